This design comes from an exercise in tuning for a short achievable clock period and few clock cycles per item on the open sky130 flow, not from production work.
RTL that was checked went through simulation tests only; none was proved equivalent to the original.
Runs are listed by start time; runs that overlapped did not see each other's results, and the first one shown may already differ from the original design.
The series may have gaps, and a smaller design here may also do less where the tests do not look.
For runs 2 to 4 and 6, only the layout was checked, not whether the RTL still works.
Power figures rest on the tool's default switching activity, not on a simulated workload.

==> flow/design.v <==
package mbp_pkg;
	localparam int ByteW      = 8;
	localparam int WordW      = 64;
	localparam int NumWords   = 7;
	localparam int LenW       = 6;
	localparam int WordSelW   = 3;
	localparam int CfgIdxW    = 3;
	localparam int MinPattern = 7;
	localparam int MaxPattern = 56;
	localparam int MatchReset = 2;
	localparam logic [CfgIdxW-1:0] CFG_LENGTH = 3'd0;
	localparam logic [ByteW-1:0] CH_COLON = 8'h3A;
	localparam logic [ByteW-1:0] CH_LF    = 8'h0A;
	localparam logic [ByteW-1:0] CH_CR    = 8'h0D;
	localparam logic [ByteW-1:0] CH_SPACE = 8'h20;
	typedef enum logic [2:0] {
		KIND_DATA  = 3'd0,
		KIND_NAME  = 3'd1,
		KIND_VALUE = 3'd2,
		KIND_EOL   = 3'd3,
		KIND_END   = 3'd4
	} kind_t;
	typedef enum logic [1:0] {
		SRC_INPUT   = 2'd0,
		SRC_PATTERN = 2'd1,
		SRC_HELD    = 2'd2,
		SRC_ZERO    = 2'd3
	} out_src_t;
	typedef struct packed {
		logic     mc_inc;
		logic     mc_clr;
		logic     sel_replay;
		logic     rep_clr;
		logic     rep_inc;
		logic     hold_load;
		logic     out_load;
		kind_t    out_kind;
		out_src_t out_src;
		logic     out_last;
	} cmd_t;
	typedef struct packed {
		logic restart;
		logic out_free;
		logic byte_hit;
		logic match_done;
		logic mc_zero;
		logic replay_last;
		logic is_colon;
		logic is_lf;
		logic is_cr;
		logic is_space;
	} sts_t;
endpackage
module mbp_dpath (
	input  logic                              clk,
	input  logic                              arst_n,
	input  logic                              cfg_we,
	input  logic [mbp_pkg::CfgIdxW-1:0]       cfg_index,
	input  logic [mbp_pkg::WordW-1:0]         cfg_data,
	input  logic [mbp_pkg::ByteW-1:0]         body_byte,
	input  logic                              out_stall,
	input  mbp_pkg::cmd_t                     cmd,
	output mbp_pkg::sts_t                     sts,
	output logic                              out_valid,
	output logic [2:0]                        kind,
	output logic [mbp_pkg::ByteW-1:0]         out_byte,
	output logic                              last
);
	localparam int LenW = mbp_pkg::LenW;
	logic [mbp_pkg::WordW-1:0]    pat_q [mbp_pkg::NumWords];
	logic [mbp_pkg::LenW-1:0]     len_q;
	logic [mbp_pkg::LenW-1:0]     mc_q;
	logic [mbp_pkg::LenW-1:0]     rep_q;
	logic [mbp_pkg::ByteW-1:0]    held_q;
	logic                         out_valid_q;
	mbp_pkg::kind_t               out_kind_q;
	logic [mbp_pkg::ByteW-1:0]    out_byte_q;
	logic                         out_last_q;
	logic [mbp_pkg::LenW-1:0]     mc_eff;
	logic [mbp_pkg::LenW-1:0]     rd_addr;
	logic [mbp_pkg::WordSelW-1:0] wsel;
	logic [mbp_pkg::ByteW-1:0]    pat_rd;
	logic [mbp_pkg::ByteW-1:0]    out_src_byte;
	logic                         len_wr;
	logic                         out_free;
	function automatic logic [mbp_pkg::LenW-1:0] clamp_len(input logic [mbp_pkg::LenW-1:0] v);
		logic [mbp_pkg::LenW-1:0] r;
		r = v;
		if (v < LenW'(mbp_pkg::MinPattern)) r = LenW'(mbp_pkg::MinPattern);
		if (v > LenW'(mbp_pkg::MaxPattern)) r = LenW'(mbp_pkg::MaxPattern);
		clamp_len = r;
	endfunction
	assign len_wr   = cfg_we && (cfg_index == mbp_pkg::CFG_LENGTH);
	assign out_free = !out_valid_q || !out_stall;
	assign mc_eff  = (mc_q >= len_q) ? '0 : mc_q;
	assign rd_addr = cmd.sel_replay ? rep_q : mc_eff;
	assign wsel    = (rd_addr[5:3] == 3'd7) ? 3'd0 : rd_addr[5:3];
	assign pat_rd  = pat_q[wsel][{rd_addr[2:0], 3'b000} +: mbp_pkg::ByteW];
	always_comb begin
		sts.restart     = len_wr;
		sts.out_free    = out_free;
		sts.byte_hit    = (body_byte == pat_rd);
		sts.match_done  = (LenW'(mc_eff + 6'd1) == len_q);
		sts.mc_zero     = (mc_eff == '0);
		sts.replay_last = (rep_q == LenW'(mc_eff - 6'd1));
		sts.is_colon    = (body_byte == mbp_pkg::CH_COLON);
		sts.is_lf       = (body_byte == mbp_pkg::CH_LF);
		sts.is_cr       = (body_byte == mbp_pkg::CH_CR);
		sts.is_space    = (body_byte == mbp_pkg::CH_SPACE);
	end
	always_ff @(posedge clk or negedge arst_n) begin
		if (!arst_n) begin
			len_q <= LenW'(mbp_pkg::MinPattern);
			for (int w = 0; w < mbp_pkg::NumWords; w++) begin
				pat_q[w] <= '0;
			end
		end else if (cfg_we) begin
			if (cfg_index == mbp_pkg::CFG_LENGTH) begin
				len_q <= clamp_len(cfg_data[mbp_pkg::LenW-1:0]);
			end else begin
				pat_q[cfg_index - 3'd1] <= cfg_data;
			end
		end
	end
	always_ff @(posedge clk or negedge arst_n) begin
		if (!arst_n) begin
			mc_q  <= LenW'(mbp_pkg::MatchReset);
			rep_q <= '0;
		end else begin
			if (len_wr) begin
				mc_q <= LenW'(mbp_pkg::MatchReset);
			end else if (cmd.mc_clr) begin
				mc_q <= '0;
			end else if (cmd.mc_inc) begin
				mc_q <= LenW'(mc_eff + 6'd1);
			end
			if (cmd.rep_clr) begin
				rep_q <= '0;
			end else if (cmd.rep_inc) begin
				rep_q <= LenW'(rep_q + 6'd1);
			end
		end
	end
	always_comb begin
		case (cmd.out_src)
			mbp_pkg::SRC_INPUT:   out_src_byte = body_byte;
			mbp_pkg::SRC_PATTERN: out_src_byte = pat_rd;
			mbp_pkg::SRC_HELD:    out_src_byte = held_q;
			default:              out_src_byte = '0;
		endcase
	end
	always_ff @(posedge clk or negedge arst_n) begin
		if (!arst_n) begin
			out_valid_q <= 1'b0;
		end else if (cmd.out_load) begin
			out_valid_q <= 1'b1;
		end else if (out_valid_q && !out_stall) begin
			out_valid_q <= 1'b0;
		end
	end
	always_ff @(posedge clk) begin
		if (cmd.hold_load) begin
			held_q <= body_byte;
		end
		if (cmd.out_load) begin
			out_kind_q <= cmd.out_kind;
			out_byte_q <= out_src_byte;
			out_last_q <= cmd.out_last;
		end
	end
	assign out_valid = out_valid_q;
	assign kind      = out_kind_q;
	assign out_byte  = out_byte_q;
	assign last      = out_last_q;
endmodule
module mbp_ctrl (
	input  logic          clk,
	input  logic          arst_n,
	input  logic          in_valid,
	input  mbp_pkg::sts_t sts,
	output logic          in_stall,
	output mbp_pkg::cmd_t cmd
);
	typedef enum logic [2:0] {
		ST_RUN    = 3'b001,
		ST_REPLAY = 3'b010,
		ST_TAIL   = 3'b100
	} state_t;
	typedef enum logic [3:0] {
		PH_PRE   = 4'b0001,
		PH_NAME  = 4'b0010,
		PH_VALUE = 4'b0100,
		PH_DATA  = 4'b1000
	} phase_t;
	state_t state_q, state_d;
	phase_t phase_q, phase_d;
	logic   vs_q, vs_d;
	logic   accept;
	assign in_stall = !((state_q == ST_RUN) && sts.out_free);
	assign accept   = in_valid && !in_stall;
	always_comb begin
		state_d        = state_q;
		phase_d        = phase_q;
		vs_d           = vs_q;
		cmd            = '0;
		cmd.out_kind   = mbp_pkg::KIND_DATA;
		cmd.out_src    = mbp_pkg::SRC_INPUT;
		cmd.sel_replay = (state_q == ST_REPLAY);
		case (state_q)
			ST_RUN: begin
				if (accept) begin
					case (phase_q)
						PH_PRE, PH_DATA: begin
							if (sts.byte_hit) begin
								if (sts.match_done) begin
									if (phase_q == PH_DATA) begin
										cmd.out_load = 1'b1;
										cmd.out_kind = mbp_pkg::KIND_END;
										cmd.out_src  = mbp_pkg::SRC_ZERO;
										cmd.out_last = 1'b1;
									end
									cmd.mc_clr = 1'b1;
									vs_d       = 1'b0;
									phase_d    = PH_NAME;
								end else begin
									cmd.mc_inc = 1'b1;
								end
							end else if (phase_q == PH_DATA && !sts.mc_zero) begin
								cmd.hold_load = 1'b1;
								cmd.rep_clr   = 1'b1;
								state_d       = ST_REPLAY;
							end else begin
								if (phase_q == PH_DATA) begin
									cmd.out_load = 1'b1;
									cmd.out_last = 1'b1;
								end
								cmd.mc_clr = 1'b1;
							end
						end
						PH_NAME: begin
							if (sts.is_colon) begin
								phase_d = PH_VALUE;
								vs_d    = 1'b0;
							end else if (sts.is_lf) begin
								phase_d = PH_DATA;
							end else if (!sts.is_cr) begin
								cmd.out_load = 1'b1;
								cmd.out_kind = mbp_pkg::KIND_NAME;
								cmd.out_last = 1'b1;
							end
						end
						default: begin
							if (sts.is_lf) begin
								cmd.out_load = 1'b1;
								cmd.out_kind = mbp_pkg::KIND_EOL;
								cmd.out_src  = mbp_pkg::SRC_ZERO;
								cmd.out_last = 1'b1;
								vs_d         = 1'b0;
								phase_d      = PH_NAME;
							end else if (sts.is_cr || (sts.is_space && !vs_q)) begin
							end else begin
								cmd.out_load = 1'b1;
								cmd.out_kind = mbp_pkg::KIND_VALUE;
								cmd.out_last = 1'b1;
								vs_d         = 1'b1;
							end
						end
					endcase
				end
			end
			ST_REPLAY: begin
				if (sts.out_free) begin
					cmd.out_load = 1'b1;
					cmd.out_src  = mbp_pkg::SRC_PATTERN;
					cmd.rep_inc  = 1'b1;
					if (sts.replay_last) begin
						state_d = ST_TAIL;
					end
				end
			end
			ST_TAIL: begin
				if (sts.out_free) begin
					cmd.out_load = 1'b1;
					cmd.out_src  = mbp_pkg::SRC_HELD;
					cmd.out_last = 1'b1;
					cmd.mc_clr   = 1'b1;
					state_d      = ST_RUN;
				end
			end
			default: begin
				state_d = ST_RUN;
			end
		endcase
		if (sts.restart) begin
			state_d = ST_RUN;
			phase_d = PH_PRE;
			vs_d    = 1'b0;
		end
	end
	always_ff @(posedge clk or negedge arst_n) begin
		if (!arst_n) begin
			state_q <= ST_RUN;
			phase_q <= PH_PRE;
			vs_q    <= 1'b0;
		end else begin
			state_q <= state_d;
			phase_q <= phase_d;
			vs_q    <= vs_d;
		end
	end
endmodule
module multipart_boundary_parser (
	input  logic                        clk,
	input  logic                        arst_n,
	input  logic                        cfg_we,
	input  logic [mbp_pkg::CfgIdxW-1:0] cfg_index,
	input  logic [mbp_pkg::WordW-1:0]   cfg_data,
	input  logic                        in_valid,
	output logic                        in_stall,
	input  logic [mbp_pkg::ByteW-1:0]   body_byte,
	output logic                        out_valid,
	input  logic                        out_stall,
	output logic [2:0]                  kind,
	output logic [mbp_pkg::ByteW-1:0]   out_byte,
	output logic                        last
);
	mbp_pkg::cmd_t cmd;
	mbp_pkg::sts_t sts;
	mbp_ctrl u_ctrl (
		.clk      (clk),
		.arst_n   (arst_n),
		.in_valid (in_valid),
		.sts      (sts),
		.in_stall (in_stall),
		.cmd      (cmd)
	);
	mbp_dpath u_dpath (
		.clk       (clk),
		.arst_n    (arst_n),
		.cfg_we    (cfg_we),
		.cfg_index (cfg_index),
		.cfg_data  (cfg_data),
		.body_byte (body_byte),
		.out_stall (out_stall),
		.cmd       (cmd),
		.sts       (sts),
		.out_valid (out_valid),
		.kind      (kind),
		.out_byte  (out_byte),
		.last      (last)
	);
endmodule
==> flow/run.sh <==
#!/bin/bash
# synth_recipe.tcl (not shown) runs the flow's synth.tcl, then flattens the netlist and writes it again
# the make line also repeats each setting of config.mk as NAME=value (left out here)
make -C /OpenROAD-flow-scripts/flow DESIGN_CONFIG=/design/flow/config.mk WORK_HOME=/design/flow/orfs CLKGATE_MAP_FILE= SYNTH_SCRIPT=/design/flow/synth_recipe.tcl finish
==> flow/config.mk <==
export PLATFORM = sky130hd
export DESIGN_NAME = multipart_boundary_parser
export DESIGN_NICKNAME = multipart_boundary_parser
export VERILOG_FILES = /design/flow/design.v
export SDC_FILE = /design/flow/constraint.sdc
export NUM_CORES = 4
export LEC_CHECK = 0
export CAP_MARGIN = 20
export CORE_MARGIN = 2
export CORE_UTILIZATION = 40
export SLEW_MARGIN = 20
==> flow/constraint.sdc <==
create_clock -name core_clock -period 5.5 [get_ports {clk}]
set_input_delay 1.1000 -clock core_clock [delete_from_list [all_inputs] [get_ports {clk}]]
set_output_delay 1.1000 -clock core_clock [all_outputs]
set_load 0.01 [all_outputs]
==> run summary, run 1 <==
- Outcome: timing/DRC/antenna clean
- Starting Density: 40.6%
- Ant diodes: 0
- WS Path Type: reg -> reg
- Power Density: 400 nW/um2
- Min Tclk post-route: 5350 ps
- Reg clk slew, reported paths: 60 ps
- Share of cells above drive strength 1: 35.2%
- Worst r2r src: u_dpath.len_q[2]
- Clk Latency, worst-skew pair: 630 ps
- Max incr delay on CP: 540 ps
- Placed cell areas: 26,900 um2
- Mapped Area: 24,100 um2
- Largest net degree at the start of global routing: 124
- I/O Pins: 94
- Commonest register cell after synthesis: dfrtp_1
- Seq pwr share: 44.1%
- Final hold violations: 0
- Comb pwr share: 22.7%
- Average cell area after synthesis: 12.1 um2
- Dpl cells: 2,864
- Num CTS Buffers: 54
- Vias: 18,128
- DRT antenna net count: 0
- CTS sink cnt: 495
- Hold Path Class: in -> async
- DIE AREA: 62,100 um2
- # H-tree levels: 2
- Syn nets: 2,084
- Worst Setup Start Kind: register
- End of the worst register-to-register path: u_dpath.out_kind_q[2]
- Sw frac: 28.9%
- Initial antenna violation count: 1
- Worst setup EP type: register
- Reg2Reg Setup Slack: 150 ps
- Final Max Tran Viols: 0
- Global-route wire length before repair: 119 mm
- Critical path data arrival time: 5680 ps
- Core Util, Final: 49.0%
- Period utilization: 97.3%
- CP max FO: 19
- GRT Util Overall: 25.2%
- Total Wirelength: 79.1 mm
- Detailed router's first-iteration violation count: 1,800
- Sequential share of the synthesized area: 51.9%
- Drt drc: 0
- Crit path buf inv count: 5
- Worst slew pin tran: 972 ps
- Vias in the first global route: 18,401
- Synth top area share: 48.8%
- Synthesis-stage register bit count: 495
- CTS tree: built
- Clock Tree Buf Depth: 3
- DR WL/cell: 26.6 um
- Post-route cell area: 29,100 um2
- P_leak: 12.4 nW
- Die Y: 249 um
- Yosys cell types: 95
- DR pass1 iterations: 6
- Non-Filler Instances: 2,973
- Num rows: 89
- Delay-heaviest family, CP: compound AO/OA/AOI/OAI gates
- # nets final: 2,247
- Hold buffers post-CTS: 0
- Multi-input combinational cell area: 11,100 um2
- Synthesis Warnings: 3
- Number of port buffers: 93
- Critical-path cell list: inv_1 > ha_1 > a21o_1 > a2111oi_4 > a21boi_4 > buf_4 > nor2_4 > buf_12 > a21oi_1 > o22ai_1 > o221a_2 > o41ai_4 > buf_4 > a21oi_1 > a22o_1 > a2111o_1 > nor3_4 > mux2_2 > o21ai_1 > buf_4
- CTS Root Cell: clkbuf_16
- VDD IR-drop max: 0.259 mV
- Post-synth ARST share: 96.0%
- Register area: 12,500 um2
- R2R cell count: 20
- Fin Clk Skew: 28.4 ps
- Crit-path most repeated cell: buf_4
- Total grt overflow: 0
- Filler cell count: 5,234
- Max-Cap Viols: 0
- Int Power: 8.27 mW
- Die width: 249 um
- Vias per cell: 6.10
- Syn Inst Count: 1,994
- NetSw: 3.36 mW
- GP Congestion: 0.877
- Synth area leaders: dfrtp_1, mux2_2, edfxtp_1
- Fmax: 187 MHz
- Slew headroom: 35.0%
- Clock share of power: 33.1%
- Area Growth Syn to Fin: 20.8%
- Number of flops mapped to enable cells by yosys: 20
- Setup violations, final: 0
- Core area: 59,200 um2
- Yosys top cell by area: dfrtp_1
- Slowest cell on crit path: dfstp_2
- WP data required: 5830 ps
- Hpwl dp: 51.1 mm
- Tot Pwr: 11.6 mW
==> routing by layer <==
layer | track usage, % | up-vias | wire length, um
li1 | - | 7805 | -
met1 | 34.5 | 9405 | 34600
met2 | 39.8 | 735 | 36300
met3 | 4.24 | 183 | 5080
met4 | 10.3 | 0 | 3190
met5 | 0 | - | 0
==> worst max-delay path by stage <==
stage / slack (ps) / endpoint / startpoint / cells after the start
floorplan: 280 / u_dpath.out_byte_q[0] / u_dpath.mc_q[0] / 18
detailed placement: -390 / u_dpath.out_byte_q[3] / u_dpath.len_q[4] / 19
global placement: -360 / u_dpath.out_byte_q[3] / u_dpath.len_q[4] / 19
global route: -20 / u_dpath.out_kind_q[2] / u_dpath.len_q[2] / 20
finish: 150 / u_dpath.out_kind_q[2] / u_dpath.len_q[2] / 20
CTS: 40 / u_dpath.out_kind_q[2] / u_dpath.len_q[2] / 20
==> power by group through the flow <==
stage	combinational [mW]	clock, mW	sequential [mW]
finish	2.64	3.86	5.13
global route	2.85	4.06	5.22
CTS	2.60	3.91	5.11
detailed placement	2.59	0	5.17
global placement	2.52	0	5.13
floorplan	1.61	0	5.01
==> worst reg2reg max path, cell delays in order, from the launching register on <==
cell	delay, ps
dfstp_2	540
inv_1	40
ha_1	170
a21o_1	280
a2111oi_4	450
a21boi_4	300
buf_4	220
nor2_4	100
buf_12	170
a21oi_1	160
o22ai_1	110
o221a_2	320
o41ai_4	380
buf_4	180
a21oi_1	60
a22o_1	210
a2111o_1	470
nor3_4	200
mux2_2	360
o21ai_1	120
buf_4	220
==> layout make-up <==
type	instances	share of cell area, %
clock buffers	75	5.45
repair buffers	251	8.68
inverters	22	0.284
flip-flops and latches	495	43.0
multi-input cells	1333	38.2
well taps	773	3.33
clock inverters	24	1.05
==> layout by cell type (no fill, tap or decap), types with 10 or more instances in the layout <==
| cell type | netlist | layout |
|---|---|---|
| nor2_1 | 48 | 47 |
| buf_12 | 0 | 31 |
| dfrtp_1 | 469 | 469 |
| clkdlybuf4s50_1 | 0 | 92 |
| a221oi_1 | 32 | 31 |
| a32oi_1 | 15 | 15 |
| inv_1 | 22 | 22 |
| clkbuf_16 | 0 | 56 |
| a21oi_1 | 81 | 80 |
| o21ai_1 | 21 | 18 |
| mux2_2 | 467 | 467 |
| xnor2_1 | 15 | 15 |
| clkinv_2 | 0 | 11 |
| mux2i_1 | 54 | 54 |
| o22ai_1 | 17 | 17 |
| ha_1 | 10 | 10 |
| clkbuf_8 | 0 | 11 |
| buf_4 | 3 | 124 |
| nor3_1 | 12 | 12 |
| a31oi_1 | 29 | 29 |
| nand3_1 | 42 | 42 |
| edfxtp_1 | 20 | 20 |
| and2_1 | 16 | 15 |
| o211ai_1 | 23 | 23 |
| a211oi_1 | 14 | 11 |
| nand2_1 | 140 | 137 |
| o21ai_0 | 86 | 86 |
==> repair_timing <==
item / CTS / global route
pin swaps: 0 / 6
gates cloned: 0 / 0
setup buffers: 0 / 10
resized for setup: 4 / 21
setup endpoints to repair: 47 / 33
==> synthesized netlist by cell type, types with 5 or more instances <==
master and n:
a22oi_1 10, clkbuf_1 100, buf_1 7, mux2_1 5, mux2_2 467, nand4b_1 5
buf_2 33, nand2b_1 5, a32oi_1 15, xnor2_1 15, a211oi_1 14, o21ai_0 86
o22a_1 5, a222oi_1 8, a221oi_1 32, o21ai_1 21, a31oi_1 29, and2_1 16
nand3_1 42, a2111oi_0 6, nor3_1 12, nand4_1 6, a21oi_1 81, nor4_1 7
a211o_1 7, xor2_1 9, o221ai_1 9, nor2_1 48, nand2_1 140, dfrtp_1 469
and3_1 9, o22ai_1 17, o31ai_1 9, mux2i_1 54, inv_1 22, ha_1 10
o211ai_1 23, a21o_1 7, edfxtp_1 20, or3_1 7, dfstp_2 6
==> state kept, by name, summed over array words and instances (netlist names) <==
signal / cells
u_dpath.held_q: 8
u_dpath.len_q: 6
u_dpath.pat_q: 448
u_dpath.out_last_q: 1
u_dpath.mc_q: 6
u_dpath.out_kind_q: 3
u_dpath.rep_q: 6
u_ctrl.phase_q: 4
u_dpath.out_byte_q: 8
u_dpath.out_valid_q: 1
u_ctrl.vs_q: 1
u_ctrl.state_q: 3
==> through the flow <==
step	TNS (ps)	setup slack, ps	hold WS (ps)
after CTS	0	35.9	465
after global placement	-9170	-358	479
after detailed placement	-10450	-388	484
after floorplan	0	279	471
final	0	150	458
after global routing	-90.4	-15.3	494
==> cells by family (layout without fill, tap and decap cells) <==
kind of cell,count (synthesis),in the layout,share of synthesized area [%]
muxes,526,526,24.3
DFF,495,495,51.9
AOI/OAI and AO/OA,442,442,12.7
and+or+nand+nor,331,331,6.88
buffers and inverters,166,372,2.81
xor gates and xnor gates,24,24,0.874
adders and majority gates,10,10,0.520
Testbench counts, summed over its fixed seeds: cycles 45,492, bytes 41,712.
==> inputs of run 2 (changes only) <==
==> flow/design.v (replaced) <==
package mbp_pkg;
	localparam int ByteW      = 8;
	localparam int WordW      = 64;
	localparam int NumWords   = 7;
	localparam int LenW       = 6;
	localparam int CfgIdxW    = 3;
	localparam int MaxPattern = 56;
	localparam logic [ByteW-1:0] CH_COLON = 8'h3A;
	localparam logic [ByteW-1:0] CH_LF    = 8'h0A;
	localparam logic [ByteW-1:0] CH_CR    = 8'h0D;
	localparam logic [ByteW-1:0] CH_SPACE = 8'h20;
	localparam logic [2:0] KIND_DATA  = 3'd0;
	localparam logic [2:0] KIND_NAME  = 3'd1;
	localparam logic [2:0] KIND_VALUE = 3'd2;
	localparam logic [2:0] KIND_EOL   = 3'd3;
	localparam logic [2:0] KIND_END   = 3'd4;
	localparam int EntW = 3 + ByteW + 1 + LenW + 1;
endpackage
module mbp_dpath #(
	parameter int Depth  = 32,
	parameter int Margin = 5
) (
	input  logic                             clk,
	input  logic                             arst_n,
	input  logic [mbp_pkg::MaxPattern*8-1:0] pat,
	input  logic                             ent_valid,
	input  logic [mbp_pkg::EntW-1:0]         ent,
	input  logic                             out_stall,
	output logic                             in_stall,
	output logic                             out_valid,
	output logic [2:0]                       kind,
	output logic [7:0]                       out_byte,
	output logic                             last
);
	localparam int NP = mbp_pkg::MaxPattern;
	localparam int EW = mbp_pkg::EntW;
	localparam int CW = $clog2(Depth + 1);
	logic [EW-1:0]    slot_q [Depth];
	logic [Depth-1:0] wp_q, rp_q;
	logic [CW-1:0]    cnt_q;
	logic             full_q;
	logic          ov_q;
	logic [2:0]    ok_q;
	logic [7:0]    ob_q;
	logic          ol_q;
	logic          act_q;       
	logic [NP-1:0] rep_oh_q;    
	logic [5:0]    left_q;      
	logic          lz_q;        
	logic [7:0]    tail_q;      
	logic [EW-1:0] head;
	logic [7:0]    p_rep;
	always_comb begin
		head = '0;
		for (int i = 0; i < Depth; i++) head = head | ({EW{rp_q[i]}} & slot_q[i]);
		p_rep = '0;
		for (int i = 1; i < NP; i++) p_rep = p_rep | ({8{rep_oh_q[i]}} & pat[i*8 +: 8]);
	end
	logic [2:0] h_kind;
	logic [7:0] h_byte;
	logic       h_rep;
	logic [5:0] h_rep_m1;
	logic       h_rep_one;
	assign {h_kind, h_byte, h_rep, h_rep_m1, h_rep_one} = head;
	logic nonempty, adv, pop, push;
	assign nonempty = (cnt_q != '0);
	assign adv      = !ov_q || !out_stall;
	assign pop      = adv && !act_q && nonempty;
	assign push     = ent_valid;
	always_ff @(posedge clk) begin
		for (int i = 0; i < Depth; i++)
			if (push && wp_q[i]) slot_q[i] <= ent;
	end
	always_ff @(posedge clk or negedge arst_n) begin
		if (!arst_n) begin
			wp_q   <= Depth'(1);
			rp_q   <= Depth'(1);
			cnt_q  <= '0;
			full_q <= 1'b0;
		end else begin
			if (push) wp_q <= {wp_q[Depth-2:0], wp_q[Depth-1]};
			if (pop)  rp_q <= {rp_q[Depth-2:0], rp_q[Depth-1]};
			if (push && !pop)      cnt_q <= cnt_q + CW'(1);
			else if (!push && pop) cnt_q <= cnt_q - CW'(1);
			full_q <= (cnt_q >= CW'(Depth - Margin));
		end
	end
	assign in_stall = full_q;
	always_ff @(posedge clk or negedge arst_n) begin
		if (!arst_n) begin
			ov_q  <= 1'b0;
			act_q <= 1'b0;
		end else if (adv) begin
			if (act_q) begin
				ov_q <= 1'b1;
				if (lz_q) act_q <= 1'b0;
			end else if (nonempty) begin
				ov_q  <= 1'b1;
				act_q <= h_rep;
			end else begin
				ov_q <= 1'b0;
			end
		end
	end
	always_ff @(posedge clk) begin
		if (adv) begin
			if (act_q) begin
				ok_q <= mbp_pkg::KIND_DATA;
				if (!lz_q) begin
					ob_q     <= p_rep;
					ol_q     <= 1'b0;
					rep_oh_q <= rep_oh_q << 1;
					left_q   <= left_q - 6'd1;
					lz_q     <= (left_q == 6'd1);
				end else begin
					ob_q <= tail_q;
					ol_q <= 1'b1;
				end
			end else if (h_rep) begin
				ok_q     <= mbp_pkg::KIND_DATA;
				ob_q     <= pat[7:0];
				ol_q     <= 1'b0;
				rep_oh_q <= NP'(2);
				left_q   <= h_rep_m1;
				lz_q     <= h_rep_one;
				tail_q   <= h_byte;
			end else begin
				ok_q <= h_kind;
				ob_q <= h_byte;
				ol_q <= 1'b1;
			end
		end
	end
	assign out_valid = ov_q;
	assign kind      = ok_q;
	assign out_byte  = ob_q;
	assign last      = ol_q;
endmodule
module mbp_ctrl (
	input  logic                            clk,
	input  logic                            arst_n,
	input  logic                            cfg_we,
	input  logic [mbp_pkg::CfgIdxW-1:0]     cfg_index,
	input  logic [mbp_pkg::WordW-1:0]       cfg_data,
	input  logic                            accept,
	input  logic [mbp_pkg::ByteW-1:0]       body_byte,
	output logic [mbp_pkg::MaxPattern*8-1:0] pat,
	output logic                            ent_valid,
	output logic [mbp_pkg::EntW-1:0]        ent
);
	localparam int NP = mbp_pkg::MaxPattern;
	logic                   cw_q;
	logic [2:0]             ci_q;
	logic [63:0]            cd_q;
	logic [NP*8-1:0]        pat_q;
	logic [NP-1:0]          len_oh_q;    
	logic                   restart;
	always_ff @(posedge clk or negedge arst_n) begin
		if (!arst_n) begin
			cw_q <= 1'b0;
		end else begin
			cw_q <= cfg_we;
		end
	end
	always_ff @(posedge clk) begin
		ci_q <= cfg_index;
		cd_q <= cfg_data;
	end
	logic [5:0] len_cl;
	always_comb begin
		len_cl = cd_q[5:0];
		if (len_cl < 6'd7)  len_cl = 6'd7;
		if (len_cl > 6'd56) len_cl = 6'd56;
	end
	always_ff @(posedge clk or negedge arst_n) begin
		if (!arst_n) begin
			pat_q     <= '0;
			len_oh_q  <= NP'(1) << 6;
		end else begin
			if (cw_q) begin
				if (ci_q == 3'd0) begin
					for (int j = 0; j < NP; j++) len_oh_q[j] <= (6'(j + 1) == len_cl);
				end else begin
					for (int w = 1; w < 8; w++)
						if (ci_q == 3'(w)) pat_q[(w-1)*64 +: 64] <= cd_q;
				end
			end
		end
	end
	assign pat     = pat_q;
	assign restart = cw_q && (ci_q == 3'd0);
	function automatic logic [7:0] pb(input int i);
		pb = pat_q[i*8 +: 8];
	endfunction
	logic       bv_q;
	logic [7:0] b_q;
	logic       b_colon_q, b_lf_q, b_cr_q, b_space_q;
	always_ff @(posedge clk or negedge arst_n) begin
		if (!arst_n) begin
			bv_q <= 1'b0;
		end else begin
			bv_q <= accept;
		end
	end
	always_ff @(posedge clk) begin
		b_q       <= body_byte;
		b_colon_q <= (body_byte == mbp_pkg::CH_COLON);
		b_lf_q    <= (body_byte == mbp_pkg::CH_LF);
		b_cr_q    <= (body_byte == mbp_pkg::CH_CR);
		b_space_q <= (body_byte == mbp_pkg::CH_SPACE);
	end
	localparam logic [3:0] PH_PRE = 4'b0001, PH_NAME = 4'b0010, PH_VALUE = 4'b0100, PH_DATA = 4'b1000;
	logic [3:0]    ph_q;
	logic          vs_q;
	logic [NP-1:0] m_oh_q;
	logic [5:0]    m_q;
	logic [7:0]    exp_q;      
	logic [7:0]    nxt_q;      
	logic          lst_q;      
	logic          nlst_q;     
	logic [7:0] p_m2;          
	logic       l_m2;          
	always_comb begin
		p_m2 = '0;
		l_m2 = 1'b0;
		for (int i = 0; i + 2 < NP; i++) begin
			p_m2 = p_m2 | ({8{m_oh_q[i]}} & pb(i + 2));
			l_m2 = l_m2 | (m_oh_q[i] & len_oh_q[i + 2]);
		end
	end
	logic hit;
	assign hit = (b_q == exp_q);
	logic          ev_d;
	logic [2:0]    ek_d;
	logic [7:0]    eb_d;
	logic          er_d;
	logic [3:0]    ph_d;
	logic          vs_d;
	logic          adv_m, clr_m;
	always_comb begin
		ev_d  = 1'b0;
		ek_d  = mbp_pkg::KIND_DATA;
		eb_d  = b_q;
		er_d  = 1'b0;
		ph_d  = ph_q;
		vs_d  = vs_q;
		adv_m = 1'b0;
		clr_m = 1'b0;
		if (bv_q) begin
			if (ph_q[0] || ph_q[3]) begin
				if (hit) begin
					if (lst_q) begin
						if (ph_q[3]) begin
							ev_d = 1'b1;
							ek_d = mbp_pkg::KIND_END;
							eb_d = 8'h00;
						end
						clr_m = 1'b1;
						vs_d  = 1'b0;
						ph_d  = PH_NAME;
					end else begin
						adv_m = 1'b1;
					end
				end else begin
					ev_d  = ph_q[3];
					er_d  = (m_q != 6'd0);
					clr_m = 1'b1;
				end
			end else if (ph_q[1]) begin
				if (b_colon_q) begin
					ph_d = PH_VALUE;
					vs_d = 1'b0;
				end else if (b_lf_q) begin
					ph_d = PH_DATA;
				end else if (!b_cr_q) begin
					ev_d = 1'b1;
					ek_d = mbp_pkg::KIND_NAME;
				end
			end else begin
				if (b_lf_q) begin
					ev_d = 1'b1;
					ek_d = mbp_pkg::KIND_EOL;
					eb_d = 8'h00;
					vs_d = 1'b0;
					ph_d = PH_NAME;
				end else if (b_cr_q || (b_space_q && !vs_q)) begin
				end else begin
					ev_d = 1'b1;
					ek_d = mbp_pkg::KIND_VALUE;
					vs_d = 1'b1;
				end
			end
		end
	end
	always_ff @(posedge clk or negedge arst_n) begin
		if (!arst_n) begin
			ph_q   <= PH_PRE;
			vs_q   <= 1'b0;
			m_oh_q <= NP'(1) << 2;
			m_q    <= 6'd2;
			exp_q  <= 8'h00;
			nxt_q  <= 8'h00;
			lst_q  <= 1'b0;
			nlst_q <= 1'b0;
		end else if (restart) begin
			ph_q   <= PH_PRE;
			vs_q   <= 1'b0;
			m_oh_q <= NP'(1) << 2;
			m_q    <= 6'd2;
			exp_q  <= pb(2);
			nxt_q  <= pb(3);
			lst_q  <= 1'b0;
			nlst_q <= 1'b0;
		end else begin
			ph_q <= ph_d;
			vs_q <= vs_d;
			if (adv_m) begin
				m_oh_q <= m_oh_q << 1;
				m_q    <= m_q + 6'd1;
				exp_q  <= nxt_q;
				nxt_q  <= p_m2;
				lst_q  <= nlst_q;
				nlst_q <= l_m2;
			end else if (clr_m) begin
				m_oh_q <= NP'(1);
				m_q    <= 6'd0;
				exp_q  <= pb(0);
				nxt_q  <= pb(1);
				lst_q  <= 1'b0;
				nlst_q <= 1'b0;
			end
		end
	end
	logic                    ev_q;
	logic [mbp_pkg::EntW-1:0] e_q;
	always_ff @(posedge clk or negedge arst_n) begin
		if (!arst_n) begin
			ev_q <= 1'b0;
		end else begin
			ev_q <= ev_d;
		end
	end
	always_ff @(posedge clk) begin
		e_q <= {ek_d, eb_d, er_d, 6'(m_q - 6'd1), (m_q == 6'd1)};
	end
	assign ent_valid = ev_q;
	assign ent       = e_q;
endmodule
module multipart_boundary_parser (
	input  logic                        clk,
	input  logic                        arst_n,
	input  logic                        cfg_we,
	input  logic [mbp_pkg::CfgIdxW-1:0] cfg_index,
	input  logic [mbp_pkg::WordW-1:0]   cfg_data,
	input  logic                        in_valid,
	output logic                        in_stall,
	input  logic [mbp_pkg::ByteW-1:0]   body_byte,
	output logic                        out_valid,
	input  logic                        out_stall,
	output logic [2:0]                  kind,
	output logic [mbp_pkg::ByteW-1:0]   out_byte,
	output logic                        last
);
	logic [mbp_pkg::MaxPattern*8-1:0] pat;
	logic                             ent_valid;
	logic [mbp_pkg::EntW-1:0]         ent;
	logic                             accept;
	assign accept = in_valid && !in_stall;
	mbp_ctrl u_ctrl (
		.clk       (clk),
		.arst_n    (arst_n),
		.cfg_we    (cfg_we),
		.cfg_index (cfg_index),
		.cfg_data  (cfg_data),
		.accept    (accept),
		.body_byte (body_byte),
		.pat       (pat),
		.ent_valid (ent_valid),
		.ent       (ent)
	);
	mbp_dpath u_dpath (
		.clk       (clk),
		.arst_n    (arst_n),
		.pat       (pat),
		.ent_valid (ent_valid),
		.ent       (ent),
		.out_stall (out_stall),
		.in_stall  (in_stall),
		.out_valid (out_valid),
		.kind      (kind),
		.out_byte  (out_byte),
		.last      (last)
	);
endmodule
--- a/flow/config.mk
+++ b/flow/config.mk
@@ -5,7 +5,9 @@
 export SDC_FILE = /design/flow/constraint.sdc
 export NUM_CORES = 4
 export LEC_CHECK = 0
+export ABC_CLOCK_PERIOD_IN_PS = 2000
 export CAP_MARGIN = 20
 export CORE_MARGIN = 2
 export CORE_UTILIZATION = 40
+export SETUP_SLACK_MARGIN = 3.4
 export SLEW_MARGIN = 20
==> run 2 against run 1 <==
- first-iteration DRC count increased to 3.8 times the previous value
- via count rose by 130%
- clock skew up 30 ps
- largest cell class unchanged
- utilization grew 0.58 points
- critical endpoint is now out_byte[1]
- still clean
- worst setup slack better by 2700 ps
- die area rose by 130%
- routed wire length rose to 3.1 times the previous value
- combinational power is 19% lower
- critical path type is now reg -> out
==> run summary, run 2 <==
- Outcome: timing/DRC/antenna clean
- Drt drc: 0
- Final hold violations: 0
- Top Usage Layer GRT: met2
- Die width: 382 um
- DR WL/cell: 39.2 um
- Reg2Reg Setup Slack: 3010 ps
- Clk Latency, worst-skew pair: 820 ps
- Vias per cell: 6.77
- I/O Pins: 94
- Most frequent cells in the layout: edfxtp_1, dfrtp_1, mux2_2
- Vias: 42,061
- Num rows: 138
- Critical path data arrival time: 1550 ps
- Reg clk slew, reported paths: 60 ps
- Crit path buf inv count: 1
- Hold buffers post-CTS: 0
- Worst setup EP type: output port
- Post-synth ARST share: 45.6%
- Average cell area after synthesis: 15.1 um2
- Starting Density: 40.3%
- CTS Root Cell: clkbuf_16
- Mapped Area: 57,000 um2
- Worst r2r src: u_dpath.rep_oh_q[39]
- End of the worst register-to-register path: u_dpath.ob_q[4]
- # nets final: 4,281
- Yosys cell types: 60
- Max FFs per register: 608
- Min Tclk post-route: 2650 ps
- DR pass1 iterations: 9
- Total grt overflow: 0
- Initial antenna violation count: 15
- Hpwl dp: 140 mm
- Top post-synthesis cells by count: edfxtp_1, dfrtp_1, mux2_2, a22oi_1, clkbuf_1
- Worst Setup Start Kind: register
- Share of cells above drive strength 1: 34.2%
- Most frequent cell after synthesis: edfxtp_1
- Vias in the first global route: 39,612
- Hold slack final: 312 ps
- RSZ-0062 raised after global routing: true
- Synthesis-stage register bit count: 1,448
- Yosys top cell by area: edfxtp_1
- R2R cell count: 7
- P_leak: 26.8 nW
- Setup violations, final: 0
- Area Growth Syn to Fin: 23.2%
- M3 GR Usage: 12.2%
- Max-Cap Viols: 0
- Largest net degree at the start of global routing: 128
- Number of flops mapped to enable cells by yosys: 690
- Global-route wire length before repair: 330 mm
- Die Y: 382 um
- Power Density: 380 nW/um2
- Sequential share of the synthesized area: 68.7%
- Tot Pwr: 26.7 mW
- Core area: 142,000 um2
- Met1 Use GR: 42.7%
- Syn nets: 3,862
- Clock Tree Buf Depth: 3
- Detailed router's first-iteration violation count: 6,761
- CTS tree: built
- Hold Path Class: in -> async
- Total Wirelength: 243 mm
- WP data required: 4400 ps
- Number of port buffers: 93
- Final TNS setup: 0 ps
- Max incr delay on CP: 530 ps
- Delay-heaviest family, CP: flip-flops
- Worst path depth: 1
- Period utilization: 48.2%
- Slew headroom: 27.5%
- GR Util met2: 47.3%
- Post-route cell area: 70,300 um2
- Syn Inst Count: 3,770
- VDD IR-drop max: 0.284 mV
- Top reg by flops: u_dpath.slot_q
- Slowest cell on crit path: edfxtp_1
- Num CTS Buffers: 153
- GRT Util Overall: 32.7%
- GP Congestion: 1.02
- Synthesis Warnings: 3
- DRT antenna net count: 0
- DIE AREA: 146,000 um2
- CTS sink cnt: 1,448
- Fmax: 378 MHz
- Biggest regs: u_dpath.slot_q (608), u_ctrl.pat_q (448), u_ctrl.cd_q (64)
- # H-tree levels: 4
- CP max FO: 1
- Commonest non-fill, non-tap cell in the layout: edfxtp_1
- Critical-path cell list: buf_6
- Synth top area share: 36.3%
- Placed cell areas: 60,600 um2
- Synth area leaders: edfxtp_1, dfrtp_1, mux2_2
- Final Max Tran Viols: 0
- Worst slew pin tran: 1080 ps
- Fin Clk Skew: 58.3 ps
- Commonest register cell after synthesis: edfxtp_1
- WS Path Type: reg -> out
run 2: changes by cell type after synthesis, moves of 140 or more:
cell / delta
a221oi_1: +141
a22o_1: +229
edfxtp_1: +670
clkbuf_1: +140
dfrtp_1: +185
a22oi_1: +401
run 2: power breakdown:
part,internal [mW],switching [mW],total (mW)
clock,6.00,4.53,10.5
sequential,12.5,1.57,14.0
combinational,1.16,0.994,2.15
total,19.6,7.09,26.7
run 2: cells by family after synthesis:
logic type	share of synthesized area, %
buffers and inverters	2.08
XOR/XNOR	0.322
adder cells (fa/ha/maj)	0.276
AO/OA/AOI/OAI	13.3
AND/OR/NAND/NOR	4.89
multiplexers	10.4
flip-flops	68.7
run 2: worst register-to-register path: stages (launching register included):
cell and delay, ps:
edfxtp_1 530, buf_6 210, a22o_1 240, a221oi_2 220, nand4_1 150, or4_4 620, o211ai_1 140, o21ai_1 90
run 2: per-layer routing:
| layer | up-vias | part of all wire [%] |
|---|---|---|
| met5 | - | 0.091 |
| met4 | 22 | 6.8 |
| met3 | 1001 | 13 |
| met2 | 3513 | 42 |
| met1 | 21619 | 37 |
| li1 | 15906 | - |
run 2: repair_timing:
item,in CTS,in global routing
setup endpoints to repair,726,292
resized for setup,410,130
pin swaps,78,93
cloned,16,7
setup buffers,216,55
run 2: per-stage QoR:
step           utilization (%)  setup slack [ps]  std cells
6_report                  49.6              2850       6214
3_5_place_dp              42.8              1760       5630
4_1_cts                   48.8              2840       6146
3_3_place_gp              42.8              1780       5629
5_1_grt                   49.6              2840       6209
2_1_floorplan                -              2560       3770
run 2: worst max-delay path by stage:
| stage | startpoint | endpoint |
|---|---|---|
| 2_1_floorplan | out_stall | u_dpath.cnt_q[5] |
| 4_1_cts | u_dpath.ob_q[1] | out_byte[1] |
| 3_3_place_gp | out_stall | u_dpath.cnt_q[5] |
| 3_5_place_dp | out_stall | u_dpath.cnt_q[5] |
| 6_report | u_dpath.ob_q[1] | out_byte[1] |
| 5_1_grt | u_dpath.ob_q[6] | out_byte[6] |
run 2: final cells by class:
| class | count | area, um2 |
|---|---|---|
| Inverter | 12 | 55.1 |
| Multi-Input combinational cell | 2039 | 18000 |
| Clock inverter | 79 | 887 |
| Fill cell | 11905 | 71300 |
| Antenna cell | 6 | 15.0 |
| Timing Repair Buffer | 535 | 5420 |
| Tap cell | 1890 | 2360 |
| Sequential cell | 1448 | 39300 |
| Clock buffer | 205 | 4240 |
==> inputs of run 3 (changes only) <==
--- a/flow/design.v
+++ b/flow/design.v
@@ -17,8 +17,7 @@
 	localparam int EntW = 3 + ByteW + 1 + LenW + 1;
 endpackage
 module mbp_dpath #(
-	parameter int Depth  = 32,
-	parameter int Margin = 5
+	parameter int Depth = 32
 ) (
 	input  logic                             clk,
 	input  logic                             arst_n,
@@ -82,7 +81,7 @@
 			if (pop)  rp_q <= {rp_q[Depth-2:0], rp_q[Depth-1]};
 			if (push && !pop)      cnt_q <= cnt_q + CW'(1);
 			else if (!push && pop) cnt_q <= cnt_q - CW'(1);
-			full_q <= (cnt_q >= CW'(Depth - Margin));
+			full_q <= (cnt_q >= CW'(Depth - 1)) || (push && (cnt_q >= CW'(Depth - 2)));
 		end
 	end
 	assign in_stall = full_q;
@@ -102,32 +101,34 @@
 			end
 		end
 	end
+	always_ff @(posedge clk or negedge arst_n) begin
+		if (!arst_n) begin
+			ok_q <= '0;
+			ob_q <= '0;
+			ol_q <= 1'b0;
+		end else if (adv) begin
+			if (act_q) begin
+				ok_q <= mbp_pkg::KIND_DATA;
+				ob_q <= lz_q ? tail_q : p_rep;
+				ol_q <= lz_q;
+			end else begin
+				ok_q <= h_rep ? mbp_pkg::KIND_DATA : h_kind;
+				ob_q <= h_rep ? pat[7:0] : h_byte;
+				ol_q <= !h_rep;
+			end
+		end
+	end
 	always_ff @(posedge clk) begin
 		if (adv) begin
 			if (act_q) begin
-				ok_q <= mbp_pkg::KIND_DATA;
-				if (!lz_q) begin
-					ob_q     <= p_rep;
-					ol_q     <= 1'b0;
-					rep_oh_q <= rep_oh_q << 1;
-					left_q   <= left_q - 6'd1;
-					lz_q     <= (left_q == 6'd1);
-				end else begin
-					ob_q <= tail_q;
-					ol_q <= 1'b1;
-				end
-			end else if (h_rep) begin
-				ok_q     <= mbp_pkg::KIND_DATA;
-				ob_q     <= pat[7:0];
-				ol_q     <= 1'b0;
+				rep_oh_q <= rep_oh_q << 1;
+				left_q   <= left_q - 6'd1;
+				lz_q     <= (left_q == 6'd1);
+			end else begin
 				rep_oh_q <= NP'(2);
 				left_q   <= h_rep_m1;
 				lz_q     <= h_rep_one;
 				tail_q   <= h_byte;
-			end else begin
-				ok_q <= h_kind;
-				ob_q <= h_byte;
-				ol_q <= 1'b1;
 			end
 		end
 	end
@@ -137,78 +138,45 @@
 	assign last      = ol_q;
 endmodule
 module mbp_ctrl (
-	input  logic                            clk,
-	input  logic                            arst_n,
-	input  logic                            cfg_we,
-	input  logic [mbp_pkg::CfgIdxW-1:0]     cfg_index,
-	input  logic [mbp_pkg::WordW-1:0]       cfg_data,
-	input  logic                            accept,
-	input  logic [mbp_pkg::ByteW-1:0]       body_byte,
+	input  logic                             clk,
+	input  logic                             arst_n,
+	input  logic                             cfg_we,
+	input  logic [mbp_pkg::CfgIdxW-1:0]      cfg_index,
+	input  logic [mbp_pkg::WordW-1:0]        cfg_data,
+	input  logic                             accept,
+	input  logic [mbp_pkg::ByteW-1:0]        body_byte,
 	output logic [mbp_pkg::MaxPattern*8-1:0] pat,
-	output logic                            ent_valid,
-	output logic [mbp_pkg::EntW-1:0]        ent
+	output logic                             ent_valid,
+	output logic [mbp_pkg::EntW-1:0]         ent
 );
 	localparam int NP = mbp_pkg::MaxPattern;
-	logic                   cw_q;
-	logic [2:0]             ci_q;
-	logic [63:0]            cd_q;
-	logic [NP*8-1:0]        pat_q;
-	logic [NP-1:0]          len_oh_q;    
-	logic                   restart;
-	always_ff @(posedge clk or negedge arst_n) begin
-		if (!arst_n) begin
-			cw_q <= 1'b0;
-		end else begin
-			cw_q <= cfg_we;
-		end
-	end
-	always_ff @(posedge clk) begin
-		ci_q <= cfg_index;
-		cd_q <= cfg_data;
-	end
+	logic [NP*8-1:0] pat_q;
+	logic [5:0]      lm3_q;      
+	logic            restart;
 	logic [5:0] len_cl;
 	always_comb begin
-		len_cl = cd_q[5:0];
+		len_cl = cfg_data[5:0];
 		if (len_cl < 6'd7)  len_cl = 6'd7;
 		if (len_cl > 6'd56) len_cl = 6'd56;
 	end
+	assign restart = cfg_we && (cfg_index == 3'd0);
 	always_ff @(posedge clk or negedge arst_n) begin
 		if (!arst_n) begin
-			pat_q     <= '0;
-			len_oh_q  <= NP'(1) << 6;
-		end else begin
-			if (cw_q) begin
-				if (ci_q == 3'd0) begin
-					for (int j = 0; j < NP; j++) len_oh_q[j] <= (6'(j + 1) == len_cl);
-				end else begin
-					for (int w = 1; w < 8; w++)
-						if (ci_q == 3'(w)) pat_q[(w-1)*64 +: 64] <= cd_q;
-				end
+			pat_q <= '0;
+			lm3_q <= 6'd4;
+		end else if (cfg_we) begin
+			if (cfg_index == 3'd0) begin
+				lm3_q <= len_cl - 6'd3;
+			end else begin
+				for (int w = 1; w < 8; w++)
+					if (cfg_index == 3'(w)) pat_q[(w-1)*64 +: 64] <= cfg_data;
 			end
 		end
 	end
-	assign pat     = pat_q;
-	assign restart = cw_q && (ci_q == 3'd0);
+	assign pat = pat_q;
 	function automatic logic [7:0] pb(input int i);
 		pb = pat_q[i*8 +: 8];
 	endfunction
-	logic       bv_q;
-	logic [7:0] b_q;
-	logic       b_colon_q, b_lf_q, b_cr_q, b_space_q;
-	always_ff @(posedge clk or negedge arst_n) begin
-		if (!arst_n) begin
-			bv_q <= 1'b0;
-		end else begin
-			bv_q <= accept;
-		end
-	end
-	always_ff @(posedge clk) begin
-		b_q       <= body_byte;
-		b_colon_q <= (body_byte == mbp_pkg::CH_COLON);
-		b_lf_q    <= (body_byte == mbp_pkg::CH_LF);
-		b_cr_q    <= (body_byte == mbp_pkg::CH_CR);
-		b_space_q <= (body_byte == mbp_pkg::CH_SPACE);
-	end
 	localparam logic [3:0] PH_PRE = 4'b0001, PH_NAME = 4'b0010, PH_VALUE = 4'b0100, PH_DATA = 4'b1000;
 	logic [3:0]    ph_q;
 	logic          vs_q;
@@ -219,17 +187,16 @@
 	logic          lst_q;      
 	logic          nlst_q;     
 	logic [7:0] p_m2;          
-	logic       l_m2;          
 	always_comb begin
 		p_m2 = '0;
-		l_m2 = 1'b0;
-		for (int i = 0; i + 2 < NP; i++) begin
-			p_m2 = p_m2 | ({8{m_oh_q[i]}} & pb(i + 2));
-			l_m2 = l_m2 | (m_oh_q[i] & len_oh_q[i + 2]);
-		end
+		for (int i = 0; i + 2 < NP; i++) p_m2 = p_m2 | ({8{m_oh_q[i]}} & pb(i + 2));
 	end
-	logic hit;
-	assign hit = (b_q == exp_q);
+	logic hit, b_colon, b_lf, b_cr, b_space;
+	assign hit     = (body_byte == exp_q);
+	assign b_colon = (body_byte == mbp_pkg::CH_COLON);
+	assign b_lf    = (body_byte == mbp_pkg::CH_LF);
+	assign b_cr    = (body_byte == mbp_pkg::CH_CR);
+	assign b_space = (body_byte == mbp_pkg::CH_SPACE);
 	logic          ev_d;
 	logic [2:0]    ek_d;
 	logic [7:0]    eb_d;
@@ -240,13 +207,13 @@
 	always_comb begin
 		ev_d  = 1'b0;
 		ek_d  = mbp_pkg::KIND_DATA;
-		eb_d  = b_q;
+		eb_d  = body_byte;
 		er_d  = 1'b0;
 		ph_d  = ph_q;
 		vs_d  = vs_q;
 		adv_m = 1'b0;
 		clr_m = 1'b0;
-		if (bv_q) begin
+		if (accept) begin
 			if (ph_q[0] || ph_q[3]) begin
 				if (hit) begin
 					if (lst_q) begin
@@ -267,23 +234,23 @@
 					clr_m = 1'b1;
 				end
 			end else if (ph_q[1]) begin
-				if (b_colon_q) begin
+				if (b_colon) begin
 					ph_d = PH_VALUE;
 					vs_d = 1'b0;
-				end else if (b_lf_q) begin
+				end else if (b_lf) begin
 					ph_d = PH_DATA;
-				end else if (!b_cr_q) begin
+				end else if (!b_cr) begin
 					ev_d = 1'b1;
 					ek_d = mbp_pkg::KIND_NAME;
 				end
 			end else begin
-				if (b_lf_q) begin
+				if (b_lf) begin
 					ev_d = 1'b1;
 					ek_d = mbp_pkg::KIND_EOL;
 					eb_d = 8'h00;
 					vs_d = 1'b0;
 					ph_d = PH_NAME;
-				end else if (b_cr_q || (b_space_q && !vs_q)) begin
+				end else if (b_cr || (b_space && !vs_q)) begin
 				end else begin
 					ev_d = 1'b1;
 					ek_d = mbp_pkg::KIND_VALUE;
@@ -320,7 +287,7 @@
 				exp_q  <= nxt_q;
 				nxt_q  <= p_m2;
 				lst_q  <= nlst_q;
-				nlst_q <= l_m2;
+				nlst_q <= (m_q == lm3_q);
 			end else if (clr_m) begin
 				m_oh_q <= NP'(1);
 				m_q    <= 6'd0;
@@ -331,7 +298,7 @@
 			end
 		end
 	end
-	logic                    ev_q;
+	logic                     ev_q;
 	logic [mbp_pkg::EntW-1:0] e_q;
 	always_ff @(posedge clk or negedge arst_n) begin
 		if (!arst_n) begin
==> run 3 against run 2 <==
- hold slack worse by 11 ps
- routed wire length down 1.5%
- combinational power is 47% higher
- power is 2.5% lower
==> run summary, run 3 <==
- Commonest non-fill, non-tap cell in the layout: edfxtp_1
- VDD IR-drop max: 0.385 mV
- Vias: 40,049
- Critical path data arrival time: 1540 ps
- End of the worst register-to-register path: u_dpath.ob_q[0]
- Mapped Area: 53,600 um2
- Average cell area after synthesis: 15.2 um2
- Detailed router's first-iteration violation count: 6,611
- WS Path Type: reg -> out
- Filler cell count: 11,160
- Share of cells above drive strength 1: 36.7%
- Num CTS Buffers: 142
- Final TNS setup: 0 ps
- Synth area leaders: edfxtp_1, dfrtp_1, mux2_2
- Largest net degree at the start of global routing: 115
- Synth top area share: 38.0%
- CTS tree: built
- Worst slew pin tran: 1070 ps
- Multi-input combinational cell area: 18,000 um2
- Worst Setup Start Kind: register
- GP Congestion: 1.01
- Synthesis-stage register bit count: 1,319
- Min Tclk post-route: 2640 ps
- Delay-heaviest family, CP: flip-flops
- Clk Latency, worst-skew pair: 850 ps
- WP data required: 4400 ps
- R2R cell count: 8
- CP max FO: 2
- Worst setup EP type: output port
- Die width: 370 um
- DIE AREA: 137,000 um2
- CTS sink cnt: 1,319
- Crit path buf inv count: 1
- Commonest register cell after synthesis: edfxtp_1
- Synthesis Warnings: 3
- Num rows: 134
- Period utilization: 48.1%
- Yosys top cell by area: edfxtp_1
- Biggest regs: u_dpath.slot_q (608), u_ctrl.pat_q (448), u_dpath.rep_oh_q (55)
- Non-Filler Instances: 5,860
- Outcome: timing/DRC/antenna clean
- Die Y: 370 um
- Reg clk slew, reported paths: 60 ps
- I/O Pins: 94
- Fin Clk Skew: 120 ps
- Initial antenna violation count: 19
- Starting Density: 40.2%
- Most frequent cells in the layout: edfxtp_1, dfrtp_1, a22oi_1
- RSZ-0062 raised after global routing: true
- Max FFs per register: 608
- # nets final: 4,055
- Syn Inst Count: 3,532
- Max incr delay on CP: 560 ps
- Slew headroom: 28.3%
- Setup violations, final: 0
- P_leak: 25.5 nW
- Worst r2r src: u_dpath.rep_oh_q[9]
- Vias in the first global route: 38,102
- Global-route wire length before repair: 323 mm
- Slowest cell on crit path: dfrtp_2
- Area Growth Syn to Fin: 25.5%
- Post-synth ARST share: 47.2%
- Yosys cell types: 64
- Top post-synthesis cells by count: edfxtp_1, dfrtp_1, mux2_2, a22oi_1, clkbuf_1
- Final Max Tran Viols: 0
- Max-Cap Viols: 0
- Core area: 133,000 um2
- DRT antenna net count: 0
- Hold Path Class: in -> async
- Reg2Reg Setup Slack: 3050 ps
- Critical-path cell list: buf_6
- Vias per cell: 6.83
- Total grt overflow: 0
- Syn nets: 3,625
- Register area: 36,500 um2
- Power Density: 387 nW/um2
- Fmax: 378 MHz
- DR pass1 iterations: 10
- Top reg by flops: u_dpath.slot_q
- Drt drc: 0
- Dpl cells: 5,264
- Number of port buffers: 93
- GRT Util Overall: 34.5%
- # H-tree levels: 4
- Final hold violations: 0
- Clock Tree Buf Depth: 3
- CTS Root Cell: clkbuf_16
- Most frequent cell after synthesis: edfxtp_1
- Tot Pwr: 26.1 mW
- Sequential share of the synthesized area: 67.7%
- Number of flops mapped to enable cells by yosys: 678
- Hold slack final: 301 ps
- Total Wirelength: 240 mm
- Hpwl dp: 139 mm
- DR WL/cell: 40.9 um
run 3: layer usage:
layer / share of wire, % / up-vias / routed length [um] / GRT usage, %
li1: - / 15004 / - / -
met2: 41 / 3420 / 98900 / 48.7
met3: 14 / 965 / 33000 / 12.8
met4: 7.3 / 16 / 17500 / 20.2
met5: 0.058 / - / 140 / 0
met1: 38 / 20644 / 90300 / 45.3
run 3: final cells by class:
| type | count | share of cell area [%] |
|---|---|---|
| Sequential cell | 1319 | 54.2 |
| Clock buffer | 194 | 5.72 |
| Tap cell | 1768 | 3.29 |
| Clock inverter | 70 | 1.43 |
| Antenna cell | 10 | 0.0372 |
| Multi-Input combinational cell | 1928 | 26.8 |
| Timing Repair Buffer | 555 | 8.43 |
| Inverter | 16 | 0.108 |
run 3: kinds of logic after synthesis:
family	Yosys count	synth area share, %
AO/OA/AOI/OAI	907	13.2
XOR/XNOR	26	0.425
adder cells (fa/ha/maj)	13	0.317
buffers and inverters	291	2.34
flip-flops	1319	67.7
multiplexers	529	11.1
AND/OR/NAND/NOR	447	4.87
run 3: how the worst max path moves through the flow:
stage                    start               end  slack (ps)  cells past startpoint
2_1_floorplan        out_stall  u_dpath.cnt_q[5]        1510                     12
3_3_place_gp      cfg_index[2]   u_ctrl.nxt_q[7]        1720                      6
3_5_place_dp      cfg_index[2]   u_ctrl.nxt_q[7]        1680                      6
4_1_cts        u_dpath.ob_q[6]       out_byte[6]        2890                      1
5_1_grt        u_dpath.ob_q[6]       out_byte[6]        2840                      1
6_report       u_dpath.ob_q[4]       out_byte[4]        2860                      1
run 3: stage by stage:
stage | utilization, % | setup WS (ps) | cell area [um2]
after floorplan | - | 1510 | 55000
after global placement | 43.3 | 1720 | 57700
after detailed placement | 43.3 | 1680 | 57700
after CTS | 49.6 | 2890 | 66000
after global routing | 50.4 | 2840 | 67200
final | 50.5 | 2860 | 67200
run 3: timing repair:
| action | in CTS | in global routing |
|---|---|---|
| setup buffers | 252 | 60 |
| pin swaps | 70 | 82 |
| endpoints found under the setup margin | 1048 | 146 |
| hold buffers | 0 | 0 |
| cloned | 8 | 2 |
| resized for setup | 391 | 156 |
run 3: power breakdown:
group	total, mW	switching, mW	internal [mW]
sequential	13.1	1.54	11.5
clock	9.82	4.25	5.57
combinational	3.15	1.51	1.64
==> inputs of run 4 (changes only) <==
--- a/flow/design.v
+++ b/flow/design.v
@@ -17,7 +17,7 @@
 	localparam int EntW = 3 + ByteW + 1 + LenW + 1;
 endpackage
 module mbp_dpath #(
-	parameter int Depth = 32
+	parameter int Depth = 16
 ) (
 	input  logic                             clk,
 	input  logic                             arst_n,
@@ -33,10 +33,9 @@
 );
 	localparam int NP = mbp_pkg::MaxPattern;
 	localparam int EW = mbp_pkg::EntW;
-	localparam int CW = $clog2(Depth + 1);
 	logic [EW-1:0]    slot_q [Depth];
 	logic [Depth-1:0] wp_q, rp_q;
-	logic [CW-1:0]    cnt_q;
+	logic [Depth-1:0] occ_q;     
 	logic             full_q;
 	logic          ov_q;
 	logic [2:0]    ok_q;
@@ -44,16 +43,17 @@
 	logic          ol_q;
 	logic          act_q;       
 	logic [NP-1:0] rep_oh_q;    
+	logic [7:0]    pr_q;        
 	logic [5:0]    left_q;      
 	logic          lz_q;        
 	logic [7:0]    tail_q;      
 	logic [EW-1:0] head;
-	logic [7:0]    p_rep;
+	logic [7:0]    p_rep1;      
 	always_comb begin
 		head = '0;
 		for (int i = 0; i < Depth; i++) head = head | ({EW{rp_q[i]}} & slot_q[i]);
-		p_rep = '0;
-		for (int i = 1; i < NP; i++) p_rep = p_rep | ({8{rep_oh_q[i]}} & pat[i*8 +: 8]);
+		p_rep1 = '0;
+		for (int i = 1; i + 1 < NP; i++) p_rep1 = p_rep1 | ({8{rep_oh_q[i]}} & pat[(i+1)*8 +: 8]);
 	end
 	logic [2:0] h_kind;
 	logic [7:0] h_byte;
@@ -62,7 +62,7 @@
 	logic       h_rep_one;
 	assign {h_kind, h_byte, h_rep, h_rep_m1, h_rep_one} = head;
 	logic nonempty, adv, pop, push;
-	assign nonempty = (cnt_q != '0);
+	assign nonempty = occ_q[0];
 	assign adv      = !ov_q || !out_stall;
 	assign pop      = adv && !act_q && nonempty;
 	assign push     = ent_valid;
@@ -74,14 +74,14 @@
 		if (!arst_n) begin
 			wp_q   <= Depth'(1);
 			rp_q   <= Depth'(1);
-			cnt_q  <= '0;
+			occ_q  <= '0;
 			full_q <= 1'b0;
 		end else begin
 			if (push) wp_q <= {wp_q[Depth-2:0], wp_q[Depth-1]};
 			if (pop)  rp_q <= {rp_q[Depth-2:0], rp_q[Depth-1]};
-			if (push && !pop)      cnt_q <= cnt_q + CW'(1);
-			else if (!push && pop) cnt_q <= cnt_q - CW'(1);
-			full_q <= (cnt_q >= CW'(Depth - 1)) || (push && (cnt_q >= CW'(Depth - 2)));
+			if (push && !pop)      occ_q <= {occ_q[Depth-2:0], 1'b1};
+			else if (!push && pop) occ_q <= {1'b0, occ_q[Depth-1:1]};
+			full_q <= occ_q[Depth-2] || (push && occ_q[Depth-3]);
 		end
 	end
 	assign in_stall = full_q;
@@ -109,7 +109,7 @@
 		end else if (adv) begin
 			if (act_q) begin
 				ok_q <= mbp_pkg::KIND_DATA;
-				ob_q <= lz_q ? tail_q : p_rep;
+				ob_q <= lz_q ? tail_q : pr_q;
 				ol_q <= lz_q;
 			end else begin
 				ok_q <= h_rep ? mbp_pkg::KIND_DATA : h_kind;
@@ -122,10 +122,12 @@
 		if (adv) begin
 			if (act_q) begin
 				rep_oh_q <= rep_oh_q << 1;
+				pr_q     <= p_rep1;
 				left_q   <= left_q - 6'd1;
 				lz_q     <= (left_q == 6'd1);
 			end else begin
 				rep_oh_q <= NP'(2);
+				pr_q     <= pat[15:8];
 				left_q   <= h_rep_m1;
 				lz_q     <= h_rep_one;
 				tail_q   <= h_byte;
@@ -180,19 +182,55 @@
 	localparam logic [3:0] PH_PRE = 4'b0001, PH_NAME = 4'b0010, PH_VALUE = 4'b0100, PH_DATA = 4'b1000;
 	logic [3:0]    ph_q;
 	logic          vs_q;
+	logic          adv_q;      
+	logic          clr_q;      
 	logic [NP-1:0] m_oh_q;
 	logic [5:0]    m_q;
-	logic [7:0]    exp_q;      
-	logic [7:0]    nxt_q;      
-	logic          lst_q;      
-	logic          nlst_q;     
-	logic [7:0] p_m2;          
+	logic [7:0]    pe_q;       
+	logic [7:0]    pa_q;       
+	logic          le_q;       
+	logic          la_q;       
+	logic [NP-1:0] m_oh;
+	logic [5:0]    m_cur;
+	logic [7:0]    exp_b;      
+	logic          lst;        
 	always_comb begin
-		p_m2 = '0;
-		for (int i = 0; i + 2 < NP; i++) p_m2 = p_m2 | ({8{m_oh_q[i]}} & pb(i + 2));
+		if (adv_q) begin
+			m_oh  = m_oh_q << 1;
+			m_cur = m_q + 6'd1;
+			exp_b = pa_q;
+			lst   = la_q;
+		end else if (clr_q) begin
+			m_oh  = NP'(1);
+			m_cur = 6'd0;
+			exp_b = pb(0);
+			lst   = 1'b0;
+		end else begin
+			m_oh  = m_oh_q;
+			m_cur = m_q;
+			exp_b = pe_q;
+			lst   = le_q;
+		end
+	end
+	logic [7:0] p_q2;          
+	logic [7:0] p_nx;          
+	logic       l_nx;          
+	always_comb begin
+		p_q2 = '0;
+		for (int i = 0; i + 2 < NP; i++) p_q2 = p_q2 | ({8{m_oh_q[i]}} & pb(i + 2));
+		if (adv_q) begin
+			p_nx = p_q2;
+			l_nx = (m_q == lm3_q);
+		end else if (clr_q) begin
+			p_nx = pb(1);
+			l_nx = 1'b0;
+		end else begin
+			p_nx = pa_q;
+			l_nx = la_q;
+		end
 	end
 	logic hit, b_colon, b_lf, b_cr, b_space;
-	assign hit     = (body_byte == exp_q);
+	assign hit     = (body_byte == exp_b);
 	assign b_colon = (body_byte == mbp_pkg::CH_COLON);
 	assign b_lf    = (body_byte == mbp_pkg::CH_LF);
 	assign b_cr    = (body_byte == mbp_pkg::CH_CR);
@@ -216,7 +254,7 @@
 		if (accept) begin
 			if (ph_q[0] || ph_q[3]) begin
 				if (hit) begin
-					if (lst_q) begin
+					if (lst) begin
 						if (ph_q[3]) begin
 							ev_d = 1'b1;
 							ek_d = mbp_pkg::KIND_END;
@@ -230,7 +268,7 @@
 					end
 				end else begin
 					ev_d  = ph_q[3];
-					er_d  = (m_q != 6'd0);
+					er_d  = (m_cur != 6'd0);
 					clr_m = 1'b1;
 				end
 			end else if (ph_q[1]) begin
@@ -263,39 +301,36 @@
 		if (!arst_n) begin
 			ph_q   <= PH_PRE;
 			vs_q   <= 1'b0;
+			adv_q  <= 1'b0;
+			clr_q  <= 1'b0;
 			m_oh_q <= NP'(1) << 2;
 			m_q    <= 6'd2;
-			exp_q  <= 8'h00;
-			nxt_q  <= 8'h00;
-			lst_q  <= 1'b0;
-			nlst_q <= 1'b0;
+			pe_q   <= 8'h00;
+			pa_q   <= 8'h00;
+			le_q   <= 1'b0;
+			la_q   <= 1'b0;
 		end else if (restart) begin
 			ph_q   <= PH_PRE;
 			vs_q   <= 1'b0;
+			adv_q  <= 1'b0;
+			clr_q  <= 1'b0;
 			m_oh_q <= NP'(1) << 2;
 			m_q    <= 6'd2;
-			exp_q  <= pb(2);
-			nxt_q  <= pb(3);
-			lst_q  <= 1'b0;
-			nlst_q <= 1'b0;
+			pe_q   <= pb(2);
+			pa_q   <= pb(3);
+			le_q   <= 1'b0;
+			la_q   <= 1'b0;
 		end else begin
-			ph_q <= ph_d;
-			vs_q <= vs_d;
-			if (adv_m) begin
-				m_oh_q <= m_oh_q << 1;
-				m_q    <= m_q + 6'd1;
-				exp_q  <= nxt_q;
-				nxt_q  <= p_m2;
-				lst_q  <= nlst_q;
-				nlst_q <= (m_q == lm3_q);
-			end else if (clr_m) begin
-				m_oh_q <= NP'(1);
-				m_q    <= 6'd0;
-				exp_q  <= pb(0);
-				nxt_q  <= pb(1);
-				lst_q  <= 1'b0;
-				nlst_q <= 1'b0;
-			end
+			ph_q   <= ph_d;
+			vs_q   <= vs_d;
+			adv_q  <= adv_m;
+			clr_q  <= clr_m;
+			m_oh_q <= m_oh;
+			m_q    <= m_cur;
+			pe_q   <= exp_b;
+			pa_q   <= p_nx;
+			le_q   <= lst;
+			la_q   <= l_nx;
 		end
 	end
 	logic                     ev_q;
@@ -308,7 +343,7 @@
 		end
 	end
 	always_ff @(posedge clk) begin
-		e_q <= {ek_d, eb_d, er_d, 6'(m_q - 6'd1), (m_q == 6'd1)};
+		e_q <= {ek_d, eb_d, er_d, 6'(m_cur - 6'd1), (m_cur == 6'd1)};
 	end
 	assign ent_valid = ev_q;
 	assign ent       = e_q;
--- a/flow/config.mk
+++ b/flow/config.mk
@@ -8,6 +8,6 @@
 export ABC_CLOCK_PERIOD_IN_PS = 2000
 export CAP_MARGIN = 20
 export CORE_MARGIN = 2
-export CORE_UTILIZATION = 40
+export CORE_UTILIZATION = 50
 export SETUP_SLACK_MARGIN = 3.4
 export SLEW_MARGIN = 20
==> run 4 against run 3 <==
- sequential share of layout area shrank 2.9 points
- critical path depth is the same
- maximum frequency grew 11%
- via count shrank 18%
- flip-flop and latch count shrank 317
- final area shrank 22%
- clock skew shrank 87 ps
- clock power shrank 22%
- critical endpoint is now in_stall
- die area shrank 36%
- power shrank 22%
==> run summary, run 4 <==
- Delay-heaviest family, CP: flip-flops
- Top post-synthesis cells by count: dfrtp_1, mux2_2, edfxtp_1, a22o_1, clkbuf_1
- Sequential share of the synthesized area: 63.4%
- Core area: 83,800 um2
- Hold buffers post-CTS: 0
- # nets final: 3,361
- Hpwl dp: 109 mm
- Global-route wire length before repair: 256 mm
- Max-Cap Viols: 0
- Syn Inst Count: 3,006
- Share of cells above drive strength 1: 34.9%
- Synthesis Warnings: 3
- Non-Filler Instances: 4,508
- Vias: 32,739
- CTS tree: built
- Total grt overflow: 0
- Min Tclk post-route: 2370 ps
- Starting Density: 50.6%
- Vias in the first global route: 31,479
- Most frequent cells in the layout: dfrtp_1, edfxtp_1, mux2_2
- Biggest regs: u_ctrl.pat_q (448), u_dpath.slot_q (304)
- WS Path Type: reg -> out
- DR pass1 iterations: 15
- Fin Clk Skew: 33.2 ps
- Syn nets: 3,093
- WP data required: 4400 ps
- Worst slew pin tran: 926 ps
- Num CTS Buffers: 102
- Top reg by flops: u_ctrl.pat_q
- # H-tree levels: 3
- Vias per cell: 7.26
- End of the worst register-to-register path: u_dpath.ob_q[5]
- RSZ-0062 raised after global routing: true
- Hold slack final: 420 ps
- Post-synth ARST share: 60.1%
- VDD IR-drop max: 0.267 mV
- Yosys cell types: 60
- Total Wirelength: 188 mm
- Commonest register cell after synthesis: dfrtp_1
- Setup violations, final: 0
- Detailed router's first-iteration violation count: 5,350
- DRT antenna net count: 0
- Largest net degree at the start of global routing: 115
- Dpl cells: 4,088
- Synth top area share: 35.1%
- Final TNS setup: 0 ps
- Average cell area after synthesis: 14.1 um2
- Drt drc: 0
- Clock Tree Buf Depth: 3
- Most frequent cell after synthesis: dfrtp_1
- Mapped Area: 42,400 um2
- CP max FO: 2
- Reg2Reg Setup Slack: 3180 ps
- Final Max Tran Viols: 0
- Number of flops mapped to enable cells by yosys: 381
- Die Y: 295 um
- Filler cell count: 6,330
- Max FFs per register: 448
- R2R cell count: 8
- Critical path data arrival time: 1270 ps
- Num rows: 106
- Worst path depth: 1
- Power Density: 387 nW/um2
- Initial antenna violation count: 14
- P_leak: 21.0 nW
- Reg clk slew, reported paths: 60 ps
- Worst setup EP type: output port
- CTS sink cnt: 1,002
- Synth area leaders: dfrtp_1, edfxtp_1, mux2_2
- Fmax: 422 MHz
- Critical-path cell list: buf_2
- DIE AREA: 87,200 um2
- Slew headroom: 38.1%
- GRT Util Overall: 42.9%
- Worst r2r src: u_dpath.rp_q[1]
- Yosys top cell by area: dfrtp_1
- Die width: 295 um
- CTS Root Cell: clkbuf_16
- Worst Setup Start Kind: register
- DR WL/cell: 41.8 um
- Tot Pwr: 20.4 mW
- Commonest non-fill, non-tap cell in the layout: dfrtp_1
- Number of port buffers: 93
- GP Congestion: 1.03
- Final hold violations: 0
- Outcome: timing/DRC/antenna clean
- Clk Latency, worst-skew pair: 710 ps
- Slowest cell on crit path: dfrtp_1
- Period utilization: 43.1%
- Area Growth Syn to Fin: 23.9%
- Synthesis-stage register bit count: 1,002
- Hold Path Class: in -> async
- Max incr delay on CP: 410 ps
- I/O Pins: 94
- Crit path buf inv count: 1
[run 4: logic make-up after synthesis]
family / Yosys count / synth area share (%)
XOR/XNOR: 19 / 0.392
AO/OA/AOI/OAI: 763 / 14.4
flip-flops: 1002 / 63.4
buffers and inverters: 265 / 2.44
multiplexers: 519 / 13.7
adder cells (fa/ha/maj): 7 / 0.206
AND/OR/NAND/NOR: 431 / 5.42
[run 4: what timing repair did]
| action | 4_1_cts | 5_1_grt |
|---|---|---|
| setup buffers | 159 | 48 |
| cloned | 6 | 3 |
| pin swaps | 44 | 46 |
| resized for setup | 226 | 106 |
| endpoints found under the setup margin | 890 | 172 |
[run 4: layer usage]
layer	track usage, %	up-vias	share of wire, %
li1	-	12425	-
met1	51.6	16615	35
met2	63.9	2674	43
met3	16.9	995	13
met4	27.5	30	9.1
met5	3.71	-	0.35
[run 4: where the power goes]
group / internal (mW) / leakage (nW) / switching [mW]
registers: 8.67 / 11.2 / 1.17
clock network: 4.54 / 1.83 / 3.11
logic: 1.42 / 8.06 / 1.45
total: 14.6 / 21.0 / 5.73
[run 4: stage by stage]
stage	utilization (%)	setup WS (ps)	instance area [um2]
after floorplan	-	2840	44200
after global placement	54.5	2000	45700
after detailed placement	54.5	1900	45700
after CTS	61.6	3110	51600
after global routing	62.7	3100	52600
final	62.7	3130	52600
[run 4: worst max-delay path by stage]
| stage | from | endpoint | slack [ps] |
|---|---|---|---|
| 2_1_floorplan | out_stall | u_dpath.occ_q[11] | 2840 |
| 3_3_place_gp | cfg_index[0] | u_ctrl.m_oh_q[38] | 2000 |
| 3_5_place_dp | cfg_index[0] | u_ctrl.m_oh_q[38] | 1900 |
| 4_1_cts | u_dpath.full_q | in_stall | 3110 |
| 5_1_grt | u_dpath.full_q | in_stall | 3100 |
| 6_report | u_dpath.full_q | in_stall | 3130 |
[run 4: area by class of cell]
class / instances / area [um2] / share of cell area, %
Inverter: 15 / 77.6 / 0.147
Tap cell: 1134 / 1420 / 2.70
Clock inverter: 60 / 876 / 1.67
Clock buffer: 134 / 2850 / 5.43
Multi-Input combinational cell: 1740 / 16100 / 30.6
Sequential cell: 1002 / 27000 / 51.3
Timing Repair Buffer: 412 / 4280 / 8.14
Timing Repair inverter: 1 / 5.00 / 0.00952
Antenna cell: 10 / 25.0 / 0.0476
==> inputs of run 5 (changes only) <==
--- a/flow/design.v
+++ b/flow/design.v
@@ -17,7 +17,7 @@
 	localparam int EntW = 3 + ByteW + 1 + LenW + 1;
 endpackage
 module mbp_dpath #(
-	parameter int Depth = 16
+	parameter int Depth = 32
 ) (
 	input  logic                             clk,
 	input  logic                             arst_n,
==> run 5 against run 4 <==
- still clean on timing, DRC and antenna
- first-iteration DRC count grew 24%
- synthesized cell count grew 23%
- maximum frequency shrank 3.9%
- power grew 26%
- critical path depth is the same
- clock skew grew 1.5 ps
- via count grew 27%
- worst setup slack lost 97 ps
- count of clock-buffer cells in the layout grew 66
- synthesized area grew 30%
- final area grew 30%
- critical endpoint is now kind[1]
==> run summary, run 5 <==
- Outcome: timing/DRC/antenna clean
- Total grt overflow: 0
- GRT Util Overall: 44.1%
- Largest net degree at the start of global routing: 137
- NetSw: 6.91 mW
- R2R cell count: 6
- Clk Latency, worst-skew pair: 780 ps
- Num CTS Buffers: 142
- Total Wirelength: 249 mm
- # nets final: 4,206
- Initial antenna violation count: 23
- Share of cells above drive strength 1: 35.3%
- Biggest regs: u_dpath.slot_q (608), u_ctrl.pat_q (448)
- Top reg by flops: u_dpath.slot_q
- Worst slew pin tran: 1070 ps
- Starting Density: 50.5%
- I/O Pins: 94
- DR pass1 iterations: 10
- Synth top area share: 37.3%
- DR WL/cell: 43.5 um
- Delay-heaviest family, CP: flip-flops
- Worst r2r src: u_ctrl.clr_q
- Filler cell count: 7,967
- Core area: 109,000 um2
- Die Y: 336 um
- DRT antenna net count: 0
- Reg clk slew, reported paths: 70 ps
- Vias: 41,541
- Reg2Reg Setup Slack: 3080 ps
- # H-tree levels: 4
- Clock share of power: 38.8%
- Sw frac: 26.8%
- Most frequent cells in the layout: edfxtp_1, dfrtp_1, buf_4
- WS Path Type: reg -> out
- Final hold violations: 0
- Setup violations, final: 0
- Slowest cell on crit path: dfrtp_2
- Crit path buf inv count: 1
- Min Tclk post-route: 2470 ps
- Global-route wire length before repair: 336 mm
- Hold Path Class: in -> async
- Crit path launch: u_dpath.ok_q[1]
- Int Power: 18.8 mW
- Synthesis Warnings: 3
- Critical path data arrival time: 1370 ps
- Final Max Tran Viols: 0
- Seq pwr share: 49.8%
- Power Density: 375 nW/um2
- Mapped Area: 55,100 um2
- Vias in the first global route: 39,803
- Period utilization: 44.9%
- Most frequent cell after synthesis: edfxtp_1
- Worst setup EP type: output port
- Comb pwr share: 11.5%
- Max incr delay on CP: 470 ps
- Yosys top cell by area: edfxtp_1
- Syn nets: 3,775
- Slew headroom: 28.6%
- Vias per cell: 7.25
- WP data required: 4400 ps
- End of the worst register-to-register path: u_ctrl.e_q[18]
- Synth area leaders: edfxtp_1, dfrtp_1, mux2_2
- CTS tree: built
- Clock Tree Buf Depth: 3
- Max FFs per register: 608
- Max-Cap Viols: 0
- Num rows: 121
- Drt drc: 0
- Number of port buffers: 93
- Hpwl dp: 142 mm
- Die width: 336 um
- Synthesis-stage register bit count: 1,354
- Commonest register cell after synthesis: edfxtp_1
- Final TNS setup: 0 ps
- Fin Clk Skew: 34.7 ps
- Syn Inst Count: 3,688
- CTS Root Cell: clkbuf_16
- Worst Setup Start Kind: register
- RSZ-0062 raised after global routing: true
- Area Growth Syn to Fin: 24.4%
- Average cell area after synthesis: 15.0 um2
- DIE AREA: 113,000 um2
- Fmax: 405 MHz
- Top post-synthesis cells by count: edfxtp_1, dfrtp_1, mux2_2, a22oi_1, clkbuf_1
- Yosys cell types: 67
- Number of flops mapped to enable cells by yosys: 685
- P_leak: 26.5 nW
- Core Util, Final: 62.9%
- Post-synth ARST share: 48.0%
- CTS sink cnt: 1,354
- CP max FO: 2
- Critical-path cell list: buf_6
- GP Congestion: 1.01
- VDD IR-drop max: 0.298 mV
- Detailed router's first-iteration violation count: 6,658
- Commonest non-fill, non-tap cell in the layout: edfxtp_1
- Sequential share of the synthesized area: 67.5%
run 5: cell types whose count changed after synthesis, sizes merged, moves of 20 or more:
cell    previous run  this run
clkbuf           219       248
mux2i             24        48
nand4             87       133
o21ai             51        73
a22oi            192       347
dfrtp            596       644
edfxtp           381       685
a21oi             29        52
mux2             495       519
nand2            111        91
run 5: cells by family (layout without fill, tap and decap cells):
| family | Yosys count | in the layout | share of synthesized area (%) |
|---|---|---|---|
| adder cells (fa/ha/maj) | 7 | 7 | 0.159 |
| other | 0 | 16 | 0 |
| AND/OR/NAND/NOR | 479 | 481 | 4.84 |
| XOR/XNOR | 19 | 19 | 0.302 |
| buffers and inverters | 309 | 853 | 2.20 |
| flip-flops | 1354 | 1354 | 67.5 |
| multiplexers | 567 | 567 | 11.5 |
| AO/OA/AOI/OAI | 953 | 953 | 13.5 |
run 5: area by class of cell:
cell class / count / area, um2 / area share (%)
clock buffers: 200 / 4090 / 5.96
multi-input cells: 2027 / 18600 / 27.0
flip-flops and latches: 1354 / 37400 / 54.5
repair buffers: 580 / 5870 / 8.56
clock inverters: 59 / 746 / 1.09
diodes: 16 / 40.0 / 0.0583
inverters: 14 / 67.6 / 0.0985
well taps: 1476 / 1850 / 2.69
run 5: power groups by stage:
stage | Clock [mW] | Combinational, mW | Sequential (mW)
global placement | 0 | 2.22 | 13.0
floorplan | 0 | 1.76 | 12.2
detailed placement | 0 | 2.27 | 13.1
CTS | 10.0 | 2.77 | 12.7
global route | 10.5 | 3.05 | 12.8
finish | 9.99 | 2.95 | 12.8
run 5: worst max path at each step:
| stage | cells past startpoint | endpoint |
|---|---|---|
| after detailed placement | 9 | u_dpath.occ_q[29] |
| after global routing | 1 | kind[1] |
| after global placement | 9 | u_dpath.occ_q[30] |
| after CTS | 1 | kind[1] |
| after floorplan | 12 | u_dpath.occ_q[10] |
| final | 1 | kind[1] |
run 5: routing by layer:
layer  GRT usage, %  up-vias  share of wire [%]
met2           67.3     3572                 45
met4           34.1       18                9.6
met5              0        -              0.069
met1           51.9    21105                 34
li1               -    15603                  -
met3           14.1     1243                 12
run 5: per-stage QoR:
| step | cell area, um2 | setup slack (ps) | hold slack, ps | power, mW | cells |
|---|---|---|---|---|---|
| 6_report | 68600 | 3030 | 383 | 25.8 | 5726 |
| 5_1_grt | 68600 | 3020 | 400 | 26.3 | 5712 |
| 4_1_cts | 67200 | 3000 | 371 | 25.5 | 5623 |
| 3_5_place_dp | 59000 | 1250 | 489 | 15.3 | 5112 |
| 3_3_place_gp | 59000 | 1390 | 479 | 15.3 | 5110 |
| 2_1_floorplan | 56900 | 1630 | 458 | 14.0 | 3688 |
run 5: timing repair:
item | CTS | global route
gates cloned | 10 | 1
endpoints found under the hold margin | 0 | 0
pin swaps | 36 | 57
gates resized for setup | 295 | 161
hold buffers | 0 | 0
setup buffers | 242 | 86
setup endpoints to repair | 1346 | 364
Testbench counts for the RTL of run 5, summed over its fixed seeds: cycles 43,173, bytes 41,712.
==> inputs of run 6 (changes only) <==
--- a/flow/design.v
+++ b/flow/design.v
@@ -14,10 +14,10 @@
 	localparam logic [2:0] KIND_VALUE = 3'd2;
 	localparam logic [2:0] KIND_EOL   = 3'd3;
 	localparam logic [2:0] KIND_END   = 3'd4;
-	localparam int EntW = 3 + ByteW + 1 + LenW + 1;
+	localparam int EntW = 3 + ByteW + 1 + LenW;
 endpackage
 module mbp_dpath #(
-	parameter int Depth = 32
+	parameter int Depth = 8
 ) (
 	input  logic                             clk,
 	input  logic                             arst_n,
@@ -42,25 +42,25 @@
 	logic [7:0]    ob_q;
 	logic          ol_q;
 	logic          act_q;       
-	logic [NP-1:0] rep_oh_q;    
+	logic [5:0]    rep1_q;      
 	logic [7:0]    pr_q;        
 	logic [5:0]    left_q;      
 	logic          lz_q;        
 	logic [7:0]    tail_q;      
+	logic [511:0] pat_x;
+	assign pat_x = {64'h0, pat};
 	logic [EW-1:0] head;
 	logic [7:0]    p_rep1;      
 	always_comb begin
 		head = '0;
 		for (int i = 0; i < Depth; i++) head = head | ({EW{rp_q[i]}} & slot_q[i]);
-		p_rep1 = '0;
-		for (int i = 1; i + 1 < NP; i++) p_rep1 = p_rep1 | ({8{rep_oh_q[i]}} & pat[(i+1)*8 +: 8]);
+		p_rep1 = pat_x[rep1_q*8 +: 8];
 	end
 	logic [2:0] h_kind;
 	logic [7:0] h_byte;
 	logic       h_rep;
 	logic [5:0] h_rep_m1;
-	logic       h_rep_one;
-	assign {h_kind, h_byte, h_rep, h_rep_m1, h_rep_one} = head;
+	assign {h_kind, h_byte, h_rep, h_rep_m1} = head;
 	logic nonempty, adv, pop, push;
 	assign nonempty = occ_q[0];
 	assign adv      = !ov_q || !out_stall;
@@ -121,15 +121,15 @@
 	always_ff @(posedge clk) begin
 		if (adv) begin
 			if (act_q) begin
-				rep_oh_q <= rep_oh_q << 1;
+				rep1_q   <= rep1_q + 6'd1;
 				pr_q     <= p_rep1;
 				left_q   <= left_q - 6'd1;
 				lz_q     <= (left_q == 6'd1);
 			end else begin
-				rep_oh_q <= NP'(2);
+				rep1_q   <= 6'd2;
 				pr_q     <= pat[15:8];
 				left_q   <= h_rep_m1;
-				lz_q     <= h_rep_one;
+				lz_q     <= (h_rep_m1 == 6'd0);
 				tail_q   <= h_byte;
 			end
 		end
@@ -176,6 +176,8 @@
 		end
 	end
 	assign pat = pat_q;
+	logic [511:0] pat_x;
+	assign pat_x = {64'h0, pat_q};
 	function automatic logic [7:0] pb(input int i);
 		pb = pat_q[i*8 +: 8];
 	endfunction
@@ -184,30 +186,30 @@
 	logic          vs_q;
 	logic          adv_q;      
 	logic          clr_q;      
-	logic [NP-1:0] m_oh_q;
 	logic [5:0]    m_q;
+	logic [5:0]    m2_q;       
 	logic [7:0]    pe_q;       
 	logic [7:0]    pa_q;       
 	logic          le_q;       
 	logic          la_q;       
-	logic [NP-1:0] m_oh;
 	logic [5:0]    m_cur;
+	logic [5:0]    m2_cur;     
 	logic [7:0]    exp_b;      
 	logic          lst;        
 	always_comb begin
 		if (adv_q) begin
-			m_oh  = m_oh_q << 1;
-			m_cur = m_q + 6'd1;
+			m_cur  = m_q + 6'd1;
+			m2_cur = m2_q + 6'd1;
 			exp_b = pa_q;
 			lst   = la_q;
 		end else if (clr_q) begin
-			m_oh  = NP'(1);
-			m_cur = 6'd0;
+			m_cur  = 6'd0;
+			m2_cur = 6'd2;
 			exp_b = pb(0);
 			lst   = 1'b0;
 		end else begin
-			m_oh  = m_oh_q;
-			m_cur = m_q;
+			m_cur  = m_q;
+			m2_cur = m2_q;
 			exp_b = pe_q;
 			lst   = le_q;
 		end
@@ -216,8 +218,7 @@
 	logic [7:0] p_nx;          
 	logic       l_nx;          
 	always_comb begin
-		p_q2 = '0;
-		for (int i = 0; i + 2 < NP; i++) p_q2 = p_q2 | ({8{m_oh_q[i]}} & pb(i + 2));
+		p_q2 = pat_x[m2_q*8 +: 8];
 		if (adv_q) begin
 			p_nx = p_q2;
 			l_nx = (m_q == lm3_q);
@@ -229,8 +230,11 @@
 			l_nx = la_q;
 		end
 	end
-	logic hit, b_colon, b_lf, b_cr, b_space;
-	assign hit     = (body_byte == exp_b);
+	logic hit, hit_a, hit_c, hit_e, b_colon, b_lf, b_cr, b_space;
+	assign hit_a   = (body_byte == pa_q);
+	assign hit_c   = (body_byte == pb(0));
+	assign hit_e   = (body_byte == pe_q);
+	assign hit     = adv_q ? hit_a : (clr_q ? hit_c : hit_e);
 	assign b_colon = (body_byte == mbp_pkg::CH_COLON);
 	assign b_lf    = (body_byte == mbp_pkg::CH_LF);
 	assign b_cr    = (body_byte == mbp_pkg::CH_CR);
@@ -303,8 +307,8 @@
 			vs_q   <= 1'b0;
 			adv_q  <= 1'b0;
 			clr_q  <= 1'b0;
-			m_oh_q <= NP'(1) << 2;
 			m_q    <= 6'd2;
+			m2_q   <= 6'd4;
 			pe_q   <= 8'h00;
 			pa_q   <= 8'h00;
 			le_q   <= 1'b0;
@@ -314,8 +318,8 @@
 			vs_q   <= 1'b0;
 			adv_q  <= 1'b0;
 			clr_q  <= 1'b0;
-			m_oh_q <= NP'(1) << 2;
 			m_q    <= 6'd2;
+			m2_q   <= 6'd4;
 			pe_q   <= pb(2);
 			pa_q   <= pb(3);
 			le_q   <= 1'b0;
@@ -325,8 +329,8 @@
 			vs_q   <= vs_d;
 			adv_q  <= adv_m;
 			clr_q  <= clr_m;
-			m_oh_q <= m_oh;
 			m_q    <= m_cur;
+			m2_q   <= m2_cur;
 			pe_q   <= exp_b;
 			pa_q   <= p_nx;
 			le_q   <= lst;
@@ -343,7 +347,7 @@
 		end
 	end
 	always_ff @(posedge clk) begin
-		e_q <= {ek_d, eb_d, er_d, 6'(m_cur - 6'd1), (m_cur == 6'd1)};
+		e_q <= {ek_d, eb_d, er_d, 6'(m_cur - 6'd1)};
 	end
 	assign ent_valid = ev_q;
 	assign ent       = e_q;
--- a/flow/config.mk
+++ b/flow/config.mk
@@ -9,5 +9,7 @@
 export CAP_MARGIN = 20
 export CORE_MARGIN = 2
 export CORE_UTILIZATION = 50
+export CTS_CLUSTER_DIAMETER = 80
+export CTS_CLUSTER_SIZE = 20
 export SETUP_SLACK_MARGIN = 3.4
 export SLEW_MARGIN = 20
==> run 6 against run 5 <==
- final area down 40%
- register-to-register slack worse by 210 ps
- routed wire length down 55%
- via count down 45%
- hold slack better by 95 ps
- still clean
- utilization down 3.7 points
- die area down 36%
- final cell count down 40%
- synthesized cell count down 37%
- highest routed layer is now met4
- non-clock buffer count down 307
==> run summary, run 6 <==
- CTS tree: built
- Clock Tree Buf Depth: 3
- Slew headroom: 28.8%
- Yosys cell types: 70
- Syn Inst Count: 2,341
- Critical path data arrival time: 3150 ps
- R2R cell count: 8
- WP data required: 6020 ps
- Period utilization: 47.8%
- Biggest regs: u_ctrl.pat_q (448), u_dpath.slot_q (144), u_ctrl.e_q (18)
- Vias in the first global route: 22,831
- Non-Filler Instances: 3,451
- Final hold violations: 0
- Hpwl dp: 62.8 mm
- Mux contribution to synthesized area: 32.7%
- Vias per cell: 6.63
- Starting Density: 50.3%
- Reg clk slew, reported paths: 90 ps
- Initial antenna violation count: 0
- Commonest register cell after synthesis: dfrtp_1
- Fmax: 380 MHz
- Post-synth ARST share: 73.5%
- Simple-gate share of the synthesized area: 4.34%
- DRT antenna net count: 0
- Final TNS setup: 0 ps
- Tot Pwr: 13.8 mW
- Filler cell count: 5,424
- XOR/XNOR share of the synthesized area: 0.699%
- CTS Root Cell: clkbuf_16
- Final WS setup: 2870 ps
- Total grt overflow: 0
- DP Worst Slack: 1980 ps
- Setup violations, final: 0
- Die Y: 269 um
- Fin Clk Skew: 23.9 ps
- Number of port buffers: 93
- CP max FO: 5
- Synthesis-stage register bit count: 721
- I/O Pins: 94
- Num CTS Buffers: 44
- Core area: 69,800 um2
- Worst slew pin tran: 1070 ps
- Synth top area share: 37.4%
- Share of cells above drive strength 1: 43.9%
- Sequential share of the synthesized area: 53.7%
- Min Tclk post-route: 2630 ps
- Global-route wire length before repair: 160 mm
- Register area: 18,900 um2
- Outcome: timing/DRC/antenna clean
- Synth area leaders: dfrtp_1, mux2_2, edfxtp_1
- DR pass1 iterations: 5
- # H-tree levels: 2
- Largest net degree at the start of global routing: 111
- Syn nets: 2,430
- Drt drc: 0
- Average cell area after synthesis: 15.0 um2
- Detailed router's first-iteration violation count: 2,383
- Worst Setup Start Kind: register
- Hold buffers post-CTS: 0
- VDD IR-drop max: 0.222 mV
- Num rows: 97
- Number of flops mapped to enable cells by yosys: 173
- Power Density: 335 nW/um2
- Synthesis Warnings: 3
- Post-synthesis compound-gate area fraction: 5.74%
- Main combinational cell family by area after synthesis: multiplexers
- Die width: 269 um
- GP Congestion: 0.878
- Top reg by flops: u_ctrl.pat_q
- Ant diodes: 0
- Multi-input combinational cell area: 16,100 um2
- DIE AREA: 72,300 um2
- Area Growth Syn to Fin: 17.7%
- Max-Cap Viols: 0
- Post-synthesis adder-cell area fraction: 0.321%
- WS Path Type: reg -> reg
- Most frequent cell after synthesis: dfrtp_1
- Mapped Area: 35,100 um2
- P_leak: 16.2 nW
- Yosys top cell by area: dfrtp_1
- Top post-synthesis cells by count: dfrtp_1, mux2_2, mux4_2, edfxtp_1, clkbuf_1
- Hold slack final: 479 ps
- Hold Path Class: in -> async
- Total Wirelength: 112 mm
- # nets final: 2,571
- Worst setup EP type: register
- GRT Util Overall: 30.6%
- Most frequent cells in the layout: dfrtp_1, mux2_2, mux4_2
- DR WL/cell: 32.4 um
- Dpl cells: 3,250
- Max FFs per register: 448
- Commonest non-fill, non-tap cell in the layout: dfrtp_1
- Clk Latency, worst-skew pair: 620 ps
- CTS sink cnt: 721
- Final Max Tran Viols: 0
- RSZ-0062 raised after global routing: true
- Vias: 22,888
[run 6: final timing paths]
kind                                endpoint           start  slack [ps]
min in group core_clock         u_dpath.ol_q    u_dpath.ol_q         490
min reg2reg                     u_dpath.ol_q    u_dpath.ol_q         490
max                           u_ctrl.pa_q[2]  u_ctrl.m2_q[0]        2870
min                         u_dpath.occ_q[0]          arst_n         480
max reg2reg                   u_ctrl.pa_q[2]  u_ctrl.m2_q[0]        2870
max in group asynchronous  u_ctrl.pat_q[110]          arst_n        3830
[run 6: critical path, stage by stage, from the launching register on]
cell	delay, ps
dfrtp_4	460
buf_4	130
buf_12	140
buf_16	150
mux4_1	590
a21oi_1	210
a31oi_1	190
or3_1	350
a221o_1	300
[run 6: logic make-up (layout without fill, tap and decap cells)]
kind of cell | after synthesis | after routing
fa+ha+maj | 9 | 9
flops | 721 | 721
compound gates | 297 | 297
xor+xnor | 28 | 28
mux | 778 | 778
buf+inv | 198 | 368
simple gates | 310 | 310
[run 6: area by class of cell]
type	count	area share, %
Inverter	20	0.270
Timing Repair Buffer	273	8.82
Clock buffer	66	3.12
Sequential cell	721	45.7
Clock inverter	9	0.370
Tap cell	940	2.85
Multi-Input combinational cell	1422	38.9
[run 6: repair_timing]
| item | 4_1_cts | 5_1_grt |
|---|---|---|
| pin swaps | 19 | 22 |
| endpoints found under the setup margin | 581 | 195 |
| resized for setup | 245 | 77 |
| setup buffers | 58 | 31 |
| cloned | 21 | 16 |
| hold endpoints to repair | 0 | 0 |
[run 6: metal layers]
metal	part of all wire [%]	vias to the layer above	wire, um	track usage, %
li1	-	9395	-	-
met1	42	12375	47000	43.6
met2	48	932	53400	48.6
met3	6.9	186	7680	4.60
met4	3.2	0	3610	10.3
met5	0	-	0	0
[run 6: report_power, final]
part           total [mW]  internal (mW)  switching (mW)  leakage [nW]
Clock                3.68           1.78            1.89         0.700
Combinational        3.16           1.81            1.36          7.26
Sequential           7.00           6.32           0.680          8.23
[run 6: metrics by stage]
stage,utilization [%],area [um2]
2_1_floorplan,-,36200
3_3_place_gp,53.2,37100
3_5_place_dp,53.2,37100
4_1_cts,57.8,40300
5_1_grt,59.2,41300
6_report,59.2,41300
==> inputs of run 7 (changes only) <==
--- a/flow/design.v
+++ b/flow/design.v
@@ -42,19 +42,18 @@
 	logic [7:0]    ob_q;
 	logic          ol_q;
 	logic          act_q;       
-	logic [5:0]    rep1_q;      
+	logic [NP-1:0] rep_oh_q;    
 	logic [7:0]    pr_q;        
 	logic [5:0]    left_q;      
 	logic          lz_q;        
 	logic [7:0]    tail_q;      
-	logic [511:0] pat_x;
-	assign pat_x = {64'h0, pat};
 	logic [EW-1:0] head;
 	logic [7:0]    p_rep1;      
 	always_comb begin
 		head = '0;
 		for (int i = 0; i < Depth; i++) head = head | ({EW{rp_q[i]}} & slot_q[i]);
-		p_rep1 = pat_x[rep1_q*8 +: 8];
+		p_rep1 = '0;
+		for (int i = 1; i + 1 < NP; i++) p_rep1 = p_rep1 | ({8{rep_oh_q[i]}} & pat[(i+1)*8 +: 8]);
 	end
 	logic [2:0] h_kind;
 	logic [7:0] h_byte;
@@ -121,12 +120,12 @@
 	always_ff @(posedge clk) begin
 		if (adv) begin
 			if (act_q) begin
-				rep1_q   <= rep1_q + 6'd1;
+				rep_oh_q <= rep_oh_q << 1;
 				pr_q     <= p_rep1;
 				left_q   <= left_q - 6'd1;
 				lz_q     <= (left_q == 6'd1);
 			end else begin
-				rep1_q   <= 6'd2;
+				rep_oh_q <= NP'(2);
 				pr_q     <= pat[15:8];
 				left_q   <= h_rep_m1;
 				lz_q     <= (h_rep_m1 == 6'd0);
@@ -176,8 +175,6 @@
 		end
 	end
 	assign pat = pat_q;
-	logic [511:0] pat_x;
-	assign pat_x = {64'h0, pat_q};
 	function automatic logic [7:0] pb(input int i);
 		pb = pat_q[i*8 +: 8];
 	endfunction
@@ -186,30 +183,30 @@
 	logic          vs_q;
 	logic          adv_q;      
 	logic          clr_q;      
+	logic [NP-1:0] m_oh_q;
 	logic [5:0]    m_q;
-	logic [5:0]    m2_q;       
 	logic [7:0]    pe_q;       
 	logic [7:0]    pa_q;       
 	logic          le_q;       
 	logic          la_q;       
+	logic [NP-1:0] m_oh;
 	logic [5:0]    m_cur;
-	logic [5:0]    m2_cur;     
 	logic [7:0]    exp_b;      
 	logic          lst;        
 	always_comb begin
 		if (adv_q) begin
-			m_cur  = m_q + 6'd1;
-			m2_cur = m2_q + 6'd1;
+			m_oh  = m_oh_q << 1;
+			m_cur = m_q + 6'd1;
 			exp_b = pa_q;
 			lst   = la_q;
 		end else if (clr_q) begin
-			m_cur  = 6'd0;
-			m2_cur = 6'd2;
+			m_oh  = NP'(1);
+			m_cur = 6'd0;
 			exp_b = pb(0);
 			lst   = 1'b0;
 		end else begin
-			m_cur  = m_q;
-			m2_cur = m2_q;
+			m_oh  = m_oh_q;
+			m_cur = m_q;
 			exp_b = pe_q;
 			lst   = le_q;
 		end
@@ -218,7 +215,8 @@
 	logic [7:0] p_nx;          
 	logic       l_nx;          
 	always_comb begin
-		p_q2 = pat_x[m2_q*8 +: 8];
+		p_q2 = '0;
+		for (int i = 0; i + 2 < NP; i++) p_q2 = p_q2 | ({8{m_oh_q[i]}} & pb(i + 2));
 		if (adv_q) begin
 			p_nx = p_q2;
 			l_nx = (m_q == lm3_q);
@@ -307,8 +305,8 @@
 			vs_q   <= 1'b0;
 			adv_q  <= 1'b0;
 			clr_q  <= 1'b0;
+			m_oh_q <= NP'(1) << 2;
 			m_q    <= 6'd2;
-			m2_q   <= 6'd4;
 			pe_q   <= 8'h00;
 			pa_q   <= 8'h00;
 			le_q   <= 1'b0;
@@ -318,8 +316,8 @@
 			vs_q   <= 1'b0;
 			adv_q  <= 1'b0;
 			clr_q  <= 1'b0;
+			m_oh_q <= NP'(1) << 2;
 			m_q    <= 6'd2;
-			m2_q   <= 6'd4;
 			pe_q   <= pb(2);
 			pa_q   <= pb(3);
 			le_q   <= 1'b0;
@@ -329,8 +327,8 @@
 			vs_q   <= vs_d;
 			adv_q  <= adv_m;
 			clr_q  <= clr_m;
+			m_oh_q <= m_oh;
 			m_q    <= m_cur;
-			m2_q   <= m2_cur;
 			pe_q   <= exp_b;
 			pa_q   <= p_nx;
 			le_q   <= lst;
==> run 7 against run 6 <==
- critical path depth down 7
- clock power grew 4%
- routed wire length is 47% higher
- worst setup slack better by 370 ps
- sequential power up 18%
- flip-flop and latch count up 96
- clock skew up 11 ps
- register-to-register slack improved by 410 ps
- largest cell class unchanged
==> run summary, run 7 <==
- Clock share of power: 26.2%
- Slowest cell on crit path: dfrtp_1
- GRT Util Overall: 44.0%
- Vias in the first global route: 27,256
- Yosys top cell by area: dfrtp_1
- Initial antenna violation count: 15
- Filler cell count: 5,524
- Starting Density: 50.7%
- Sw frac: 30.9%
- Number of flops mapped to enable cells by yosys: 221
- Commonest register cell after synthesis: dfrtp_1
- Yosys cell types: 59
- Fin Clk Skew: 34.9 ps
- Top reg by flops: u_ctrl.pat_q
- Hold Path Class: reg -> reg
- Hold slack final: 506 ps
- Crit path buf inv count: 1
- Simple-gate share of the synthesized area: 5.82%
- Reg clk slew, reported paths: 80 ps
- Tot Pwr: 14.6 mW
- Critical path data arrival time: 1160 ps
- CP max FO: 2
- I/O Pins: 94
- Num CTS Buffers: 49
- Hold path cells: 2
- Mux contribution to synthesized area: 15.6%
- Setup violations, final: 0
- Most frequent cell after synthesis: dfrtp_1
- Drt drc: 0
- Post-synthesis compound-gate area fraction: 15.1%
- Power Density: 344 nW/um2
- Seq pwr share: 56.3%
- Worst path depth: 1
- Top post-synthesis cells by count: dfrtp_1, mux2_2, a22oi_1, edfxtp_1, clkbuf_1
- Main combinational cell family by area after synthesis: multiplexers
- Critical-path cell list: buf_2
- Core area: 70,400 um2
- VDD IR-drop max: 0.322 mV
- # H-tree levels: 2
- Delay-heaviest family, CP: flip-flops
- Syn Inst Count: 2,649
- Most frequent cells in the layout: dfrtp_1, mux2_2, buf_4
- CTS tree: built
- Slew headroom: 32.3%
- Final WS setup: 3240 ps
- Vias: 29,108
- Outcome: timing/DRC/antenna clean
- CTS sink cnt: 817
- Worst slew pin tran: 1010 ps
- Vias per cell: 7.53
- Worst setup EP type: output port
- Hold buffers post-CTS: 0
- Sequential share of the synthesized area: 60.2%
- Final hold violations: 0
- Share of cells above drive strength 1: 34.2%
- DR WL/cell: 42.4 um
- Synthesis Warnings: 3
- Largest net degree at the start of global routing: 115
- Worst Setup Start Kind: register
- Detailed router's first-iteration violation count: 4,931
- Fmax: 443 MHz
- Final TNS setup: 0 ps
- NetSw: 4.51 mW
- Total Wirelength: 164 mm
- Clk Latency, worst-skew pair: 640 ps
- Max FFs per register: 448
- Average cell area after synthesis: 13.5 um2
- RSZ-0062 raised after global routing: true
- WS Path Type: reg -> out
- Die width: 271 um
- Synthesis-stage register bit count: 817
- Die Y: 271 um
- Post-synth ARST share: 70.7%
- Num rows: 97
- Final Max Tran Viols: 0
- Hpwl dp: 96.7 mm
- WP data required: 4400 ps
- R2R cell count: 8
- Period utilization: 41.0%
- Min Tclk post-route: 2260 ps
- Synth area leaders: dfrtp_1, edfxtp_1, mux2_2
- Total grt overflow: 0
- P_leak: 17.2 nW
- Clock Tree Buf Depth: 3
- # nets final: 2,954
- Number of port buffers: 93
- DRT antenna net count: 0
- Biggest regs: u_ctrl.pat_q (448), u_dpath.slot_q (144)
- DIE AREA: 73,500 um2
- Mapped Area: 35,700 um2
- Global-route wire length before repair: 223 mm
- Commonest non-fill, non-tap cell in the layout: dfrtp_1
- DP Worst Slack: 2020 ps
- CTS Root Cell: clkbuf_16
- Area Growth Syn to Fin: 19.1%
- Comb pwr share: 17.5%
- XOR/XNOR share of the synthesized area: 0.442%
- DR pass1 iterations: 10
- Max incr delay on CP: 390 ps
- Post-synthesis adder-cell area fraction: 0.210%
- Synth top area share: 40.1%
- Syn nets: 2,735
- Int Power: 10.1 mW
- Max-Cap Viols: 0
- GP Congestion: 1.02
[run 7: cell count changes after synthesis, sizes merged, moves of 20 or more]
cell,change
a221oi,+121
clkbuf,+80
buf,-33
mux2i,-34
dfrtp,+48
edfxtp,+48
mux4,-243
a22o,+176
nand4,+60
nor2,-20
a22oi,+133
and2,+51
[run 7: repair_timing]
action / CTS / global route
pin swaps: 15 / 16
setup endpoints to repair: 587 / 309
resized for setup: 198 / 79
setup buffers: 160 / 38
gates cloned: 10 / 5
[run 7: layout make-up]
class | count | area [um2] | area share, %
clock buffers | 74 | 1350 | 3.18
inverters | 14 | 91.3 | 0.215
clock inverters | 8 | 90.1 | 0.212
flip-flops and latches | 817 | 21500 | 50.7
multi-input cells | 1593 | 14100 | 33.2
well taps | 940 | 1180 | 2.77
diodes | 27 | 67.6 | 0.159
repair buffers | 393 | 4070 | 9.57
[run 7: layer usage]
metal	vias up	track usage (%)	wire, um	part of all wire (%)
li1	10806	-	-	-
met1	14793	53.9	58100	35
met2	2569	64.0	69600	42
met3	920	17.8	21500	13
met4	20	29.5	14600	8.9
met5	-	1.16	247	0.15
[run 7: path summary, 6_finish.rpt]
check	end	startpoint	slack, ps
setup / recovery	out_byte[0]	u_dpath.ob_q[0]	3240
hold / removal	u_dpath.occ_q[7]	u_dpath.occ_q[7]	510
setup reg to reg	u_ctrl.ev_q	u_ctrl.clr_q	3280
hold reg to reg	u_dpath.occ_q[7]	u_dpath.occ_q[7]	510
max in group asynchronous	u_ctrl.pat_q[263]	arst_n	3630
min in group asynchronous	u_dpath.wp_q[1]	arst_n	540
[run 7: per-stage QoR]
step / instances / util (%) / instance area (um2)
finish: 3866 / 60.4 / 42500
global route: 3841 / 60.3 / 42400
CTS: 3796 / 59.2 / 41700
detailed placement: 3544 / 54.1 / 38100
global placement: 3544 / 54.1 / 38100
floorplan: 2649 / - / 36700
[run 7: power by group through the flow]
stage	combinational (mW)	sequential, mW	clock [mW]
finish	2.56	8.24	3.83
global route	2.64	8.26	4.08
CTS	2.37	8.15	3.86
detailed placement	1.87	8.50	0
global placement	1.82	8.50	0
floorplan	1.42	7.69	0
[run 7: worst reg2reg max path, cell delays in order (launching register included)]
cell and delay, ps:
dfrtp_4 520, buf_12 150, mux2_4 310, o211ai_1 160, nand4_1 170, nor4_4 290, buf_6 180, nand2_4 50
a32o_1 270
[run 7: cell families (layout without fill, tap and decap cells)]
group | count (synthesis) | count (layout)
muxes | 495 | 495
AOI/OAI and AO/OA | 689 | 689
DFF | 817 | 817
buffers and inverters | 239 | 489
other | 0 | 27
xor gates and xnor gates | 18 | 18
and+or+nand+nor | 385 | 385
adders and majority gates | 6 | 6
Testbench counts for the RTL of run 7, summed over its fixed seeds: cycles 43,750, bytes 41,712.

[port drivers added, routing unchanged]
The flow's constraints put no driver on any port. The routed layouts listed below were extracted and timed again, unchanged, in two steps. Step 1, drivers: a clkbuf_16 drives clk and a buf_2 each remaining input, both assumed. Step 2 times the ports against the registers' clock, not the clock port: input delays grow and output delays shrink by t, the midpoint of the rising clock arrivals with the driver on. Slacks: ideal ports / drivers / drivers and shift; pairs: ideal ports / drivers.
run | t (ns) | setup WS [ns] | hold WS [ns] | slew at the worst register clock pin (ns)
run 1 | 0.679 | 0.150 / 0.150 / 0.150 | 0.458 / 0.454 / 0.498 | 0.07 / 0.07
run 2 | 0.873 | 2.851 / 2.775 / 2.426 | 0.312 / 0.289 / 0.489 | 0.06 / 0.06
run 3 | 0.878 | 2.857 / 2.774 / 2.335 | 0.301 / 0.291 / 0.474 | 0.07 / 0.07
run 4 | 0.768 | 3.128 / 3.058 / 2.556 | 0.420 / 0.398 / 0.467 | 0.07 / 0.07
run 5 | 0.833 | 3.031 / 2.955 / 2.350 | 0.383 / 0.363 / 0.506 | 0.07 / 0.07
run 6 | 0.681 | 2.870 / 2.870 / 2.491 | 0.479 / 0.465 / 0.488 | 0.09 / 0.09
run 7 | 0.693 | 3.244 / 3.172 / 2.689 | 0.506 / 0.506 / 0.506 | 0.09 / 0.09
After both steps every run listed still meets setup and hold. For run 5, which loses most, drivers alone change the setup slack by -0.076 ns; drivers and shift together by -0.681 ns.
